Background: an optimization exercise with open tools, aiming at small area and a short achievable clock period. Do not read the settings as production practice. RTL that was checked went through simulation tests only; none was proved equivalent to the original. Order is by start time. A run may have started before the one above it ended, and the first run may already hold edits. Not every run is shown, and edits may drop behaviour that the tests do not exercise. For runs 2, 3, 6 and 7, only the layout was checked, not whether the RTL still works.

--- flow/config.mk ---
export PLATFORM = sky130hd
export DESIGN_NAME = uart_ring_dump_ctrl
export DESIGN_NICKNAME = uart_ring_dump_ctrl
export VERILOG_FILES = /design/flow/design.v
export SDC_FILE = /design/flow/constraint.sdc
export NUM_CORES = 4
export LEC_CHECK = 0
export CAP_MARGIN = 20
export CORE_MARGIN = 2
export CORE_UTILIZATION = 40
export SLEW_MARGIN = 20
--- flow/constraint.sdc ---
create_clock -name core_clock -period 7.0 [get_ports {Clk}]
set_input_delay 1.4000 -clock core_clock [delete_from_list [all_inputs] [get_ports {Clk}]]
set_output_delay 1.4000 -clock core_clock [all_outputs]
set_load 0.01 [all_outputs]
--- flow/design.v ---
`default_nettype none
package uart_ring_pkg;
  typedef enum logic [2:0] {
    S_IDLE = 3'd0,
    S_RD   = 3'd1,
    S_WAIT = 3'd2,
    S_SEND = 3'd3,
    S_WTX  = 3'd4
  } state_t;
  localparam logic MODE_DRAIN  = 1'b0;
  localparam logic MODE_REPLAY = 1'b1;
endpackage
`default_nettype wire
`default_nettype none
module uart_ring_ram #(
  parameter int DATA_W = 8,
  parameter int ADDR_W = 8
) (
  input  logic              i_clk,
  input  logic              i_wr_en,
  input  logic [ADDR_W-1:0] i_wr_addr,
  input  logic [DATA_W-1:0] i_wr_data,
  input  logic [ADDR_W-1:0] i_rd_addr,
  output logic [DATA_W-1:0] o_rd_data
);
  localparam int c_depth = 1 << ADDR_W;
  logic [DATA_W-1:0] r_mem [0:c_depth-1];
  always_ff @(posedge i_clk) begin
    if (i_wr_en) begin
      r_mem[i_wr_addr] <= i_wr_data;
    end
    o_rd_data <= r_mem[i_rd_addr];
  end
endmodule
`default_nettype wire
`default_nettype none
module uart_ring_dump_ctrl #(
  parameter int   DATA_W    = 8,
  parameter int   ADDR_W    = 8,
  parameter logic KEY_PRESS = 1'b0
) (
  input  logic              Clk,
  input  logic              Rst,
  input  logic              Rx_done,
  input  logic [DATA_W-1:0] Rx_byte,
  input  logic              Key_flag,
  input  logic              Key_state,
  input  logic              Mode,
  input  logic              Tx_done,
  output logic              Tx_en,
  output logic [DATA_W-1:0] Tx_data,
  output logic              Busy,
  output logic              Empty,
  output logic              Full,
  output logic [ADDR_W:0]   Count,
  output logic              Overflow
);
  localparam logic [ADDR_W:0] c_depth = {1'b1, {ADDR_W{1'b0}}};
  localparam logic [ADDR_W:0] c_one   = {{ADDR_W{1'b0}}, 1'b1};
  uart_ring_pkg::state_t              r_state;
  uart_ring_pkg::state_t              w_next_state;
  logic [ADDR_W:0]     r_wr_ptr;
  logic [ADDR_W:0]     r_rd_ptr;
  logic [ADDR_W:0]     r_remain;
  logic [ADDR_W:0]     w_count;
  logic [ADDR_W-1:0]   r_scan_ptr;
  logic                r_mode;
  logic                r_overflow;
  logic [DATA_W-1:0]   r_tx_data;
  logic [DATA_W-1:0]   w_q;
  logic                w_full;
  logic                w_wr_en;
  logic                w_drop;
  logic                w_start;
  logic                w_pop;
  assign w_count = r_wr_ptr - r_rd_ptr;
  assign w_full  = (w_count == c_depth);
  assign w_wr_en = Rx_done && !w_full;
  assign w_drop  = Rx_done && w_full;
  assign w_start = (r_state == uart_ring_pkg::S_IDLE) && Key_flag && (Key_state == KEY_PRESS);
  assign w_pop   = (r_state == uart_ring_pkg::S_WTX) && Tx_done;
  uart_ring_ram #(
    .DATA_W (DATA_W),
    .ADDR_W (ADDR_W)
  ) u_ram (
    .i_clk     (Clk),
    .i_wr_en   (w_wr_en),
    .i_wr_addr (r_wr_ptr[ADDR_W-1:0]),
    .i_wr_data (Rx_byte),
    .i_rd_addr (r_scan_ptr),
    .o_rd_data (w_q)
  );
  always_ff @(posedge Clk or posedge Rst) begin
    if (Rst) begin
      r_state <= uart_ring_pkg::S_IDLE;
    end else begin
      r_state <= w_next_state;
    end
  end
  always_comb begin
    w_next_state = r_state;
    Tx_en        = 1'b0;
    case (r_state)
      uart_ring_pkg::S_IDLE: if (w_start && (w_count != '0)) w_next_state = uart_ring_pkg::S_RD;
      uart_ring_pkg::S_RD:   w_next_state = uart_ring_pkg::S_WAIT;
      uart_ring_pkg::S_WAIT: w_next_state = uart_ring_pkg::S_SEND;
      uart_ring_pkg::S_SEND: begin
        Tx_en        = 1'b1;
        w_next_state = uart_ring_pkg::S_WTX;
      end
      uart_ring_pkg::S_WTX:  if (Tx_done) w_next_state = (r_remain != c_one) ? uart_ring_pkg::S_RD : uart_ring_pkg::S_IDLE;
      default: w_next_state = uart_ring_pkg::S_IDLE;
    endcase
  end
  always_ff @(posedge Clk or posedge Rst) begin
    if (Rst) begin
      r_wr_ptr   <= '0;
      r_rd_ptr   <= '0;
      r_scan_ptr <= '0;
      r_remain   <= '0;
      r_mode     <= uart_ring_pkg::MODE_DRAIN;
      r_overflow <= 1'b0;
      r_tx_data  <= '0;
    end else begin
      if (w_wr_en) begin
        r_wr_ptr <= r_wr_ptr + c_one;
      end
      if (w_start) begin
        r_mode     <= Mode;
        r_scan_ptr <= r_rd_ptr[ADDR_W-1:0];
        r_remain   <= w_count;
      end else if (w_pop) begin
        r_scan_ptr <= r_scan_ptr + ADDR_W'(1);
        r_remain   <= r_remain - c_one;
        if (r_mode == uart_ring_pkg::MODE_DRAIN) begin
          r_rd_ptr <= r_rd_ptr + c_one;
        end
      end
      if (r_state == uart_ring_pkg::S_WAIT) begin
        r_tx_data <= w_q;
      end
      if (w_drop) begin
        r_overflow <= 1'b1;
      end else if (w_start) begin
        r_overflow <= 1'b0;
      end
    end
  end
  assign Tx_data  = r_tx_data;
  assign Busy     = (r_state != uart_ring_pkg::S_IDLE);
  assign Empty    = (w_count == '0);
  assign Full     = w_full;
  assign Count    = w_count;
  assign Overflow = r_overflow;
endmodule
`default_nettype wire
--- flow/run.sh ---
#!/bin/bash
# synth_recipe.tcl (not shown) runs the flow's synth.tcl, then flattens the netlist and writes it again
# the make line also repeats each setting of config.mk as NAME=value (left out here)
make -C /OpenROAD-flow-scripts/flow DESIGN_CONFIG=/design/flow/config.mk WORK_HOME=/design/flow/orfs CLKGATE_MAP_FILE= SYNTH_SCRIPT=/design/flow/synth_recipe.tcl finish
==> out/summary.txt, run 1 <==
Initial antenna violation count -> 6
Min-delay src -> u_ram.o_rd_data[3]
Unrepaired setup endpoints after global routing -> false
Cell area after synthesis -> 0.0831 mm2
Cell variety after synth -> 73
Die Area -> 0.211 mm2
Slowest CP cell -> xor2_1
Number of global-route vias before repair -> 42300
Most used DFF post-synth -> edfxtp_1
Post-synth EDFFs -> 2048
# H-tree levels -> 4
Net count after synthesis -> 4166
Final nets -> 4268
Reg-to-reg endpoint -> u_ram.r_mem[203][4]
Worst clock skew -> 34.0 ps
Period minus WS final -> 5920 ps
Core Box Area -> 0.207 mm2
Worst Hold Class -> flip-flop to flip-flop
Overall Global Routing Usage -> 20.8%
Final hold viol count -> 0
Synthesized area per cell -> 20.1 um2
Routed vias -> 42400
Post-synth ARST share -> 2.28%
Critical Path Fanout Max -> 8
Initial drt markers -> 5354
Die Y -> 460 um
Sink of the worst hold path -> r_tx_data[3]
Worst path required time -> 5600 ps
I/O Buffers -> 36
Fin crit share -> 84.6%
CP top delay family -> buffers and inverters
Row count -> 167
Rel. slew slack -> 20.6%
Resized cells post-CTS -> 0
Routed Antenna Nets -> 0
Area delta synth->final -> 13.3%
Post-synthesis cell count -> 4134
Most frequent cells in the layout -> edfxtp_1 (2048), mux4_2 (429), clkbuf_16 (214)
FF-to-FF setup slack -> 2190 ps
Final cell utilization of the core -> 45.5%
First-pass GRT wire length -> 315000 um
Post-route setup TNS -> 0 ps
Critical path class -> flip-flop to output pin
Cell count of the worst reg-to-reg path -> 11
DP Wirelength -> 128000 um
Flops & latches, synth -> 2104
Setup violations, final -> 0
GP Congestion -> 0.850
Worst-Skew Late Latency -> 850 ps
CTS Buffer Depth -> 3
Max Transition Viols Final -> 0
CTS tree -> done
Ports -> 37
Status -> timing/DRC/antenna clean
Grt ovf -> 0
# clock sinks -> 2104
Element type at the critical path end -> output pin
Hold depth -> 1
Vias per inst -> 5.96
Crit-path cells -> inv_1 -> ha_1 -> fa_1 -> nor2b_1 -> nor3_1 -> o31a_1 -> o21ai_1 -> xor2_1 -> inv_2 -> nor4b_1 -> clkdlybuf4s50_1
WP buf/inv -> 3
RR Startpoint -> r_wr_ptr[0]
Layout cell share with drive strength beyond 1 -> 25.9%
Drt drc -> 0
Post-CTS setup buffer count -> 0
Clock-pin slew of the registers on the worst-case setup and hold paths -> 60 ps
1st-pass router iterations -> 6
Worst slew pin tran -> 1180 ps
Crit path DAT -> 4520 ps
Leading cell type in the layout, fill and taps excluded -> edfxtp_1
CTS buffer count -> 209
Pin count of the biggest net entering global routing -> 170
Max_cap viols -> 0
Die width -> 460 um
Yosys warning count -> 2
Sequential area share after synthesis -> 75.7%
CTS Hold Bufs -> 0
Detailed-route wire length per cell -> 31.1 um
Root buffer cell -> clkbuf_16
Total wire length -> 221000 um
Peak Freq -> 169 MHz
Slowest Stage Delay on Critical Path -> 600 ps
Starting Density -> 40.2%
Critical path launch point type -> flip-flop
-- synth_stat cells (10+ instances only) --
library cell / instances / area share [%]
xnor2_1: 15 / 0.16
nor2b_1: 30 / 0.23
a22oi_1: 73 / 0.66
nor3_1: 288 / 1.7
buf_4: 26 / 0.23
o21ai_0: 61 / 0.37
o221ai_1: 35 / 0.37
nor2_1: 64 / 0.29
clkbuf_1: 112 / 0.51
a221oi_1: 31 / 0.33
a311oi_1: 10 / 0.11
ha_1: 16 / 0.24
nand3_1: 47 / 0.28
o22ai_1: 12 / 0.090
mux2i_1: 167 / 2.0
buf_1: 19 / 0.086
mux4_2: 429 / 12
nand2b_1: 15 / 0.11
edfxtp_1: 2048 / 74
xor2_1: 13 / 0.14
dfrtp_1: 48 / 1.4
buf_6: 35 / 0.47
buf_2: 78 / 0.47
nand2_1: 101 / 0.46
a21oi_1: 65 / 0.39
o211ai_1: 16 / 0.14
inv_1: 20 / 0.090
mux2_2: 79 / 1.1
a31oi_1: 12 / 0.090
a211oi_1: 35 / 0.32
-- how the worst max path moves through the flow --
stage / start / to / slack (ps) / cells after the start
finish: r_wr_ptr[0] / Empty / 1080 / 11
CTS: r_wr_ptr[0] / Empty / 1030 / 11
detailed placement: r_wr_ptr[0] / Empty / 1990 / 11
floorplan: r_wr_ptr[0] / Empty / 2830 / 10
global route: r_wr_ptr[0] / Empty / 880 / 11
global placement: r_wr_ptr[0] / Empty / 1990 / 11
-- per-stage QoR --
stage               instance area [um2]  hold WS, ps  cells  setup WS (ps)
finish                            94100          466   7115           1080
global route                      94100          482   7113            881
CTS                               93300          468   7108           1030
detailed placement                86800          453   6726           1990
global placement                  86500          450   6715           1990
floorplan                         83100          439   4134           2830
-- logic make-up (layout without fill, tap and decap cells) --
kind of cell	after synthesis	after routing	share of synthesized area (%)
AO/OA/AOI/OAI	426	426	3.66
XOR/XNOR	28	28	0.295
adder cells (fa/ha/maj)	17	17	0.265
buffers and inverters	293	566	1.90
flip-flops	2104	2104	75.7
multiplexers	676	676	14.7
other	0	4	0
AND/OR/NAND/NOR	590	590	3.47
-- flip-flops by register name, indices dropped and copies added, names as in the netlist --
name             count
r_overflow           1
u_ram.r_mem       2048
r_wr_ptr             9
r_scan_ptr           8
r_rd_ptr             9
u_ram.o_rd_data      8
r_mode               1
r_remain             9
r_tx_data            8
r_state              3
-- layout make-up --
type | count | area [um2]
Tap cell | 2704 | 3380
Antenna cell | 4 | 10.0
Clock buffer | 261 | 5530
Fill cell | 17200 | 113000
Inverter | 21 | 78.8
Timing Repair Buffer | 163 | 1560
Sequential cell | 2104 | 62900
Clock inverter | 121 | 942
Multi-Input combinational cell | 1737 | 19700
-- worst reg2reg max path: cells and delay by family (launching register included) --
family	cells	cell delay [ps]
DFF	1	430
adders and majority gates	2	650
and+or+nand+nor	3	1430
xor gates and xnor gates	1	600
buffers and inverters	2	550
AOI/OAI and AO/OA	3	750
-- routing by layer --
layer	global-route usage [%]	share of wire [%]	up-vias
met5	0	0	-
met4	6.62	2.7	0
met3	4.30	8.7	294
met2	31.9	47	2083
met1	29.8	42	22500
li1	-	-	17500
Power of run 1 is not shown: the default activity estimate is doubtful for this run.
==> run 2: changes to the inputs <==
==> flow/design.v (replaced) <==
`default_nettype none
package uart_ring_pkg;
  localparam logic MODE_DRAIN  = 1'b0;
  localparam logic MODE_REPLAY = 1'b1;
endpackage
`default_nettype wire
`default_nettype none
module uart_ring_ram (
  input  logic        i_clk,
  input  logic [15:0] i_we_hi,
  input  logic [15:0] i_we_lo,
  input  logic [7:0]  i_wr_data,
  input  logic [15:0] i_rd_hi,
  input  logic [15:0] i_rd_lo,
  output logic [7:0]  o_rd_data
);
  logic [255:0][7:0] r_mem;
  for (genvar r = 0; r < 256; r++) begin : g_row
    always_ff @(posedge i_clk) begin
      if (i_we_hi[r / 16] && i_we_lo[r % 16]) begin
        r_mem[r] <= i_wr_data;
      end
    end
  end
  logic [15:0][7:0] w_grp;
  logic [3:0][7:0] w_qtr;
  logic [3:0][7:0] r_qtr;
  always_comb begin
    for (int k = 0; k < 4; k++) begin
      w_qtr[k] = '0;
      for (int i = 4 * k; i < 4 * k + 4; i++) begin
        w_grp[i] = '0;
        for (int j = 0; j < 16; j++) begin
          w_grp[i] = w_grp[i] | ({8{i_rd_lo[j]}} & r_mem[16 * i + j]);
        end
        w_qtr[k] = w_qtr[k] | ({8{i_rd_hi[i]}} & w_grp[i]);
      end
    end
  end
  always_ff @(posedge i_clk) begin
    r_qtr <= w_qtr;
  end
  assign o_rd_data = r_qtr[0] | r_qtr[1] | r_qtr[2] | r_qtr[3];
endmodule
`default_nettype wire
`default_nettype none
module uart_ring_dump_ctrl #(
  parameter int   DATA_W    = 8,
  parameter int   ADDR_W    = 8,
  parameter logic KEY_PRESS = 1'b0
) (
  input  logic              Clk,
  input  logic              Rst,
  input  logic              Rx_done,
  input  logic [DATA_W-1:0] Rx_byte,
  input  logic              Key_flag,
  input  logic              Key_state,
  input  logic              Mode,
  input  logic              Tx_done,
  output logic              Tx_en,
  output logic [DATA_W-1:0] Tx_data,
  output logic              Busy,
  output logic              Empty,
  output logic              Full,
  output logic [ADDR_W:0]   Count,
  output logic              Overflow
);
  logic        r_busy;
  logic        r_s_rd;
  logic        r_s_wait;
  logic        r_s_send;
  logic        r_s_wtx;
  logic [8:0]  r_count;
  logic        r_empty;
  logic        r_overflow;
  logic        r_mode;
  logic [8:0]  r_remain;      
  logic        r_last;        
  logic [7:0]  r_rd_ptr;      
  logic [15:0] r_scan_hi;     
  logic [15:0] r_scan_lo;
  logic        r_wr_en;       
  logic [7:0]  r_wr_data;
  logic [15:0] r_wr_hi;       
  logic [15:0] r_wr_lo;
  logic [7:0]  r_tx_data;
  logic [7:0]  w_q;
  logic w_full, w_inc, w_drop, w_start, w_go, w_pop, w_fin, w_dec;
  assign w_full  = r_count[8];
  assign w_inc   = Rx_done && !w_full;
  assign w_drop  = Rx_done && w_full;
  assign w_start = !r_busy && Key_flag && (Key_state == KEY_PRESS);
  assign w_go    = w_start && !r_empty;
  assign w_pop   = r_s_wtx && Tx_done;
  assign w_fin   = w_pop && r_last;
  assign w_dec   = w_pop && (r_mode == uart_ring_pkg::MODE_DRAIN);
  function automatic logic [15:0] f_dec4(input logic [3:0] a);
    f_dec4 = 16'd1 << a;
  endfunction
  function automatic logic [3:0] f_enc16(input logic [15:0] h);
    f_enc16 = '0;
    for (int i = 0; i < 16; i++) begin
      if (h[i]) f_enc16 = f_enc16 | 4'(i);
    end
  endfunction
  uart_ring_ram u_ram (
    .i_clk     (Clk),
    .i_we_hi   (r_wr_hi),
    .i_we_lo   (r_wr_lo & {16{r_wr_en}}),
    .i_wr_data (r_wr_data),
    .i_rd_hi   (r_scan_hi),
    .i_rd_lo   (r_scan_lo),
    .o_rd_data (w_q)
  );
  always_ff @(posedge Clk or posedge Rst) begin
    if (Rst) begin
      r_busy   <= 1'b0;
      r_s_rd   <= 1'b0;
      r_s_wait <= 1'b0;
      r_s_send <= 1'b0;
      r_s_wtx  <= 1'b0;
    end else begin
      r_busy   <= w_go || (r_busy && !w_fin);
      r_s_rd   <= w_go || (w_pop && !r_last);
      r_s_wait <= r_s_rd;
      r_s_send <= r_s_wait;
      r_s_wtx  <= r_s_send || (r_s_wtx && !Tx_done);
    end
  end
  always_ff @(posedge Clk or posedge Rst) begin
    if (Rst) begin
      r_count <= '0;
      r_empty <= 1'b1;
    end else if (w_inc && !w_dec) begin
      r_count <= r_count + 9'd1;
      r_empty <= 1'b0;
    end else if (w_dec && !w_inc) begin
      r_count <= r_count - 9'd1;
      r_empty <= (r_count == 9'd1);
    end
  end
  always_ff @(posedge Clk or posedge Rst) begin
    if (Rst) begin
      r_overflow <= 1'b0;
    end else if (w_drop) begin
      r_overflow <= 1'b1;
    end else if (w_start) begin
      r_overflow <= 1'b0;
    end
  end
  always_ff @(posedge Clk) begin
    if (!r_busy) begin
      r_mode    <= Mode;
      r_remain  <= r_count;
      r_scan_hi <= f_dec4(r_rd_ptr[7:4]);
      r_scan_lo <= f_dec4(r_rd_ptr[3:0]);
    end else if (r_s_wait) begin
      r_remain  <= r_remain - 9'd1;
      r_last    <= (r_remain == 9'd1);
      r_scan_lo <= {r_scan_lo[14:0], r_scan_lo[15]};
      if (r_scan_lo[15]) r_scan_hi <= {r_scan_hi[14:0], r_scan_hi[15]};
    end
  end
  always_ff @(posedge Clk or posedge Rst) begin
    if (Rst) begin
      r_rd_ptr <= '0;
    end else if (r_busy && (r_mode == uart_ring_pkg::MODE_DRAIN)) begin
      r_rd_ptr <= {f_enc16(r_scan_hi), f_enc16(r_scan_lo)};
    end
  end
  always_ff @(posedge Clk) begin
    r_wr_data <= Rx_byte;
  end
  always_ff @(posedge Clk or posedge Rst) begin
    if (Rst) begin
      r_wr_en <= 1'b0;
      r_wr_hi <= 16'd1;
      r_wr_lo <= 16'd1;
    end else begin
      r_wr_en <= w_inc;
      if (r_wr_en) begin
        r_wr_lo <= {r_wr_lo[14:0], r_wr_lo[15]};
        if (r_wr_lo[15]) r_wr_hi <= {r_wr_hi[14:0], r_wr_hi[15]};
      end
    end
  end
  always_ff @(posedge Clk or posedge Rst) begin
    if (Rst) begin
      r_tx_data <= '0;
    end else if (r_s_wait) begin
      r_tx_data <= w_q;
    end
  end
  assign Tx_en    = r_s_send;
  assign Tx_data  = r_tx_data;
  assign Busy     = r_busy;
  assign Empty    = r_empty;
  assign Full     = w_full;
  assign Count    = r_count;
  assign Overflow = r_overflow;
endmodule
`default_nettype wire
--- a/flow/config.mk
+++ b/flow/config.mk
@@ -8,4 +8,5 @@
 export CAP_MARGIN = 20
 export CORE_MARGIN = 2
 export CORE_UTILIZATION = 40
+export SETUP_SLACK_MARGIN = 4.0
 export SLEW_MARGIN = 20
==> run 2 against run 1 <==
Compared with the run above: clock skew rose by 20 ps; fmax is 98% higher; die area down 2.8%; via count increased by 6.4%; largest cell class unchanged; first-iteration DRC count grew 19%; still clean on timing, DRC and antenna.
==> out/summary.txt, run 2 <==
Seq. cell area -> 0.0653 mm2
Initial drt markers -> 6350
Reg-to-reg endpoint -> u_ram.r_qtr[27]
Yosys warning count -> 2
Routed Antenna Nets -> 0
Total wire length -> 226000 um
Routing usage on met1 -> 30.6%
RR Startpoint -> r_scan_lo[15]
Die width -> 453 um
Worst-Skew Late Latency -> 870 ps
1st-pass router iterations -> 9
PnR worst setup slack -> 4010 ps
Peak Freq -> 335 MHz
DP Wirelength -> 125000 um
Min-delay src -> r_s_rd
Clock-pin slew of the registers on the worst-case setup and hold paths -> 60 ps
Row count -> 164
Detailed-route wire length per cell -> 31.1 um
Vias per inst -> 6.20
Worst slew pin tran -> 1140 ps
GR peak layer -> met2
Worst path required time -> 5600 ps
Biggest register -> u_ram.r_mem
# H-tree levels -> 4
Drt drc -> 0
CTS tree -> done
Post-synth top area share -> 77.8%
Worst clock skew -> 53.6 ps
Layout fillers -> 17000
Cell count of the worst reg-to-reg path -> 6
Critical Path Fanout Max -> 11
Setup violations, final -> 0
Most frequent cells in the layout -> edfxtp_1 (2091), a22o_1 (353), a22oi_1 (352)
Synthesized area per cell -> 18.4 um2
First-pass GRT wire length -> 323000 um
Critical path class -> flip-flop to output pin
Max FFs per register -> 2048
Starting Density -> 40.3%
Grt ovf -> 0
Fin crit share -> 42.6%
Flops & latches, synth -> 2196
Ports -> 37
Pin count of the biggest net entering global routing -> 206
Commonest cells in the netlist -> edfxtp_1 (2091), a22o_1 (353), a22oi_1 (352)
Status -> timing/DRC/antenna clean
Worst Hold Class -> flip-flop to flip-flop
Crit-path cells -> buf_16 -> clkbuf_2
Sequential area share after synthesis -> 80.8%
Post-synthesis cell count -> 4396
Hold WS -> 359 ps
GP Congestion -> 0.823
WP buf/inv -> 2
FF-to-FF setup slack -> 4040 ps
Rel. slew slack -> 24.1%
Slowest Stage Delay on Critical Path -> 440 ps
Cell variety after synth -> 45
Post-synth ARST share -> 2.96%
Post-synth EDFFs -> 2091
CTS Hold Bufs -> 0
Routed vias -> 45100
Final nets -> 4439
GRT met2 Usage -> 34.0%
Core Box Area -> 0.200 mm2
Critical path launch point type -> flip-flop
Sink of the worst hold path -> r_s_wait
Number of global-route vias before repair -> 43700
M3 GR Usage -> 3.79%
Crit path DAT -> 1590 ps
Area delta synth->final -> 12.8%
Max Transition Viols Final -> 0
I/O Buffers -> 36
Most common cell in the netlist -> edfxtp_1
Element type at the critical path end -> output pin
Unrepaired setup endpoints after global routing -> true
Area leader, netlist -> edfxtp_1
Slowest CP cell -> dfrtp_2
CTS buffer count -> 218
Net count after synthesis -> 4417
Cell area after synthesis -> 0.0808 mm2
Post-layout instance area -> 0.0911 mm2
Overall Global Routing Usage -> 21.6%
Period minus WS final -> 2990 ps
Post-DP Area -> 0.0837 mm2
Max_cap viols -> 0
Multi-input logic area -> 0.0140 mm2
Root buffer cell -> clkbuf_16
Place WS -> 3470 ps
# clock sinks -> 2196
Layout cell share with drive strength beyond 1 -> 11.6%
Final hold viol count -> 0
Hold depth -> 0
Initial antenna violation count -> 14
CP top delay family -> flip-flops
Leading cell type in the layout, fill and taps excluded -> edfxtp_1
Most used DFF post-synth -> edfxtp_1
Post-route setup TNS -> 0 ps
Top cells by area, synth -> edfxtp_1 (78%), a22o_1 (3.8%), a22oi_1 (3.3%), a221oi_1 (3.3%), and3_1 (2.0%)
CTS Buffer Depth -> 3
Die Area -> 0.205 mm2
Biggest regs -> u_ram.r_mem (2048), u_ram.r_qtr (32)
Die Y -> 453 um
run 2: cells by family (layout without fill, tap and decap cells):
kind of cell | count (synthesis) | count (layout) | share of synthesized area, %
buffers and inverters | 338 | 550 | 1.97
and+or+nand+nor | 618 | 618 | 4.36
other | 0 | 14 | 0
DFF | 2196 | 2196 | 80.8
adders and majority gates | 6 | 6 | 0.0930
AOI/OAI and AO/OA | 1207 | 1207 | 12.4
xor gates and xnor gates | 15 | 15 | 0.163
muxes | 16 | 16 | 0.222
run 2: worst max path at each step:
stage	startpoint	slack, ps	end	cells after the start
after global routing	r_busy	3970	Busy	2
after global placement	Tx_done	3430	r_count[8]	8
after floorplan	Tx_done	4030	r_count[6]	8
after detailed placement	Tx_done	3470	r_count[8]	8
after CTS	r_busy	3840	Busy	2
final	r_busy	4010	Busy	2
run 2: final cells by class:
| cell class | instances | share of cell area [%] |
|---|---|---|
| Antenna cell | 14 | 0.0385 |
| Tap cell | 2656 | 3.65 |
| Timing Repair Buffer | 128 | 1.43 |
| Clock buffer | 292 | 6.56 |
| Inverter | 12 | 0.0536 |
| Clock inverter | 118 | 1.23 |
| Sequential cell | 2196 | 71.7 |
| Multi-Input combinational cell | 1862 | 15.3 |
run 2: repair_timing:
action	4_1_cts	5_1_grt
resized for setup	79	4
gates cloned	2	1
endpoints found under the hold margin	0	0
endpoints found under the setup margin	22	12
setup buffers	11	1
run 2: through the flow:
stage | utilization (%) | std cells
floorplan | - | 4396
global placement | 41.8 | 6839
detailed placement | 41.8 | 6839
CTS | 45.4 | 7262
global route | 45.4 | 7265
finish | 45.5 | 7278
run 2: per-layer routing:
| metal | wire length [um] | vias to the layer above |
|---|---|---|
| li1 | - | 18700 |
| met2 | 107000 | 2359 |
| met4 | 6250 | 0 |
| met3 | 20300 | 356 |
| met1 | 92900 | 23700 |
| met5 | 0 | - |
Power of run 2 is not shown: the default activity estimate is doubtful for this run.
==> run 3: changes to the inputs <==
--- a/flow/design.v
+++ b/flow/design.v
@@ -10,8 +10,8 @@
   input  logic [15:0] i_we_hi,
   input  logic [15:0] i_we_lo,
   input  logic [7:0]  i_wr_data,
-  input  logic [15:0] i_rd_hi,
-  input  logic [15:0] i_rd_lo,
+  input  logic [7:0]  i_rd_hi,
+  input  logic [31:0] i_rd_lo,
   output logic [7:0]  o_rd_data
 );
   logic [255:0][7:0] r_mem;
@@ -22,16 +22,16 @@
       end
     end
   end
-  logic [15:0][7:0] w_grp;
+  logic [7:0][7:0] w_grp;
   logic [3:0][7:0] w_qtr;
   logic [3:0][7:0] r_qtr;
   always_comb begin
     for (int k = 0; k < 4; k++) begin
       w_qtr[k] = '0;
-      for (int i = 4 * k; i < 4 * k + 4; i++) begin
+      for (int i = 2 * k; i < 2 * k + 2; i++) begin
         w_grp[i] = '0;
-        for (int j = 0; j < 16; j++) begin
-          w_grp[i] = w_grp[i] | ({8{i_rd_lo[j]}} & r_mem[16 * i + j]);
+        for (int j = 0; j < 32; j++) begin
+          w_grp[i] = w_grp[i] | ({8{i_rd_lo[j]}} & r_mem[32 * i + j]);
         end
         w_qtr[k] = w_qtr[k] | ({8{i_rd_hi[i]}} & w_grp[i]);
       end
@@ -65,7 +65,8 @@
   output logic [ADDR_W:0]   Count,
   output logic              Overflow
 );
-  logic        r_busy;
+  logic        r_busy;        
+  logic        r_idle;        
   logic        r_s_rd;
   logic        r_s_wait;
   logic        r_s_send;
@@ -77,10 +78,8 @@
   logic [8:0]  r_remain;      
   logic        r_last;        
   logic [7:0]  r_rd_ptr;      
-  logic [15:0] r_scan_hi;     
-  logic [15:0] r_scan_lo;
-  logic        r_wr_en;       
-  logic [7:0]  r_wr_data;
+  logic [7:0]  r_scan_hi;     
+  logic [31:0] r_scan_lo;
   logic [15:0] r_wr_hi;       
   logic [15:0] r_wr_lo;
   logic [7:0]  r_tx_data;
@@ -89,25 +88,34 @@
   assign w_full  = r_count[8];
   assign w_inc   = Rx_done && !w_full;
   assign w_drop  = Rx_done && w_full;
-  assign w_start = !r_busy && Key_flag && (Key_state == KEY_PRESS);
+  assign w_start = r_idle && Key_flag && (Key_state == KEY_PRESS);
   assign w_go    = w_start && !r_empty;
   assign w_pop   = r_s_wtx && Tx_done;
   assign w_fin   = w_pop && r_last;
   assign w_dec   = w_pop && (r_mode == uart_ring_pkg::MODE_DRAIN);
-  function automatic logic [15:0] f_dec4(input logic [3:0] a);
-    f_dec4 = 16'd1 << a;
-  endfunction
-  function automatic logic [3:0] f_enc16(input logic [15:0] h);
-    f_enc16 = '0;
-    for (int i = 0; i < 16; i++) begin
-      if (h[i]) f_enc16 = f_enc16 | 4'(i);
+  function automatic logic [7:0] f_dec3(input logic [2:0] a);
+    f_dec3 = 8'd1 << a;
+  endfunction
+  function automatic logic [31:0] f_dec5(input logic [4:0] a);
+    f_dec5 = 32'd1 << a;
+  endfunction
+  function automatic logic [2:0] f_enc8(input logic [7:0] h);
+    f_enc8 = '0;
+    for (int i = 0; i < 8; i++) begin
+      if (h[i]) f_enc8 = f_enc8 | 3'(i);
+    end
+  endfunction
+  function automatic logic [4:0] f_enc32(input logic [31:0] h);
+    f_enc32 = '0;
+    for (int i = 0; i < 32; i++) begin
+      if (h[i]) f_enc32 = f_enc32 | 5'(i);
     end
   endfunction
   uart_ring_ram u_ram (
     .i_clk     (Clk),
     .i_we_hi   (r_wr_hi),
-    .i_we_lo   (r_wr_lo & {16{r_wr_en}}),
-    .i_wr_data (r_wr_data),
+    .i_we_lo   (r_wr_lo & {16{w_inc}}),
+    .i_wr_data (Rx_byte),
     .i_rd_hi   (r_scan_hi),
     .i_rd_lo   (r_scan_lo),
     .o_rd_data (w_q)
@@ -115,12 +123,14 @@
   always_ff @(posedge Clk or posedge Rst) begin
     if (Rst) begin
       r_busy   <= 1'b0;
+      r_idle   <= 1'b1;
       r_s_rd   <= 1'b0;
       r_s_wait <= 1'b0;
       r_s_send <= 1'b0;
       r_s_wtx  <= 1'b0;
     end else begin
-      r_busy   <= w_go || (r_busy && !w_fin);
+      r_busy   <= w_go || (!r_idle && !w_fin);
+      r_idle   <= !w_go && (r_idle || w_fin);
       r_s_rd   <= w_go || (w_pop && !r_last);
       r_s_wait <= r_s_rd;
       r_s_send <= r_s_wait;
@@ -149,36 +159,31 @@
     end
   end
   always_ff @(posedge Clk) begin
-    if (!r_busy) begin
+    if (r_idle) begin
       r_mode    <= Mode;
       r_remain  <= r_count;
-      r_scan_hi <= f_dec4(r_rd_ptr[7:4]);
-      r_scan_lo <= f_dec4(r_rd_ptr[3:0]);
+      r_scan_hi <= f_dec3(r_rd_ptr[7:5]);
+      r_scan_lo <= f_dec5(r_rd_ptr[4:0]);
     end else if (r_s_wait) begin
       r_remain  <= r_remain - 9'd1;
       r_last    <= (r_remain == 9'd1);
-      r_scan_lo <= {r_scan_lo[14:0], r_scan_lo[15]};
-      if (r_scan_lo[15]) r_scan_hi <= {r_scan_hi[14:0], r_scan_hi[15]};
+      r_scan_lo <= {r_scan_lo[30:0], r_scan_lo[31]};
+      if (r_scan_lo[31]) r_scan_hi <= {r_scan_hi[6:0], r_scan_hi[7]};
     end
   end
   always_ff @(posedge Clk or posedge Rst) begin
     if (Rst) begin
       r_rd_ptr <= '0;
-    end else if (r_busy && (r_mode == uart_ring_pkg::MODE_DRAIN)) begin
-      r_rd_ptr <= {f_enc16(r_scan_hi), f_enc16(r_scan_lo)};
-    end
-  end
-  always_ff @(posedge Clk) begin
-    r_wr_data <= Rx_byte;
-  end
-  always_ff @(posedge Clk or posedge Rst) begin
-    if (Rst) begin
-      r_wr_en <= 1'b0;
+    end else if (!r_idle && (r_mode == uart_ring_pkg::MODE_DRAIN)) begin
+      r_rd_ptr <= {f_enc8(r_scan_hi), f_enc32(r_scan_lo)};
+    end
+  end
+  always_ff @(posedge Clk or posedge Rst) begin
+    if (Rst) begin
       r_wr_hi <= 16'd1;
       r_wr_lo <= 16'd1;
     end else begin
-      r_wr_en <= w_inc;
-      if (r_wr_en) begin
+      if (w_inc) begin
         r_wr_lo <= {r_wr_lo[14:0], r_wr_lo[15]};
         if (r_wr_lo[15]) r_wr_hi <= {r_wr_hi[14:0], r_wr_hi[15]};
       end
--- a/flow/config.mk
+++ b/flow/config.mk
@@ -8,5 +8,5 @@
 export CAP_MARGIN = 20
 export CORE_MARGIN = 2
 export CORE_UTILIZATION = 40
-export SETUP_SLACK_MARGIN = 4.0
+export SETUP_SLACK_MARGIN = 4.5
 export SLEW_MARGIN = 20
==> run 3 against run 2 <==
Compared with the run above: wire length increased by 22%; sequential cell count unchanged; sequential share of layout area decreased by 1.4 points; setup slack improved by 83 ps; non-clock buffer count increased by 39; design area increased by 2.1%; highest routed layer is now met5; critical path depth decreased by 1; fmax increased by 2.9%; cell count increased by 0.93%; utilization increased by 1.2 points; critical path type unchanged.
==> out/summary.txt, run 3 <==
Status -> timing/DRC/antenna clean
Post-route setup TNS -> 0 ps
Post-synth ARST share -> 2.96%
Most frequent cells in the layout -> edfxtp_1 (2099), a22oi_1 (781), clkbuf_16 (224)
Hold depth -> 0
Area delta synth->final -> 16.1%
Yosys warning count -> 2
Routed vias -> 49100
Biggest regs -> u_ram.r_mem (2048), r_scan_lo (32), u_ram.r_qtr (32)
Critical path launch point type -> flip-flop
Place WS -> 2760 ps
CTS buffer count -> 215
GRT met2 Usage -> 39.4%
Number of global-route vias before repair -> 45900
Cell area after synthesis -> 0.0800 mm2
CTS tree -> done
Ports -> 37
Vias per inst -> 6.68
Min-delay src -> r_s_rd
Sequential area share after synthesis -> 81.6%
Net count after synthesis -> 4447
Worst-Skew Late Latency -> 860 ps
Worst path required time -> 5600 ps
Routed Antenna Nets -> 0
PnR worst setup slack -> 4100 ps
Slowest Stage Delay on Critical Path -> 490 ps
Leading cell type in the layout, fill and taps excluded -> edfxtp_1
Die Y -> 451 um
Grt ovf -> 0
Drt drc -> 0
Area leader, netlist -> edfxtp_1
DP Wirelength -> 160000 um
Max_cap viols -> 0
Peak Freq -> 345 MHz
Post-synth top area share -> 78.8%
Biggest register -> u_ram.r_mem
Critical path class -> flip-flop to output pin
Reg-to-reg endpoint -> u_ram.r_qtr[14]
Placed Instances -> 6910
Worst setup path start -> r_tx_data[3]
Cell count of the worst reg-to-reg path -> 6
Rel. slew slack -> 23.6%
CTS Hold Bufs -> 0
CTS Buffer Depth -> 3
Core Box Area -> 0.199 mm2
Max Transition Viols Final -> 0
Clock-pin slew of the registers on the worst-case setup and hold paths -> 60 ps
I/O Buffers -> 36
# clock sinks -> 2196
Crit-path cells -> buf_6
Critical Path Fanout Max -> 2
RR Startpoint -> r_scan_lo[18]
Die width -> 451 um
Final nets -> 4521
M3 GR Usage -> 5.87%
Initial drt markers -> 9120
FF-to-FF setup slack -> 4430 ps
Final hold viol count -> 0
Non-filler cells, final -> 7346
Total wire length -> 277000 um
Row count -> 164
Unrepaired setup endpoints after global routing -> true
Most used DFF post-synth -> edfxtp_1
Post-synthesis cell count -> 4426
# H-tree levels -> 4
Post-synth EDFFs -> 2099
WP buf/inv -> 1
Max FFs per register -> 2048
Flops & latches, synth -> 2196
Pin count of the biggest net entering global routing -> 152
Starting Density -> 40.2%
Initial antenna violation count -> 20
GP Congestion -> 0.936
Sink of the worst hold path -> r_s_wait
Fin crit share -> 41.5%
CP Depth -> 1
Most common cell in the netlist -> edfxtp_1
Period minus WS final -> 2900 ps
CP top delay family -> flip-flops
Routing usage on met1 -> 37.1%
Detailed-route wire length per cell -> 37.7 um
1st-pass router iterations -> 6
Element type at the critical path end -> output pin
Setup violations, final -> 0
Slowest CP cell -> dfrtp_2
Crit path DAT -> 1500 ps
First-pass GRT wire length -> 379000 um
Top cells by area, synth -> edfxtp_1 (79%), a22oi_1 (7.4%), and3_1 (2.0%), dfrtp_1 (1.9%), nand4_1 (1.6%)
Cell variety after synth -> 51
Root buffer cell -> clkbuf_16
Worst Hold Class -> flip-flop to flip-flop
GR peak layer -> met2
Worst slew pin tran -> 1150 ps
Commonest cells in the netlist -> edfxtp_1 (2099), a22oi_1 (792), and3_1 (256)
Die Area -> 0.204 mm2
Synthesized area per cell -> 18.1 um2
Worst clock skew -> 35.4 ps
Overall Global Routing Usage -> 26.5%
Layout cell share with drive strength beyond 1 -> 18.0%
-- run 3: cell types whose count changed after synthesis, moves of 35 or more --
cell       delta
a22oi_1     +440
nor4_1       +44
a221oi_2     -51
nand4_1     +104
buf_1        +53
o2bb2ai_1    +35
a221oi_1    -185
buf_2        -46
a22o_1      -236
nand3_1      -90
-- run 3: logic make-up (layout without fill, tap and decap cells) --
kind of cell / Yosys count / count (layout) / synth area share [%]
AOI/OAI and AO/OA: 1173 / 1173 / 11.3
xor gates and xnor gates: 15 / 15 / 0.164
adders and majority gates: 6 / 6 / 0.0938
buffers and inverters: 326 / 579 / 1.65
DFF: 2196 / 2196 / 81.6
muxes: 3 / 3 / 0.0375
other: 0 / 11 / 0
and+or+nand+nor: 707 / 707 / 5.19
-- run 3: how the worst max path moves through the flow --
stage                             to  slack, ps
floorplan                 r_count[7]       3690
global placement    u_ram.r_mem[766]       2800
detailed placement  u_ram.r_mem[766]       2760
CTS                            Empty       4050
global route                   Empty       4040
finish                    Tx_data[3]       4100
-- run 3: layout make-up --
type | instances | area (um2)
fillers | 16400 | 106000
flip-flops and latches | 2196 | 65300
multi-input cells | 1904 | 15000
clock buffers | 268 | 5870
well taps | 2656 | 3320
repair buffers | 167 | 1780
clock inverters | 128 | 1460
inverters | 14 | 72.6
diodes | 11 | 27.5
repair inverters | 2 | 17.5
-- run 3: through the flow --
step	utilization, %	hold slack, ps	area [um2]
after floorplan	-	331	81100
after global placement	42.4	334	84500
after detailed placement	42.4	335	84500
after CTS	46.6	349	92800
after global routing	46.6	359	92900
final	46.6	347	92900
-- run 3: layer usage --
layer	share of wire, %	vias up
li1	-	18800
met1	38	25200
met2	44	4243
met3	13	734
met4	5.3	10
met5	0.039	-
-- run 3: timing repair --
item | CTS | global route
endpoints found under the setup margin | 1715 | 43
gates cloned | 3 | 0
pin swaps | 14 | 16
setup buffers | 26 | 0
resized for setup | 248 | 28
Power of run 3 is not shown: the default activity estimate is doubtful for this run.
==> run 4: changes to the inputs <==
--- a/flow/design.v
+++ b/flow/design.v
@@ -7,8 +7,8 @@
 `default_nettype none
 module uart_ring_ram (
   input  logic        i_clk,
-  input  logic [15:0] i_we_hi,
-  input  logic [15:0] i_we_lo,
+  input  logic [15:0] i_we_hi_n,
+  input  logic [15:0] i_we_lo_n,
   input  logic [7:0]  i_wr_data,
   input  logic [7:0]  i_rd_hi,
   input  logic [31:0] i_rd_lo,
@@ -17,7 +17,7 @@
   logic [255:0][7:0] r_mem;
   for (genvar r = 0; r < 256; r++) begin : g_row
     always_ff @(posedge i_clk) begin
-      if (i_we_hi[r / 16] && i_we_lo[r % 16]) begin
+      if (!(i_we_hi_n[r / 16] || i_we_lo_n[r % 16])) begin
         r_mem[r] <= i_wr_data;
       end
     end
@@ -71,8 +71,11 @@
   logic        r_s_wait;
   logic        r_s_send;
   logic        r_s_wtx;
-  logic [8:0]  r_count;
+  logic [8:0]  r_count;       
   logic        r_empty;
+  logic [8:0]  r_count_n;     
+  logic        r_empty_n;
+  logic [8:0]  w_count;
   logic        r_overflow;
   logic        r_mode;
   logic [8:0]  r_remain;      
@@ -80,16 +83,17 @@
   logic [7:0]  r_rd_ptr;      
   logic [7:0]  r_scan_hi;     
   logic [31:0] r_scan_lo;
-  logic [15:0] r_wr_hi;       
-  logic [15:0] r_wr_lo;
+  logic [15:0] r_wr_hi_n;     
+  logic [15:0] r_wr_lo_n;
   logic [7:0]  r_tx_data;
   logic [7:0]  w_q;
   logic w_full, w_inc, w_drop, w_start, w_go, w_pop, w_fin, w_dec;
-  assign w_full  = r_count[8];
+  assign w_count = ~r_count_n;
+  assign w_full  = w_count[8];
   assign w_inc   = Rx_done && !w_full;
   assign w_drop  = Rx_done && w_full;
   assign w_start = r_idle && Key_flag && (Key_state == KEY_PRESS);
-  assign w_go    = w_start && !r_empty;
+  assign w_go    = w_start && r_empty_n;
   assign w_pop   = r_s_wtx && Tx_done;
   assign w_fin   = w_pop && r_last;
   assign w_dec   = w_pop && (r_mode == uart_ring_pkg::MODE_DRAIN);
@@ -113,8 +117,8 @@
   endfunction
   uart_ring_ram u_ram (
     .i_clk     (Clk),
-    .i_we_hi   (r_wr_hi),
-    .i_we_lo   (r_wr_lo & {16{w_inc}}),
+    .i_we_hi_n (r_wr_hi_n),
+    .i_we_lo_n (r_wr_lo_n | {16{!w_inc}}),
     .i_wr_data (Rx_byte),
     .i_rd_hi   (r_scan_hi),
     .i_rd_lo   (r_scan_lo),
@@ -139,14 +143,20 @@
   end
   always_ff @(posedge Clk or posedge Rst) begin
     if (Rst) begin
-      r_count <= '0;
-      r_empty <= 1'b1;
+      r_count   <= '0;
+      r_empty   <= 1'b1;
+      r_count_n <= '1;
+      r_empty_n <= 1'b0;
     end else if (w_inc && !w_dec) begin
-      r_count <= r_count + 9'd1;
-      r_empty <= 1'b0;
+      r_count   <= w_count + 9'd1;
+      r_empty   <= 1'b0;
+      r_count_n <= ~(w_count + 9'd1);
+      r_empty_n <= 1'b1;
     end else if (w_dec && !w_inc) begin
-      r_count <= r_count - 9'd1;
-      r_empty <= (r_count == 9'd1);
+      r_count   <= w_count - 9'd1;
+      r_empty   <= (w_count == 9'd1);
+      r_count_n <= ~(w_count - 9'd1);
+      r_empty_n <= (w_count != 9'd1);
     end
   end
   always_ff @(posedge Clk or posedge Rst) begin
@@ -161,7 +171,7 @@
   always_ff @(posedge Clk) begin
     if (r_idle) begin
       r_mode    <= Mode;
-      r_remain  <= r_count;
+      r_remain  <= w_count;
       r_scan_hi <= f_dec3(r_rd_ptr[7:5]);
       r_scan_lo <= f_dec5(r_rd_ptr[4:0]);
     end else if (r_s_wait) begin
@@ -180,12 +190,12 @@
   end
   always_ff @(posedge Clk or posedge Rst) begin
     if (Rst) begin
-      r_wr_hi <= 16'd1;
-      r_wr_lo <= 16'd1;
+      r_wr_hi_n <= 16'hFFFE;
+      r_wr_lo_n <= 16'hFFFE;
     end else begin
       if (w_inc) begin
-        r_wr_lo <= {r_wr_lo[14:0], r_wr_lo[15]};
-        if (r_wr_lo[15]) r_wr_hi <= {r_wr_hi[14:0], r_wr_hi[15]};
+        r_wr_lo_n <= {r_wr_lo_n[14:0], r_wr_lo_n[15]};
+        if (!r_wr_lo_n[15]) r_wr_hi_n <= {r_wr_hi_n[14:0], r_wr_hi_n[15]};
       end
     end
   end
@@ -200,7 +210,7 @@
   assign Tx_data  = r_tx_data;
   assign Busy     = r_busy;
   assign Empty    = r_empty;
-  assign Full     = w_full;
+  assign Full     = r_count[8];
   assign Count    = r_count;
   assign Overflow = r_overflow;
 endmodule
==> flow/config.mk (replaced) <==
export PLATFORM = sky130hd
export DESIGN_NAME = uart_ring_dump_ctrl
export DESIGN_NICKNAME = uart_ring_dump_ctrl
export VERILOG_FILES = /design/flow/design.v
export SDC_FILE = /design/flow/constraint.sdc
export NUM_CORES = 4
export LEC_CHECK = 0
export CAP_MARGIN = 30
export CORE_MARGIN = 2
export CORE_UTILIZATION = 65
export CTS_CLUSTER_DIAMETER = 60
export CTS_CLUSTER_SIZE = 20
export SETUP_SLACK_MARGIN = 4.4
export SLEW_MARGIN = 30
==> run 4 against run 3 <==
Compared with the run above: still clean; synthesized cell count up 1.1%; sequential share of layout area grew 3.1 points; non-clock buffer count is 19 higher; register-to-register slack got worse by 190 ps; fmax is 1.2% higher; sequential cell count increased by 10; die area decreased by 38%; largest cell class unchanged.
==> out/summary.txt, run 4 <==
Starting Density -> 65.6%
Slowest CP cell -> dfrtp_2
Largest family of logic cells by synthesized area -> compound AO/OA/AOI/OAI gates
Commonest cells in the netlist -> edfxtp_1 (2099), a22oi_1 (769), nor2_1 (295)
I/O Buffers -> 36
# H-tree levels -> 4
Worst path required time -> 5600 ps
Cell variety after synth -> 56
Slowest Stage Delay on Critical Path -> 500 ps
Period minus WS final -> 2870 ps
Post-synth ARST share -> 3.40%
Core Box Area -> 0.122 mm2
Area leader, netlist -> edfxtp_1
Die Y -> 355 um
CTS buffer count -> 142
Vias per inst -> 7.83
Sequential area share after synthesis -> 81.9%
Drt drc -> 0
Grt ovf -> 0
Net count after synthesis -> 4494
Area share of fa/ha/maj cells after synthesis -> 0.0938%
Worst Hold Class -> flip-flop to flip-flop
CTS tree -> done
Clock-pin slew of the registers on the worst-case setup and hold paths -> 80 ps
# clock sinks -> 2206
Fin crit share -> 41.0%
DP Wirelength -> 160000 um
Initial drt markers -> 10400
Worst slew pin tran -> 1090 ps
WP buf/inv -> 1
Crit-path cells -> buf_6
Final nets -> 4502
Biggest register -> u_ram.r_mem
Post-synthesis compound-gate area fraction -> 11.0%
Setup violations, final -> 0
Max FFs per register -> 2048
GP Congestion -> 1.00
Peak Freq -> 349 MHz
Rel. slew slack -> 27.5%
Critical path launch point type -> flip-flop
Biggest regs -> u_ram.r_mem (2048), r_scan_lo (32), u_ram.r_qtr (32)
Total wire length -> 265000 um
CP top delay family -> flip-flops
Layout fillers -> 7414
Most used DFF post-synth -> edfxtp_1
Multiplexer share of the synthesized area -> 0.577%
Initial antenna violation count -> 7
Routed vias -> 48500
Post-synth EDFFs -> 2099
Final hold viol count -> 0
Area delta synth->final -> 11.6%
Simple logic cell fraction of the synthesized area -> 4.26%
Flops & latches, synth -> 2206
Worst-Skew Late Latency -> 820 ps
XOR/XNOR share of the synthesized area -> 0.252%
Die width -> 355 um
Element type at the critical path end -> output pin
Number of global-route vias before repair -> 44300
Post-route setup TNS -> 0 ps
Worst clock skew -> 25.3 ps
Critical Path Fanout Max -> 2
Met3 WL -> 42700 um
Ports -> 37
Hold WS -> 361 ps
Detailed-route wire length per cell -> 42.8 um
Die Area -> 0.126 mm2
Unrepaired setup endpoints after global routing -> true
Crit path DAT -> 1470 ps
Max Transition Viols Final -> 0
Post-synth top area share -> 78.7%
CTS Buffer Depth -> 3
Pin count of the biggest net entering global routing -> 157
First-pass GRT wire length -> 361000 um
Yosys warning count -> 2
DR top layer -> met5
Status -> timing/DRC/antenna clean
Layout cell share with drive strength beyond 1 -> 17.6%
Synthesized area per cell -> 17.9 um2
Most frequent cells in the layout -> edfxtp_1 (2099), a22oi_1 (761), nand4_1 (216)
Overall Global Routing Usage -> 42.1%
Root buffer cell -> clkbuf_16
Routed Antenna Nets -> 0
Met2 WL -> 116000 um
Leading cell type in the layout, fill and taps excluded -> edfxtp_1
Post-synthesis cell count -> 4473
Most common cell in the netlist -> edfxtp_1
Critical path class -> flip-flop to output pin
Cell area after synthesis -> 0.0801 mm2
Row count -> 128
Top cells by area, synth -> edfxtp_1 (79%), a22oi_1 (7.2%), nand4_1 (1.7%), a221oi_1 (1.4%), a22o_1 (1.4%)
Max_cap viols -> 0
M1 WL -> 92700 um
1st-pass router iterations -> 9
run 4: cell types whose count changed after synthesis, moves of 21 or more:
cell,delta
inv_1,+32
o2bb2ai_1,-35
o22ai_1,+35
and3_1,-254
nand2_1,-58
mux2_2,+21
dfrtp_1,-27
nor2_1,+270
a22oi_1,-23
dfstp_2,+37
run 4: cells by family after synthesis:
kind of cell | Yosys count
AO/OA/AOI/OAI | 1156
XOR/XNOR | 23
multiplexers | 37
buffers and inverters | 371
adder cells (fa/ha/maj) | 6
flip-flops | 2206
AND/OR/NAND/NOR | 674
run 4: metal layers:
layer	track usage, %	vias up
met5	0	-
met1	61.9	24200
met2	60.8	5040
li1	-	18500
met3	11.7	752
met4	17.0	8
run 4: area by class of cell:
type / count / area [um2] / area share, %
diodes: 1 / 2.50 / 0.00280
multi-input cells: 1897 / 15200 / 17.0
repair buffers: 186 / 1880 / 2.11
clock inverters: 61 / 524 / 0.587
inverters: 48 / 184 / 0.206
well taps: 1625 / 2030 / 2.28
clock buffers: 174 / 3940 / 4.41
flip-flops and latches: 2206 / 65600 / 73.4
run 4: path summary, 6_finish.rpt:
kind	startpoint	end	slack (ps)	cells after the start
worst max-delay path	r_tx_data[7]	Tx_data[7]	4130	1
worst min-delay path	r_s_rd	r_s_wait	360	0
worst max register to register	r_scan_lo[21]	u_ram.r_qtr[11]	4240	7
worst min register to register	r_s_rd	r_s_wait	360	0
max in group asynchronous	Rst	r_tx_data[1]	4790	3
min in group asynchronous	Rst	r_count[6]	920	2
run 4: stage by stage:
step | area (um2) | util (%) | cells | worst slack, ps
after floorplan | 81500 | - | 4473 | 4080
after global placement | 83300 | 68.3 | 5922 | 2790
after detailed placement | 83300 | 68.3 | 5922 | 2740
after CTS | 88800 | 72.8 | 6172 | 4100
after global routing | 89400 | 73.2 | 6197 | 4100
final | 89400 | 73.2 | 6198 | 4130
run 4: what timing repair did:
item,4_1_cts,5_1_grt
pin swaps,9,20
endpoints found under the hold margin,0,0
resized for setup,311,47
setup buffers,14,24
gates cloned,1,0
hold buffers,0,0
setup endpoints to repair,2046,692
Power of run 4 is not shown: the default activity estimate is doubtful for this run.
==> run 5: changes to the inputs <==
--- a/flow/config.mk
+++ b/flow/config.mk
@@ -8,7 +8,7 @@
 export CAP_MARGIN = 30
 export CORE_MARGIN = 2
 export CORE_UTILIZATION = 65
-export CTS_CLUSTER_DIAMETER = 60
-export CTS_CLUSTER_SIZE = 20
+export CTS_CLUSTER_DIAMETER = 50
+export CTS_CLUSTER_SIZE = 26
 export SETUP_SLACK_MARGIN = 4.4
 export SLEW_MARGIN = 30
==> run 5 against run 4 <==
Compared with the run above: non-clock buffer count shrank 3; sequential cell count is the same; global-route usage grew 0.10 points; cell count grew 0.89%; wire length grew 0.29%; die area is the same; first-iteration DRC count shrank 4.5%; setup slack lost 9.4 ps; critical endpoint unchanged; highest routed layer unchanged.
==> out/summary.txt, run 5 <==
Status -> timing/DRC/antenna clean
Area leader, netlist -> edfxtp_1
Clock-pin slew of the registers on the worst-case setup and hold paths -> 80 ps
Sequential area share after synthesis -> 81.9%
CTS tree -> done
Leading cell type in the layout, fill and taps excluded -> edfxtp_1
Final nets -> 4512
Area delta synth->final -> 13.1%
# H-tree levels -> 4
Number of global-route vias before repair -> 44600
Top cells by area, synth -> edfxtp_1 (79%), a22oi_1 (7.2%), nand4_1 (1.7%), a221oi_1 (1.4%), a22o_1 (1.4%)
Biggest register -> u_ram.r_mem
Biggest regs -> u_ram.r_mem (2048), r_scan_lo (32), u_ram.r_qtr (32)
Root buffer cell -> clkbuf_16
Initial antenna violation count -> 6
Post-synth ARST share -> 3.40%
Critical path launch point type -> flip-flop
Unrepaired setup endpoints after global routing -> true
CP top delay family -> flip-flops
Layout fillers -> 7290
Cell area after synthesis -> 0.0801 mm2
Post-layout instance area -> 0.0905 mm2
Synthesized area per cell -> 17.9 um2
Most used DFF post-synth -> edfxtp_1
Starting Density -> 65.6%
Overall Global Routing Usage -> 42.2%
WP buf/inv -> 1
Post-DP Area -> 0.0833 mm2
Final cell utilization of the core -> 74.2%
Period minus WS final -> 2880 ps
CTS Buffer Depth -> 3
# clock sinks -> 2206
Post-route setup TNS -> 0 ps
Commonest cells in the netlist -> edfxtp_1 (2099), a22oi_1 (769), nor2_1 (295)
Total wire length -> 266000 um
Flops & latches, synth -> 2206
Core Box Area -> 0.122 mm2
Setup violations, final -> 0
Grt ovf -> 0
Net count after synthesis -> 4494
Worst path required time -> 5600 ps
Max FFs per register -> 2048
Multi-input logic area -> 0.0152 mm2
GP Congestion -> 1.00
Drt drc -> 0
Detailed-route wire length per cell -> 42.5 um
Ports -> 37
Routed vias -> 48600
Worst-Skew Late Latency -> 840 ps
Seq. cell area -> 0.0656 mm2
Die Y -> 355 um
Slowest CP cell -> dfrtp_2
Cell variety after synth -> 56
Die Area -> 0.126 mm2
Pin count of the biggest net entering global routing -> 157
DP Wirelength -> 160000 um
Vias per inst -> 7.78
Critical Path Fanout Max -> 2
Layout cell share with drive strength beyond 1 -> 18.9%
Critical path class -> flip-flop to output pin
Row count -> 128
Rel. slew slack -> 23.9%
Post-synth EDFFs -> 2099
Max Transition Viols Final -> 0
Element type at the critical path end -> output pin
Final hold viol count -> 0
CTS buffer count -> 155
Die width -> 355 um
Crit path DAT -> 1480 ps
Most common cell in the netlist -> edfxtp_1
Initial drt markers -> 9931
Worst clock skew -> 27.0 ps
Yosys warning count -> 2
Worst Hold Class -> flip-flop to flip-flop
First-pass GRT wire length -> 362000 um
Peak Freq -> 348 MHz
Routed Antenna Nets -> 0
Most frequent cells in the layout -> edfxtp_1 (2099), a22oi_1 (762), nand4_1 (216)
Post-synth top area share -> 78.7%
1st-pass router iterations -> 8
Max_cap viols -> 0
Slowest Stage Delay on Critical Path -> 500 ps
Crit-path cells -> buf_6
I/O Buffers -> 36
Worst slew pin tran -> 1140 ps
Post-synthesis cell count -> 4473
Fin crit share -> 41.1%
CTS Hold Bufs -> 0
## run 5: cell count changes in the layout (fill, tap and decap cells not counted), sizes merged
cell / before / now
bufinv: 4 / 13
clkinv: 38 / 50
buf: 172 / 169
inv: 61 / 86
clkbuf: 182 / 180
clkinvlp: 6 / 18
diode: 1 / 3
## run 5: cells by family (layout without fill, tap and decap cells)
kind of cell,Yosys count,after routing,share of synthesized area (%)
compound gates,1156,1156,11.0
xor+xnor,23,23,0.252
buf+inv,371,522,1.85
fa+ha+maj,6,6,0.0938
other cells,0,3,0
flops,2206,2206,81.9
mux,37,37,0.577
simple gates,674,675,4.26
## run 5: cell type report
type	count	area share (%)
Sequential cell	2206	72.5
Multi-Input combinational cell	1897	16.8
Clock buffer	172	4.57
Tap cell	1625	2.25
Timing Repair Buffer	183	2.04
Clock inverter	119	1.66
Inverter	48	0.203
Antenna cell	3	0.00829
## run 5: metal layers
metal | track usage [%] | vias to the layer above | wire [um]
met5 | 0 | - | 42
met4 | 17.3 | 8 | 14500
met3 | 12.2 | 782 | 41500
met2 | 61.3 | 4910 | 116000
met1 | 61.2 | 24400 | 93700
li1 | - | 18600 | -
## run 5: final timing paths
| check | depth (start not counted) | end | from | slack, ps |
|---|---|---|---|---|
| worst max-delay path | 1 | Tx_data[7] | r_tx_data[7] | 4120 |
| worst min-delay path | 0 | r_s_wait | r_s_rd | 350 |
| worst max register to register | 7 | u_ram.r_qtr[4] | r_scan_lo[18] | 4310 |
| worst min register to register | 0 | r_s_wait | r_s_rd | 350 |
| max in group asynchronous | 3 | r_tx_data[5] | Rst | 4820 |
| min in group asynchronous | 2 | r_count[6] | Rst | 910 |
## run 5: metrics by stage
| stage | setup slack, ps | std cells | hold WS [ps] |
|---|---|---|---|
| after global routing | 4090 | 6250 | 376 |
| after detailed placement | 2740 | 5922 | 338 |
| after global placement | 2790 | 5922 | 335 |
| after floorplan | 4080 | 4473 | 331 |
| final | 4120 | 6253 | 353 |
| after CTS | 4090 | 6229 | 355 |
## run 5: repair_timing
action,in CTS,in global routing
pin swaps,7,21
resized for setup,310,48
setup buffers,15,20
gates cloned,1,0
setup endpoints to repair,1940,732
Power of run 5 is not shown: the default activity estimate is doubtful for this run.
==> run 6: changes to the inputs <==
--- a/flow/design.v
+++ b/flow/design.v
@@ -83,9 +83,12 @@
   logic [7:0]  r_rd_ptr;      
   logic [7:0]  r_scan_hi;     
   logic [31:0] r_scan_lo;
+  logic        r_wr_en;       
+  logic [7:0]  r_wr_data;
   logic [15:0] r_wr_hi_n;     
   logic [15:0] r_wr_lo_n;
-  logic [7:0]  r_tx_data;
+  logic [7:0]  r_tx_data;     
+  logic [7:0]  r_tx_data_n;   
   logic [7:0]  w_q;
   logic w_full, w_inc, w_drop, w_start, w_go, w_pop, w_fin, w_dec;
   assign w_count = ~r_count_n;
@@ -118,8 +121,8 @@
   uart_ring_ram u_ram (
     .i_clk     (Clk),
     .i_we_hi_n (r_wr_hi_n),
-    .i_we_lo_n (r_wr_lo_n | {16{!w_inc}}),
-    .i_wr_data (Rx_byte),
+    .i_we_lo_n (r_wr_lo_n | {16{!r_wr_en}}),
+    .i_wr_data (r_wr_data),
     .i_rd_hi   (r_scan_hi),
     .i_rd_lo   (r_scan_lo),
     .o_rd_data (w_q)
@@ -188,12 +191,17 @@
       r_rd_ptr <= {f_enc8(r_scan_hi), f_enc32(r_scan_lo)};
     end
   end
-  always_ff @(posedge Clk or posedge Rst) begin
-    if (Rst) begin
+  always_ff @(posedge Clk) begin
+    r_wr_data <= Rx_byte;
+  end
+  always_ff @(posedge Clk or posedge Rst) begin
+    if (Rst) begin
+      r_wr_en   <= 1'b0;
       r_wr_hi_n <= 16'hFFFE;
       r_wr_lo_n <= 16'hFFFE;
     end else begin
-      if (w_inc) begin
+      r_wr_en <= w_inc;
+      if (r_wr_en) begin
         r_wr_lo_n <= {r_wr_lo_n[14:0], r_wr_lo_n[15]};
         if (!r_wr_lo_n[15]) r_wr_hi_n <= {r_wr_hi_n[14:0], r_wr_hi_n[15]};
       end
@@ -201,9 +209,13 @@
   end
   always_ff @(posedge Clk or posedge Rst) begin
     if (Rst) begin
-      r_tx_data <= '0;
+      r_tx_data   <= '0;
+      r_tx_data_n <= '1;
     end else if (r_s_wait) begin
-      r_tx_data <= w_q;
+      r_tx_data   <= w_q;
+      r_tx_data_n <= ~w_q;
+    end else begin
+      r_tx_data   <= ~r_tx_data_n;
     end
   end
   assign Tx_en    = r_s_send;
==> flow/config.mk (replaced) <==
export PLATFORM = sky130hd
export DESIGN_NAME = uart_ring_dump_ctrl
export DESIGN_NICKNAME = uart_ring_dump_ctrl
export VERILOG_FILES = /design/flow/design.v
export SDC_FILE = /design/flow/constraint.sdc
export NUM_CORES = 4
export LEC_CHECK = 0
export CAP_MARGIN = 25
export CORE_MARGIN = 2
export CORE_UTILIZATION = 65
export CTS_CLUSTER_DIAMETER = 70
export CTS_CLUSTER_SIZE = 30
export SETUP_SLACK_MARGIN = 4.3
export SLEW_MARGIN = 25
==> run 6 against run 5 <==
Compared with the run above: clock-buffer cell count is 42 lower; sequential cell count is 17 higher; sequential share of layout area increased by 2.3 points; setup slack improved by 33 ps; cell count is the same; largest cell class unchanged; highest routed layer unchanged.
==> out/summary.txt, run 6 <==
Root buffer cell -> clkbuf_16
Vias per inst -> 7.63
Sink of the worst hold path -> r_s_wait
First-pass GRT wire length -> 350000 um
Post-synth EDFFs -> 2099
Number of global-route vias before repair -> 44900
Cell area after synthesis -> 0.0804 mm2
Most common cell in the netlist -> edfxtp_1
Multiplexer share of the synthesized area -> 0.613%
Routed vias -> 47700
Biggest register -> u_ram.r_mem
Cell count of the worst reg-to-reg path -> 6
Net count after synthesis -> 4518
Final hold viol count -> 0
GR peak layer -> met2
Area share of fa/ha/maj cells after synthesis -> 0.0933%
Slowest Stage Delay on Critical Path -> 560 ps
Area delta synth->final -> 9.75%
Most used DFF post-synth -> edfxtp_1
# H-tree levels -> 3
Worst clock skew -> 42.3 ps
Post-synth ARST share -> 3.78%
Worst slew pin tran -> 1150 ps
Initial antenna violation count -> 4
Status -> timing/DRC/antenna clean
CP Depth -> 1
CTS Buffer Depth -> 3
Clock-pin slew of the registers on the worst-case setup and hold paths -> 100 ps
Core Box Area -> 0.123 mm2
RR Startpoint -> r_scan_lo[11]
Worst setup path start -> r_empty
DP Wirelength -> 146000 um
Row count -> 129
Layout cell share with drive strength beyond 1 -> 15.9%
Hold depth -> 0
Die Area -> 0.127 mm2
Drt drc -> 0
Synthesized area per cell -> 17.9 um2
Post-synthesis compound-gate area fraction -> 10.9%
Initial drt markers -> 8954
Worst-Skew Late Latency -> 800 ps
Cell variety after synth -> 52
Period minus WS final -> 2840 ps
Detailed-route wire length per cell -> 40.6 um
Element type at the critical path end -> output pin
Max FFs per register -> 2048
Max Transition Viols Final -> 0
Non-filler cells, final -> 6253
Routing usage on met1 -> 57.6%
Post-synthesis cell count -> 4497
Sequential area share after synthesis -> 82.0%
XOR/XNOR share of the synthesized area -> 0.250%
WP buf/inv -> 1
Top cells by area, synth -> edfxtp_1 (78%), a22oi_1 (7.2%), nand4_1 (1.6%), dfstp_2 (1.6%), a221oi_1 (1.4%)
Critical path class -> flip-flop to output pin
Starting Density -> 65.2%
Peak Freq -> 352 MHz
Grt ovf -> 0
Slowest CP cell -> dfstp_2
Yosys warning count -> 2
Most frequent cells in the layout -> edfxtp_1 (2099), a22oi_1 (772), nand4_1 (211)
Largest family of logic cells by synthesized area -> compound AO/OA/AOI/OAI gates
Die width -> 356 um
Final nets -> 4531
Placed Instances -> 6012
Crit-path cells -> buf_6
CP top delay family -> flip-flops
Fin crit share -> 40.6%
Crit path DAT -> 1440 ps
Max_cap viols -> 0
Reg-to-reg endpoint -> u_ram.r_qtr[10]
# clock sinks -> 2223
Rel. slew slack -> 23.1%
Critical Path Fanout Max -> 2
FF-to-FF setup slack -> 4180 ps
Routed Antenna Nets -> 0
CTS tree -> done
I/O Buffers -> 36
Commonest cells in the netlist -> edfxtp_1 (2099), a22oi_1 (772), nor2_1 (288)
Setup violations, final -> 0
Total wire length -> 254000 um
1st-pass router iterations -> 6
Leading cell type in the layout, fill and taps excluded -> edfxtp_1
Biggest regs -> u_ram.r_mem (2048), r_scan_lo (32), u_ram.r_qtr (32)
Ports -> 37
M3 GR Usage -> 9.20%
Worst path required time -> 5600 ps
Area leader, netlist -> edfxtp_1
Post-route setup TNS -> 0 ps
Worst Hold Class -> flip-flop to flip-flop
Overall Global Routing Usage -> 40.1%
GRT met2 Usage -> 60.0%
CTS buffer count -> 120
Min-delay src -> r_s_rd
Unrepaired setup endpoints after global routing -> true
Die Y -> 356 um
Critical path launch point type -> flip-flop
Post-synth top area share -> 78.4%
Pin count of the biggest net entering global routing -> 187
GP Congestion -> 0.902
Simple logic cell fraction of the synthesized area -> 4.26%
Flops & latches, synth -> 2223
## run 6: layout make-up
type | instances | area (um2)
clock inverter | 97 | 1270
clock buffer | 130 | 3140
multi-input combinational | 1896 | 13800
antenna | 1 | 2.50
timing repair buffer | 213 | 1800
sequential | 2223 | 66000
fill | 7617 | 35000
inverter | 56 | 214
tap | 1637 | 2050
## run 6: how the worst max path moves through the flow
stage,endpoint,slack (ps)
finish,Empty,4160
global route,Empty,4120
floorplan,r_count_n[8],4260
CTS,u_ram.r_mem[675],4090
global placement,r_count_n[7],3540
detailed placement,r_count_n[7],3590
## run 6: cells by family (layout without fill, tap and decap cells)
kind of cell,count (synthesis),after routing
mux,44,44
compound gates,1148,1148
xor+xnor,23,23
other cells,0,1
simple gates,675,675
flops,2223,2223
fa+ha+maj,6,6
buf+inv,378,496
## run 6: layer usage
layer,vias to the layer above,part of all wire (%)
met4,4,5.0
met1,24200,35
met3,687,14
met2,4209,45
met5,-,0.011
li1,18600,-
## run 6: what timing repair did
action	CTS	global route
hold buffers	0	0
setup buffers	6	2
pin swaps	0	0
gates resized for setup	199	44
setup endpoints to repair	796	265
endpoints found under the hold margin	0	0
## run 6: per-stage QoR
| stage | utilization, % | worst slack [ps] | hold WS, ps | cell area (um2) |
|---|---|---|---|---|
| 2_1_floorplan | - | 4260 | 331 | 80500 |
| 3_3_place_gp | 67.3 | 3540 | 336 | 83000 |
| 3_5_place_dp | 67.5 | 3590 | 352 | 83200 |
| 4_1_cts | 71.3 | 4090 | 375 | 87900 |
| 5_1_grt | 71.6 | 4120 | 389 | 88300 |
| 6_report | 71.6 | 4160 | 376 | 88300 |
Power of run 6 is not shown: the default activity estimate is doubtful for this run.
==> run 7: changes to the inputs <==
--- a/flow/config.mk
+++ b/flow/config.mk
@@ -7,7 +7,7 @@
 export LEC_CHECK = 0
 export CAP_MARGIN = 25
 export CORE_MARGIN = 2
-export CORE_UTILIZATION = 65
+export CORE_UTILIZATION = 75
 export CTS_CLUSTER_DIAMETER = 70
 export CTS_CLUSTER_SIZE = 30
 export SETUP_SLACK_MARGIN = 4.3
==> run 7 against run 6 <==
Compared with the run above: sequential share of layout area up 1.5 points; global-route usage increased by 4.9 points; first-iteration DRC count up 18%; design area fell by 1.9%; utilization increased by 9.5 points; synthesized cell count did not move; setup slack lost 94 ps; wire length shrank 2.3%; fmax fell by 3.2%; clock skew down 7.0 ps; critical endpoint is now Tx_data[2]; largest cell class unchanged.
==> out/summary.txt, run 7 <==
Initial drt markers -> 10500
Status -> timing/DRC/antenna clean
Row count -> 120
Vias per inst -> 8.13
First-pass GRT wire length -> 343000 um
Fin crit share -> 42.0%
Root buffer cell -> clkbuf_16
Ant. Diodes -> 0
M3 GR Usage -> 13.8%
Flops & latches, synth -> 2223
Post-synth ARST share -> 3.78%
CP top delay family -> flip-flops
Yosys warning count -> 2
CP Depth -> 1
Cell variety after synth -> 52
Hold depth -> 0
Slowest Stage Delay on Critical Path -> 470 ps
Synthesized area per cell -> 17.9 um2
Area delta synth->final -> 7.64%
Most common cell in the netlist -> edfxtp_1
Number of global-route vias before repair -> 45500
Final nets -> 4502
Detailed-route wire length per cell -> 41.6 um
Layout cell share with drive strength beyond 1 -> 13.7%
Worst clock skew -> 35.3 ps
Post-synth top area share -> 78.4%
Peak Freq -> 340 MHz
# clock sinks -> 2223
Crit path DAT -> 1540 ps
Max Transition Viols Final -> 0
Drt drc -> 0
Overall Global Routing Usage -> 45.1%
Routed vias -> 48400
Max_cap viols -> 0
Top cells by area, synth -> edfxtp_1 (78%), a22oi_1 (7.2%), nand4_1 (1.6%), dfstp_2 (1.6%), a221oi_1 (1.4%)
Net count after synthesis -> 4518
Final hold viol count -> 0
Die Area -> 0.110 mm2
Max FFs per register -> 2048
WP buf/inv -> 1
Post-route setup TNS -> 0 ps
Period minus WS final -> 2940 ps
# H-tree levels -> 3
Clock-pin slew of the registers on the worst-case setup and hold paths -> 100 ps
Setup violations, final -> 0
Worst-Skew Late Latency -> 750 ps
Worst slew pin tran -> 1180 ps
Ports -> 37
Critical path class -> flip-flop to output pin
Slowest CP cell -> dfrtp_2
Pin count of the biggest net entering global routing -> 199
DP Wirelength -> 143000 um
CTS Buffer Depth -> 3
Core Box Area -> 0.107 mm2
Starting Density -> 75.4%
CTS buffer count -> 100
Biggest register -> u_ram.r_mem
CTS tree -> done
1st-pass router iterations -> 9
Worst path required time -> 5600 ps
Layout fillers -> 5306
Critical Path Fanout Max -> 1
Most frequent cells in the layout -> edfxtp_1 (2099), a22oi_1 (772), nand4_1 (211)
Worst Hold Class -> flip-flop to flip-flop
GP Congestion -> 0.913
Initial antenna violation count -> 9
Total wire length -> 248000 um
Post-synthesis cell count -> 4497
Critical path launch point type -> flip-flop
Area leader, netlist -> edfxtp_1
Crit-path cells -> dlygate4sd2_1
Most used DFF post-synth -> edfxtp_1
GRT met2 Usage -> 65.6%
Routed Antenna Nets -> 0
Grt ovf -> 0
Cell area after synthesis -> 0.0804 mm2
Element type at the critical path end -> output pin
Routing usage on met1 -> 61.9%
Rel. slew slack -> 20.7%
I/O Buffers -> 36
Biggest regs -> u_ram.r_mem (2048), r_scan_lo (32), u_ram.r_qtr (32)
Leading cell type in the layout, fill and taps excluded -> edfxtp_1
Commonest cells in the netlist -> edfxtp_1 (2099), a22oi_1 (772), nor2_1 (288)
Sequential area share after synthesis -> 82.0%
Unrepaired setup endpoints after global routing -> true
Cell count of the worst reg-to-reg path -> 3
Die width -> 332 um
Post-synth EDFFs -> 2099
GR peak layer -> met2
Die Y -> 332 um
## run 7: cell counts after synthesis
No cell type changed its count.
## run 7: final cells by class
cell class / count / area (um2) / area share [%]
clock buffers: 122 / 2650 / 3.06
clock inverters: 54 / 678 / 0.783
inverters: 56 / 214 / 0.247
multi-input cells: 1896 / 13700 / 15.8
flip-flops and latches: 2223 / 66000 / 76.3
well taps: 1403 / 1760 / 2.03
repair buffers: 204 / 1590 / 1.84
## run 7: final timing paths
path	startpoint	to	slack, ps
hold reg to reg	r_s_rd	r_s_wait	360
min in group asynchronous	Rst	r_empty_n	1040
setup / recovery	r_tx_data[2]	Tx_data[2]	4060
setup reg to reg	r_wr_en	u_ram.r_mem[711]	4110
hold / removal	r_s_rd	r_s_wait	360
max in group asynchronous	Rst	r_tx_data[0]	4610
## run 7: kinds of logic after synthesis
family	count (synthesis)	share of synthesized area, %
xor+xnor	23	0.250
flops	2223	82.0
buf+inv	378	1.83
simple gates	675	4.26
fa+ha+maj	6	0.0933
compound gates	1148	10.9
mux	44	0.613
## run 7: repair_timing
item | CTS | global route
gates resized for setup | 118 | 51
hold buffers | 0 | 0
gates cloned | 0 | 0
setup buffers | 7 | 1
setup endpoints to repair | 103 | 308
pin swaps | 4 | 6
## run 7: metal layers
layer / share of wire [%] / routed length, um
met1: 31 / 77300
met2: 44 / 110000
met3: 18 / 43900
met4: 6.7 / 16600
met5: 0.024 / 59
## run 7: through the flow
| step | cells | utilization [%] | hold slack, ps | setup WS, ps | instance area (um2) |
|---|---|---|---|---|---|
| 3_5_place_dp | 5769 | 77.6 | 335 | 3590 | 82900 |
| 2_1_floorplan | 4497 | - | 331 | 4260 | 80500 |
| 6_report | 5958 | 81.1 | 358 | 4060 | 86600 |
| 4_1_cts | 5952 | 80.8 | 358 | 4040 | 86300 |
| 5_1_grt | 5958 | 81.1 | 379 | 4070 | 86600 |
| 3_3_place_gp | 5754 | 77.3 | 334 | 2700 | 82500 |
Power of run 7 is not shown: the default activity estimate is doubtful for this run.
==> run 8: changes to the inputs <==
--- a/flow/design.v
+++ b/flow/design.v
@@ -72,9 +72,10 @@
   logic        r_s_send;
   logic        r_s_wtx;
   logic [8:0]  r_count;       
-  logic        r_empty;
+  logic        r_full;
+  logic        r_nempty;
+  logic        r_empty;       
   logic [8:0]  r_count_n;     
-  logic        r_empty_n;
   logic [8:0]  w_count;
   logic        r_overflow;
   logic        r_mode;
@@ -83,10 +84,10 @@
   logic [7:0]  r_rd_ptr;      
   logic [7:0]  r_scan_hi;     
   logic [31:0] r_scan_lo;
-  logic        r_wr_en;       
-  logic [7:0]  r_wr_data;
-  logic [15:0] r_wr_hi_n;     
-  logic [15:0] r_wr_lo_n;
+  logic [7:0]  r_wr_ptr;      
+  logic [7:0]  r_wr_data;     
+  logic [15:0] r_we_hi_n;     
+  logic [15:0] r_we_lo_n;     
   logic [7:0]  r_tx_data;     
   logic [7:0]  r_tx_data_n;   
   logic [7:0]  w_q;
@@ -96,10 +97,13 @@
   assign w_inc   = Rx_done && !w_full;
   assign w_drop  = Rx_done && w_full;
   assign w_start = r_idle && Key_flag && (Key_state == KEY_PRESS);
-  assign w_go    = w_start && r_empty_n;
+  assign w_go    = w_start && !r_empty;
   assign w_pop   = r_s_wtx && Tx_done;
   assign w_fin   = w_pop && r_last;
   assign w_dec   = w_pop && (r_mode == uart_ring_pkg::MODE_DRAIN);
+  function automatic logic [15:0] f_dec4(input logic [3:0] a);
+    f_dec4 = 16'd1 << a;
+  endfunction
   function automatic logic [7:0] f_dec3(input logic [2:0] a);
     f_dec3 = 8'd1 << a;
   endfunction
@@ -120,8 +124,8 @@
   endfunction
   uart_ring_ram u_ram (
     .i_clk     (Clk),
-    .i_we_hi_n (r_wr_hi_n),
-    .i_we_lo_n (r_wr_lo_n | {16{!r_wr_en}}),
+    .i_we_hi_n (r_we_hi_n),
+    .i_we_lo_n (r_we_lo_n),
     .i_wr_data (r_wr_data),
     .i_rd_hi   (r_scan_hi),
     .i_rd_lo   (r_scan_lo),
@@ -147,19 +151,22 @@
   always_ff @(posedge Clk or posedge Rst) begin
     if (Rst) begin
       r_count   <= '0;
+      r_full    <= 1'b0;
+      r_nempty  <= 1'b0;
       r_empty   <= 1'b1;
       r_count_n <= '1;
-      r_empty_n <= 1'b0;
     end else if (w_inc && !w_dec) begin
       r_count   <= w_count + 9'd1;
+      r_full    <= (w_count == 9'd255);
+      r_nempty  <= 1'b1;
       r_empty   <= 1'b0;
       r_count_n <= ~(w_count + 9'd1);
-      r_empty_n <= 1'b1;
     end else if (w_dec && !w_inc) begin
       r_count   <= w_count - 9'd1;
+      r_full    <= 1'b0;
+      r_nempty  <= (w_count != 9'd1);
       r_empty   <= (w_count == 9'd1);
       r_count_n <= ~(w_count - 9'd1);
-      r_empty_n <= (w_count != 9'd1);
     end
   end
   always_ff @(posedge Clk or posedge Rst) begin
@@ -193,18 +200,14 @@
   end
   always_ff @(posedge Clk) begin
     r_wr_data <= Rx_byte;
-  end
-  always_ff @(posedge Clk or posedge Rst) begin
-    if (Rst) begin
-      r_wr_en   <= 1'b0;
-      r_wr_hi_n <= 16'hFFFE;
-      r_wr_lo_n <= 16'hFFFE;
-    end else begin
-      r_wr_en <= w_inc;
-      if (r_wr_en) begin
-        r_wr_lo_n <= {r_wr_lo_n[14:0], r_wr_lo_n[15]};
-        if (!r_wr_lo_n[15]) r_wr_hi_n <= {r_wr_hi_n[14:0], r_wr_hi_n[15]};
-      end
+    r_we_hi_n <= ~f_dec4(r_wr_ptr[7:4]);
+    r_we_lo_n <= ~(f_dec4(r_wr_ptr[3:0]) & {16{w_inc}});
+  end
+  always_ff @(posedge Clk or posedge Rst) begin
+    if (Rst) begin
+      r_wr_ptr <= '0;
+    end else if (w_inc) begin
+      r_wr_ptr <= r_wr_ptr + 8'd1;
     end
   end
   always_ff @(posedge Clk or posedge Rst) begin
@@ -221,8 +224,8 @@
   assign Tx_en    = r_s_send;
   assign Tx_data  = r_tx_data;
   assign Busy     = r_busy;
-  assign Empty    = r_empty;
-  assign Full     = r_count[8];
+  assign Empty    = !r_nempty;
+  assign Full     = r_full;
   assign Count    = r_count;
   assign Overflow = r_overflow;
 endmodule
--- a/flow/config.mk
+++ b/flow/config.mk
@@ -8,7 +8,7 @@
 export CAP_MARGIN = 25
 export CORE_MARGIN = 2
 export CORE_UTILIZATION = 75
-export CTS_CLUSTER_DIAMETER = 70
+export CTS_CLUSTER_DIAMETER = 60
 export CTS_CLUSTER_SIZE = 30
 export SETUP_SLACK_MARGIN = 4.3
 export SLEW_MARGIN = 25
==> run 8 against run 7 <==
Compared with the run above: highest routed layer unchanged; wire length is essentially flat; first-iteration DRC count grew 1.9%; clock skew about the same; non-clock buffer count shrank 1; clock-buffer cell count is 40 higher; via count up 1.1%.
==> out/summary.txt, run 8 <==
Status -> timing/DRC/antenna clean
Period minus WS final -> 2820 ps
Post-synth ARST share -> 2.69%
Most frequent cells in the layout -> edfxtp_1 (2099), a22oi_1 (786), nor2_1 (205)
Ports -> 37
Crit path DAT -> 1420 ps
Worst clock skew -> 35.4 ps
Peak Freq -> 354 MHz
Critical path class -> flip-flop to output pin
Worst slew pin tran -> 1180 ps
Rel. slew slack -> 21.0%
Clock-pin slew of the registers on the worst-case setup and hold paths -> 90 ps
CTS Hold Bufs -> 0
Max FFs per register -> 2048
Grt ovf -> 0
Unrepaired setup endpoints after global routing -> true
Critical Path Fanout Max -> 1
Routed Antenna Nets -> 0
Root buffer cell -> clkbuf_16
Detailed-route wire length per cell -> 41.0 um
Starting Density -> 75.3%
Slowest CP cell -> dfrtp_2
Die Y -> 331 um
Pin count of the biggest net entering global routing -> 209
Max Transition Viols Final -> 0
Biggest regs -> u_ram.r_mem (2048), r_scan_lo (32), u_ram.r_qtr (32)
Core Box Area -> 0.107 mm2
Initial drt markers -> 10700
Area delta synth->final -> 9.21%
Layout fillers -> 5093
Cell variety after synth -> 55
Area leader, netlist -> edfxtp_1
Post-route setup TNS -> 0 ps
First-pass GRT wire length -> 342000 um
I/O Buffers -> 36
Fin crit share -> 40.4%
GP Congestion -> 0.934
Layout cell share with drive strength beyond 1 -> 12.4%
Critical path launch point type -> flip-flop
Total wire length -> 248000 um
Synthesized area per cell -> 17.8 um2
Crit-path cells -> buf_6
Post-layout instance area -> 0.0878 mm2
Worst-Skew Late Latency -> 800 ps
Post-synth top area share -> 78.4%
Max_cap viols -> 0
Drt drc -> 0
DP Wirelength -> 142000 um
Final hold viol count -> 0
Overall Global Routing Usage -> 45.1%
WP buf/inv -> 1
# H-tree levels -> 4
Hold WS -> 374 ps
Final cell utilization of the core -> 82.2%
Top cells by area, synth -> edfxtp_1 (78%), a22oi_1 (7.3%), dfxtp_1 (1.8%), nand4_1 (1.6%), nor2_1 (1.3%)
CTS buffer count -> 138
Die Area -> 0.110 mm2
Routed vias -> 49000
CTS tree -> done
Most common cell in the netlist -> edfxtp_1
Number of global-route vias before repair -> 46500
Initial antenna violation count -> 6
Commonest cells in the netlist -> edfxtp_1 (2099), a22oi_1 (786), nor2_1 (283)
Vias per inst -> 8.09
Flops & latches, synth -> 2231
CP top delay family -> flip-flops
Net count after synthesis -> 4539
Post-DP Area -> 0.0827 mm2
Biggest register -> u_ram.r_mem
Setup violations, final -> 0
Die width -> 331 um
Post-synthesis cell count -> 4511
Slowest Stage Delay on Critical Path -> 480 ps
Most used DFF post-synth -> edfxtp_1
Final nets -> 4565
Leading cell type in the layout, fill and taps excluded -> edfxtp_1
Row count -> 120
Sequential area share after synthesis -> 82.1%
Element type at the critical path end -> output pin
CTS Buffer Depth -> 3
Yosys warning count -> 2
# clock sinks -> 2231
Cell area after synthesis -> 0.0804 mm2
Worst Hold Class -> flip-flop to flip-flop
Post-synth EDFFs -> 2099
Worst path required time -> 5600 ps
1st-pass router iterations -> 8
run 8: cell types whose count changed after synthesis, sizes merged, moves of 23 or more:
| cell | before | now |
|---|---|---|
| buf | 127 | 165 |
| clkbuf | 195 | 152 |
| dfstp | 49 | 19 |
| dfxtp | 40 | 72 |
| mux2 | 42 | 8 |
| nand2 | 22 | 64 |
| nand3 | 28 | 51 |
run 8: cell families after synthesis:
group	after synthesis	share of synthesized area, %
AND/OR/NAND/NOR	707	4.38
adder cells (fa/ha/maj)	13	0.202
AO/OA/AOI/OAI	1159	11.1
flip-flops	2231	82.1
multiplexers	13	0.174
buffers and inverters	360	1.80
XOR/XNOR	28	0.305
run 8: per-layer routing:
metal	routed length [um]	share of wire, %	vias up	GRT usage [%]
met4	16900	6.8	12	24.7
met5	80	0.032	-	0.347
met1	78400	32	23800	61.4
li1	-	-	18600	-
met3	43300	17	1030	14.6
met2	109000	44	5452	66.2
run 8: layout make-up:
| cell class | count | area (um2) | share of cell area, % |
|---|---|---|---|
| flip-flops and latches | 2231 | 66000 | 75.2 |
| multi-input cells | 1920 | 13500 | 15.4 |
| clock buffers | 162 | 3680 | 4.19 |
| well taps | 1403 | 1760 | 2.00 |
| repair buffers | 203 | 1650 | 1.88 |
| clock inverters | 83 | 967 | 1.10 |
| inverters | 43 | 168 | 0.191 |
| diodes | 3 | 7.51 | 0.00855 |
run 8: path summary, 6_finish.rpt:
check / depth (start not counted) / to / from / slack (ps)
setup / recovery: 1 / Tx_data[4] / r_tx_data[4] / 4180
hold / removal: 0 / r_s_wait / r_s_rd / 370
setup reg to reg: 7 / u_ram.r_qtr[22] / r_scan_lo[9] / 4240
hold reg to reg: 0 / r_s_wait / r_s_rd / 370
max in group asynchronous: 3 / r_tx_data[4] / Rst / 5030
min in group asynchronous: 3 / r_tx_data[0] / Rst / 1220
run 8: what timing repair did:
action / in CTS / in global routing
setup buffers: 9 / 2
resized for setup: 128 / 26
setup endpoints to repair: 47 / 43
pin swaps: 2 / 4
run 8: stage by stage:
stage          instances  worst slack (ps)
4_1_cts             6039              4170
3_5_place_dp        5785              3480
3_3_place_gp        5780              3320
5_1_grt             6045              4160
6_report            6048              4180
2_1_floorplan       4511              4140
Power of run 8 is not shown: the default activity estimate is doubtful for this run.
==> run 9: changes to the inputs <==
--- a/flow/config.mk
+++ b/flow/config.mk
@@ -7,8 +7,8 @@
 export LEC_CHECK = 0
 export CAP_MARGIN = 25
 export CORE_MARGIN = 2
-export CORE_UTILIZATION = 75
+export CORE_UTILIZATION = 70
 export CTS_CLUSTER_DIAMETER = 60
 export CTS_CLUSTER_SIZE = 30
-export SETUP_SLACK_MARGIN = 4.3
+export SETUP_SLACK_MARGIN = 4.35
 export SLEW_MARGIN = 25
==> run 9 against run 8 <==
Compared with the run above: via count decreased by 0.26%; setup slack worse by 12 ps; utilization decreased by 5.0 points; synthesized cell count is the same; register-to-register slack lost 80 ps; first-iteration DRC count is 11% lower; clock skew is 9.1 ps lower.
==> out/summary.txt, run 9 <==
Status -> timing/DRC/antenna clean
Unrepaired setup endpoints after global routing -> true
CTS buffer count -> 139
Number of global-route vias before repair -> 46100
Sink of the worst hold path -> r_s_wait
Initial drt markers -> 9574
Die width -> 343 um
Fin crit share -> 40.5%
Post-route setup TNS -> 0 ps
Core Box Area -> 0.114 mm2
PnR worst setup slack -> 4160 ps
1st-pass router iterations -> 8
Slowest CP cell -> nor4_1
Critical Path Fanout Max -> 23
Most common cell in the netlist -> edfxtp_1
Worst path required time -> 7640 ps
Cell area after synthesis -> 0.0804 mm2
Detailed-route wire length per cell -> 40.8 um
RR Startpoint -> r_scan_lo[0]
Worst-Skew Late Latency -> 800 ps
Final nets -> 4593
Max FFs per register -> 2048
Row count -> 124
Vias per inst -> 7.89
Synthesized area per cell -> 17.8 um2
Peak Freq -> 352 MHz
I/O Buffers -> 36
Critical path launch point type -> flip-flop
First-pass GRT wire length -> 347000 um
Period minus WS final -> 2840 ps
CTS Hold Bufs -> 0
Slowest Stage Delay on Critical Path -> 810 ps
Reg-to-reg endpoint -> u_ram.r_qtr[30]
Hold depth -> 0
CTS tree -> done
Post-synthesis cell count -> 4511
Flops & latches, synth -> 2231
Post-synth top area share -> 78.4%
Ports -> 37
Rel. slew slack -> 20.1%
Seq. cell area -> 0.0660 mm2
GP Congestion -> 0.918
Cell count of the worst reg-to-reg path -> 5
Cell variety after synth -> 55
Worst Hold Class -> flip-flop to flip-flop
Crit-path cells -> buf_4 -> a22oi_1 -> nand4_1 -> nor4_1 -> o21ai_0
Max Transition Viols Final -> 0
Post-synth ARST share -> 2.69%
Max_cap viols -> 0
# H-tree levels -> 4
Most frequent cells in the layout -> edfxtp_1 (2099), a22oi_1 (786), nor2_1 (209)
Routing usage on met1 -> 60.3%
Crit path DAT -> 3470 ps
Critical path class -> flip-flop to flip-flop
Worst setup path start -> r_scan_lo[0]
Most used DFF post-synth -> edfxtp_1
Min-delay src -> r_s_rd
Area leader, netlist -> edfxtp_1
Worst slew pin tran -> 1190 ps
M3 GR Usage -> 12.8%
Layout cell share with drive strength beyond 1 -> 12.8%
Pin count of the biggest net entering global routing -> 214
# clock sinks -> 2231
Top cells by area, synth -> edfxtp_1 (78%), a22oi_1 (7.3%), dfxtp_1 (1.8%), nand4_1 (1.6%), nor2_1 (1.3%)
Place WS -> 3490 ps
Routed Antenna Nets -> 0
Leading cell type in the layout, fill and taps excluded -> edfxtp_1
Drt drc -> 0
Grt ovf -> 0
Commonest cells in the netlist -> edfxtp_1 (2099), a22oi_1 (786), nor2_1 (283)
Overall Global Routing Usage -> 43.2%
FF-to-FF setup slack -> 4160 ps
GR peak layer -> met2
Routed vias -> 48800
Sequential area share after synthesis -> 82.1%
Post-synth EDFFs -> 2099
Area delta synth->final -> 9.71%
Clock-pin slew of the registers on the worst-case setup and hold paths -> 80 ps
Setup violations, final -> 0
Net count after synthesis -> 4539
Die Y -> 343 um
Total wire length -> 253000 um
Root buffer cell -> clkbuf_16
Initial antenna violation count -> 8
Multi-input logic area -> 0.0134 mm2
Starting Density -> 70.4%
Biggest register -> u_ram.r_mem
Final hold viol count -> 0
Layout fillers -> 6325
Element type at the critical path end -> flip-flop
Biggest regs -> u_ram.r_mem (2048), r_scan_lo (32), u_ram.r_qtr (32)
DP Wirelength -> 144000 um
Worst clock skew -> 26.3 ps
Die Area -> 0.118 mm2
Yosys warning count -> 2
CTS Buffer Depth -> 3
GRT met2 Usage -> 63.0%
run 9: cell counts after synthesis:
No cell type changed its count.
run 9: worst max-delay path by stage:
stage / to / slack (ps)
floorplan: r_count[7] / 4140
global placement: u_ram.r_qtr[27] / 3320
detailed placement: r_count[5] / 3490
CTS: Tx_data[5] / 4170
global route: Tx_data[6] / 4180
finish: u_ram.r_qtr[30] / 4160
run 9: area by class of cell:
class,instances,share of cell area [%]
Antenna cell,4,0.0113
Clock buffer,154,4.15
Clock inverter,93,1.18
Inverter,43,0.190
Multi-Input combinational cell,1920,15.2
Sequential cell,2231,74.9
Tap cell,1512,2.14
Timing Repair Buffer,230,2.25
run 9: repair_timing:
item                                    CTS  global route
pin swaps                                 0             1
endpoints found under the setup margin   53            40
resized for setup                       120             6
setup buffers                            21            10
run 9: routing by layer:
metal,part of all wire (%),wire length [um],vias to the layer above
li1,-,-,18700
met2,44,112000,4934
met1,33,83900,24300
met4,6.1,15400,14
met3,16,40900,871
met5,0.063,158,-
run 9: logic make-up after synthesis:
| kind of cell | Yosys count | synth area share (%) |
|---|---|---|
| flip-flops | 2231 | 82.1 |
| buffers and inverters | 360 | 1.80 |
| AND/OR/NAND/NOR | 707 | 4.38 |
| adder cells (fa/ha/maj) | 13 | 0.202 |
| XOR/XNOR | 28 | 0.305 |
| AO/OA/AOI/OAI | 1159 | 11.1 |
| multiplexers | 13 | 0.174 |
run 9: critical path, delay by kind of cell, from the launching register on:
kind / cells / cell delay (ps)
DFF: 1 / 720
and+or+nand+nor: 2 / 1040
buffers and inverters: 1 / 440
AOI/OAI and AO/OA: 2 / 440
run 9: stage by stage:
stage | util [%] | instances | instance area [um2] | hold WS, ps
after floorplan | - | 4511 | 80500 | 331
after global placement | 72.5 | 5892 | 82800 | 334
after global routing | 77.2 | 6183 | 88200 | 371
final | 77.2 | 6187 | 88200 | 354
after CTS | 77.0 | 6167 | 88000 | 358
after detailed placement | 72.7 | 5899 | 83000 | 340
Power of run 9 is not shown: the default activity estimate is doubtful for this run.
==> run 10: changes to the inputs <==
--- a/flow/design.v
+++ b/flow/design.v
@@ -23,24 +23,24 @@
     end
   end
   logic [7:0][7:0] w_grp;
-  logic [3:0][7:0] w_qtr;
-  logic [3:0][7:0] r_qtr;
+  logic [7:0][7:0] r_grp;
   always_comb begin
-    for (int k = 0; k < 4; k++) begin
-      w_qtr[k] = '0;
-      for (int i = 2 * k; i < 2 * k + 2; i++) begin
-        w_grp[i] = '0;
-        for (int j = 0; j < 32; j++) begin
-          w_grp[i] = w_grp[i] | ({8{i_rd_lo[j]}} & r_mem[32 * i + j]);
-        end
-        w_qtr[k] = w_qtr[k] | ({8{i_rd_hi[i]}} & w_grp[i]);
+    for (int i = 0; i < 8; i++) begin
+      w_grp[i] = '0;
+      for (int j = 0; j < 32; j++) begin
+        w_grp[i] = w_grp[i] | ({8{i_rd_lo[j]}} & r_mem[32 * i + j]);
       end
     end
   end
   always_ff @(posedge i_clk) begin
-    r_qtr <= w_qtr;
-  end
-  assign o_rd_data = r_qtr[0] | r_qtr[1] | r_qtr[2] | r_qtr[3];
+    r_grp <= w_grp;
+  end
+  always_comb begin
+    o_rd_data = '0;
+    for (int i = 0; i < 8; i++) begin
+      o_rd_data = o_rd_data | ({8{i_rd_hi[i]}} & r_grp[i]);
+    end
+  end
 endmodule
 `default_nettype wire
 `default_nettype none
--- a/flow/config.mk
+++ b/flow/config.mk
@@ -7,8 +7,8 @@
 export LEC_CHECK = 0
 export CAP_MARGIN = 25
 export CORE_MARGIN = 2
-export CORE_UTILIZATION = 70
+export CORE_UTILIZATION = 75
 export CTS_CLUSTER_DIAMETER = 60
 export CTS_CLUSTER_SIZE = 30
-export SETUP_SLACK_MARGIN = 4.35
+export SETUP_SLACK_MARGIN = 4.3
 export SLEW_MARGIN = 25
==> run 10 against run 9 <==
Compared with the run above: still clean on timing, DRC and antenna; critical path depth fell by 1; wire length fell by 1.6%; area after synthesis rose by 1.3%; synthesized cell count rose by 1.2%; via count rose by 0.43%; first-iteration DRC count rose by 9.2%; design area fell by 0.14%; setup slack barely moved; non-clock buffer count fell by 45; clock-buffer cell count rose by 1; clock skew rose by 10 ps; sequential share of layout area rose by 0.83 points; highest routed layer unchanged.
==> out/summary.txt, run 10 <==
Multiplexer share of the synthesized area -> 0.123%
Pin count of the biggest net entering global routing -> 209
Setup violations, final -> 0
Post-synthesis cell count -> 4565
Multi-input logic area -> 0.0133 mm2
Clock-pin slew of the registers on the worst-case setup and hold paths -> 90 ps
Root buffer cell -> clkbuf_16
Ports -> 37
Post-synth ARST share -> 2.65%
Routed Antenna Nets -> 0
Worst path required time -> 7640 ps
Most used DFF post-synth -> edfxtp_1
Slowest Stage Delay on Critical Path -> 750 ps
# H-tree levels -> 4
Initial antenna violation count -> 11
First-pass GRT wire length -> 343000 um
Area share of fa/ha/maj cells after synthesis -> 0.200%
Starting Density -> 75.9%
Max_cap viols -> 0
Grt ovf -> 0
CTS Hold Bufs -> 0
Leading cell type in the layout, fill and taps excluded -> edfxtp_1
CP top delay family -> simple AND/OR/NAND/NOR gates
Simple logic cell fraction of the synthesized area -> 4.88%
Routed vias -> 49000
Post-synth EDFFs -> 2099
Post-synth top area share -> 77.4%
Net count after synthesis -> 4593
Detailed-route wire length per cell -> 40.9 um
Most frequent cells in the layout -> edfxtp_1 (2099), a22oi_1 (1042), nand4_1 (271)
Sequential area share after synthesis -> 81.8%
Max FFs per register -> 2048
Placed Instances -> 5815
Worst-Skew Late Latency -> 800 ps
Hold WS -> 364 ps
Fin crit share -> 40.5%
Yosys warning count -> 2
Overall Global Routing Usage -> 44.9%
Die Area -> 0.111 mm2
DP Wirelength -> 138000 um
Crit path DAT -> 3480 ps
Post-route setup TNS -> 0 ps
CTS Buffer Depth -> 3
I/O Buffers -> 36
Max Transition Viols Final -> 0
CTS buffer count -> 136
Commonest cells in the netlist -> edfxtp_1 (2099), a22oi_1 (1042), nor2_1 (284)
Element type at the critical path end -> flip-flop
Area leader, netlist -> edfxtp_1
Crit-path cells -> buf_4 -> a22oi_1 -> nand4_1 -> or4_1
Largest family of logic cells by synthesized area -> compound AO/OA/AOI/OAI gates
Layout fillers -> 5202
Layout cell share with drive strength beyond 1 -> 11.7%
Worst clock skew -> 36.5 ps
Top cells by area, synth -> edfxtp_1 (77%), a22oi_1 (9.6%), dfxtp_1 (2.6%), nand4_1 (2.1%), nor2_1 (1.3%)
Biggest regs -> u_ram.r_mem (2048), u_ram.r_grp (64), r_scan_lo (32)
Biggest register -> u_ram.r_mem
WP buf/inv -> 1
Final hold viol count -> 0
Critical path class -> flip-flop to flip-flop
Row count -> 120
1st-pass router iterations -> 9
# clock sinks -> 2263
Unrepaired setup endpoints after global routing -> true
Worst slew pin tran -> 1200 ps
Peak Freq -> 352 MHz
Number of global-route vias before repair -> 45800
Seq. cell area -> 0.0667 mm2
Worst Hold Class -> flip-flop to flip-flop
Final nets -> 4590
Initial drt markers -> 10500
GP Congestion -> 0.890
Total wire length -> 249000 um
Critical path launch point type -> flip-flop
Critical Path Fanout Max -> 54
CTS tree -> done
Synthesized area per cell -> 17.8 um2
Core Box Area -> 0.107 mm2
Die Y -> 334 um
Non-filler cells, final -> 6078
Period minus WS final -> 2840 ps
XOR/XNOR share of the synthesized area -> 0.290%
Status -> timing/DRC/antenna clean
Die width -> 334 um
Vias per inst -> 8.07
Rel. slew slack -> 20.3%
Cell area after synthesis -> 0.0814 mm2
Drt drc -> 0
Area delta synth->final -> 8.16%
Most common cell in the netlist -> edfxtp_1
Post-synthesis compound-gate area fraction -> 10.5%
Final cell utilization of the core -> 82.1%
Cell variety after synth -> 52
Slowest CP cell -> edfxtp_1
Flops & latches, synth -> 2263
## run 10: changes by cell type after synthesis, sizes merged, moves of 16 or more
cell,before,now
nand3,51,25
a22oi,786,1042
o41ai,18,1
or4,2,65
clkbuf,152,175
nor4,54,13
a221oi,119,8
dfxtp,72,104
o21ai,44,22
nand2,64,48
o22ai,26,7
a22o,119,8
nand4,204,271
## run 10: final timing paths
check                      slack (ps)              end          start  depth (start not counted)
setup / recovery                 4160  u_ram.r_grp[16]  r_scan_lo[26]                          4
hold / removal                    360         r_s_wait         r_s_rd                          0
setup reg to reg                 4160  u_ram.r_grp[16]  r_scan_lo[26]                          4
hold reg to reg                   360         r_s_wait         r_s_rd                          0
max in group asynchronous        5190     r_tx_data[0]            Rst                          3
min in group asynchronous        1250       r_overflow            Rst                          3
## run 10: layer usage
metal	track usage (%)	wire, um	share of wire [%]
met1	62.9	80100	32
met3	15.6	45600	18
met5	0	103	0.041
met4	21.0	13300	5.3
met2	64.7	110000	44
## run 10: layout make-up
cell class / count / share of cell area [%]
clock inverters: 91 / 1.22
repair buffers: 185 / 1.68
clock buffers: 155 / 4.14
diodes: 5 / 0.0142
multi-input cells: 1945 / 15.1
inverters: 31 / 0.142
flip-flops and latches: 2263 / 75.7
well taps: 1403 / 1.99
## run 10: per-stage QoR
| step | setup slack (ps) | area, um2 |
|---|---|---|
| after floorplan | 4250 | 81500 |
| after global placement | 3650 | 83000 |
| after detailed placement | 3630 | 83200 |
| after CTS | 4230 | 87900 |
| after global routing | 4240 | 88100 |
| final | 4160 | 88100 |
## run 10: timing repair
item	CTS	global route
setup buffers	4	4
gates resized for setup	89	4
endpoints found under the setup margin	26	24
hold endpoints to repair	0	0
pin swaps	0	0
## run 10: cell families (layout without fill, tap and decap cells)
logic type	after synthesis	count (layout)
fa+ha+maj	13	13
other cells	0	5
compound gates	1143	1143
flops	2263	2263
mux	10	10
xor+xnor	27	27
buf+inv	357	462
simple gates	752	752
Power of run 10 is not shown: the default activity estimate is doubtful for this run.
==> run 11: changes to the inputs <==
--- a/flow/design.v
+++ b/flow/design.v
@@ -23,24 +23,24 @@
     end
   end
   logic [7:0][7:0] w_grp;
-  logic [7:0][7:0] r_grp;
+  logic [3:0][7:0] w_qtr;
+  logic [3:0][7:0] r_qtr;
   always_comb begin
-    for (int i = 0; i < 8; i++) begin
-      w_grp[i] = '0;
-      for (int j = 0; j < 32; j++) begin
-        w_grp[i] = w_grp[i] | ({8{i_rd_lo[j]}} & r_mem[32 * i + j]);
+    for (int k = 0; k < 4; k++) begin
+      w_qtr[k] = '0;
+      for (int i = 2 * k; i < 2 * k + 2; i++) begin
+        w_grp[i] = '0;
+        for (int j = 0; j < 32; j++) begin
+          w_grp[i] = w_grp[i] | ({8{i_rd_lo[j]}} & r_mem[32 * i + j]);
+        end
+        w_qtr[k] = w_qtr[k] | ({8{i_rd_hi[i]}} & w_grp[i]);
       end
     end
   end
   always_ff @(posedge i_clk) begin
-    r_grp <= w_grp;
-  end
-  always_comb begin
-    o_rd_data = '0;
-    for (int i = 0; i < 8; i++) begin
-      o_rd_data = o_rd_data | ({8{i_rd_hi[i]}} & r_grp[i]);
-    end
-  end
+    r_qtr <= w_qtr;
+  end
+  assign o_rd_data = r_qtr[0] | r_qtr[1] | r_qtr[2] | r_qtr[3];
 endmodule
 `default_nettype wire
 `default_nettype none
@@ -82,6 +82,8 @@
   logic [8:0]  r_remain;      
   logic        r_last;        
   logic [7:0]  r_rd_ptr;      
+  logic [7:0]  r_scan;        
+  logic [7:0]  w_scan_next;
   logic [7:0]  r_scan_hi;     
   logic [31:0] r_scan_lo;
   logic [7:0]  r_wr_ptr;      
@@ -110,18 +112,6 @@
   function automatic logic [31:0] f_dec5(input logic [4:0] a);
     f_dec5 = 32'd1 << a;
   endfunction
-  function automatic logic [2:0] f_enc8(input logic [7:0] h);
-    f_enc8 = '0;
-    for (int i = 0; i < 8; i++) begin
-      if (h[i]) f_enc8 = f_enc8 | 3'(i);
-    end
-  endfunction
-  function automatic logic [4:0] f_enc32(input logic [31:0] h);
-    f_enc32 = '0;
-    for (int i = 0; i < 32; i++) begin
-      if (h[i]) f_enc32 = f_enc32 | 5'(i);
-    end
-  endfunction
   uart_ring_ram u_ram (
     .i_clk     (Clk),
     .i_we_hi_n (r_we_hi_n),
@@ -182,20 +172,30 @@
     if (r_idle) begin
       r_mode    <= Mode;
       r_remain  <= w_count;
-      r_scan_hi <= f_dec3(r_rd_ptr[7:5]);
-      r_scan_lo <= f_dec5(r_rd_ptr[4:0]);
     end else if (r_s_wait) begin
       r_remain  <= r_remain - 9'd1;
       r_last    <= (r_remain == 9'd1);
-      r_scan_lo <= {r_scan_lo[30:0], r_scan_lo[31]};
-      if (r_scan_lo[31]) r_scan_hi <= {r_scan_hi[6:0], r_scan_hi[7]};
-    end
+    end
+  end
+  always_comb begin
+    if (r_idle) begin
+      w_scan_next = r_rd_ptr;
+    end else if (r_s_wait) begin
+      w_scan_next = r_scan + 8'd1;
+    end else begin
+      w_scan_next = r_scan;
+    end
+  end
+  always_ff @(posedge Clk) begin
+    r_scan    <= w_scan_next;
+    r_scan_hi <= f_dec3(w_scan_next[7:5]);
+    r_scan_lo <= f_dec5(w_scan_next[4:0]);
   end
   always_ff @(posedge Clk or posedge Rst) begin
     if (Rst) begin
       r_rd_ptr <= '0;
     end else if (!r_idle && (r_mode == uart_ring_pkg::MODE_DRAIN)) begin
-      r_rd_ptr <= {f_enc8(r_scan_hi), f_enc32(r_scan_lo)};
+      r_rd_ptr <= r_scan;
     end
   end
   always_ff @(posedge Clk) begin
==> run 11 against run 10 <==
Compared with the run above: non-clock buffer count is 18 lower; synthesized cell count is 1.4% lower; setup slack better by 39 ps; via count is 1.1% lower; fmax is 1.4% higher; utilization hardly changed; die area is 1.4% lower; critical path depth is 1 higher; clock-buffer cell count is 1 lower; area after synthesis is 1.4% lower; cell count is 1.0% lower; highest routed layer unchanged; clock skew is 7.1 ps lower.
==> out/summary.txt, run 11 <==
CTS Buffer Depth -> 3
Initial antenna violation count -> 3
Ports -> 37
Post-synth top area share -> 77.0%
Status -> timing/DRC/antenna clean
Post-synth EDFFs -> 2059
Sequential area share after synthesis -> 81.9%
Flops & latches, synth -> 2239
CTS buffer count -> 140
Number of global-route vias before repair -> 45400
Worst Hold Class -> flip-flop to flip-flop
Pin count of the biggest net entering global routing -> 199
Unrepaired setup endpoints after global routing -> true
Area leader, netlist -> edfxtp_1
Crit path DAT -> 3390 ps
Post-synthesis cell count -> 4501
Layout cell share with drive strength beyond 1 -> 13.0%
# clock sinks -> 2239
Most used DFF post-synth -> edfxtp_1
Post-synth ARST share -> 2.68%
CTS tree -> done
Max_cap viols -> 0
Routed Antenna Nets -> 0
Worst clock skew -> 29.4 ps
Critical path class -> flip-flop to flip-flop
# H-tree levels -> 4
Post-DP Area -> 0.0823 mm2
Final nets -> 4524
Element type at the critical path end -> flip-flop
Root buffer cell -> clkbuf_16
Most common cell in the netlist -> edfxtp_1
Non-filler cells, final -> 6015
Area delta synth->final -> 8.99%
Fin crit share -> 40.0%
Net count after synthesis -> 4530
Overall Global Routing Usage -> 45.4%
Initial drt markers -> 10100
Most frequent cells in the layout -> edfxtp_1 (2059), a22oi_1 (789), nor2_1 (233)
Peak Freq -> 357 MHz
Layout fillers -> 5179
Yosys warning count -> 2
Die Area -> 0.110 mm2
Biggest regs -> u_ram.r_mem (2048), r_scan_lo (32), u_ram.r_qtr (32)
Worst-Skew Late Latency -> 800 ps
First-pass GRT wire length -> 338000 um
Routed vias -> 48500
Die Y -> 331 um
GP Congestion -> 0.926
Grt ovf -> 0
Total wire length -> 246000 um
Final hold viol count -> 0
Leading cell type in the layout, fill and taps excluded -> edfxtp_1
DP Wirelength -> 143000 um
Multi-input logic area -> 0.0134 mm2
I/O Buffers -> 36
Cell variety after synth -> 58
Drt drc -> 0
Worst slew pin tran -> 1190 ps
Vias per inst -> 8.06
Placed Instances -> 5750
Rel. slew slack -> 20.5%
Commonest cells in the netlist -> edfxtp_1 (2059), a22oi_1 (789), nor2_1 (320)
Post-route setup TNS -> 0 ps
Setup violations, final -> 0
Biggest register -> u_ram.r_mem
Core Box Area -> 0.107 mm2
Die width -> 331 um
Top cells by area, synth -> edfxtp_1 (77%), a22oi_1 (7.4%), dfxtp_1 (3.0%), nand4_1 (1.5%), nor2_1 (1.5%)
Clock-pin slew of the registers on the worst-case setup and hold paths -> 80 ps
Cell area after synthesis -> 0.0803 mm2
Worst path required time -> 7590 ps
1st-pass router iterations -> 8
Critical path launch point type -> flip-flop
Seq. cell area -> 0.0659 mm2
Critical Path Fanout Max -> 38
Detailed-route wire length per cell -> 41.0 um
Row count -> 120
Max Transition Viols Final -> 0
Post-layout instance area -> 0.0875 mm2
Period minus WS final -> 2800 ps
Max FFs per register -> 2048
Starting Density -> 75.3%
Synthesized area per cell -> 17.8 um2
## run 11: logic make-up (layout without fill, tap and decap cells)
family	Yosys count	after routing	share of synthesized area (%)
xor+xnor	32	32	0.349
compound gates	1130	1130	11.0
buf+inv	341	445	1.90
other cells	0	7	0
flops	2239	2239	81.9
fa+ha+maj	14	14	0.218
simple gates	722	722	4.33
mux	23	23	0.313
## run 11: worst max-delay path, stage by stage, from the launching register on
cell and delay, ps:
dfxtp_4 630, buf_4 390, a22oi_1 200, nand4_1 230
o41ai_1 820, nand2_1 290
## run 11: timing repair
item                       in CTS  in global routing
setup buffers                   4                  0
hold endpoints to repair        0                  0
resized for setup              93                 18
setup endpoints to repair      31                 39
pin swaps                       1                  3
hold buffers                    0                  0
## run 11: routing by layer
layer,track usage (%),wire length [um]
met1,62.2,79600
met2,67.1,111000
met3,13.6,40600
met4,24.2,15600
met5,0,39
## run 11: final cells by class
class                           instances  share of cell area [%]
Antenna cell                            7                  0.0200
Clock buffer                          154                    4.21
Clock inverter                         98                    1.49
Inverter                               26                   0.130
Multi-Input combinational cell       1921                    15.3
Sequential cell                      2239                    75.3
Tap cell                             1403                    2.01
Timing Repair Buffer                  167                    1.50
## run 11: per-stage QoR
stage	hold WS, ps	worst slack [ps]	utilization, %
after global placement	338	3410	77.0
after detailed placement	354	3340	77.2
after CTS	362	4120	81.9
final	355	4200	82.1
after global routing	365	4210	82.1
after floorplan	331	4180	-
## run 11: path summary, 6_finish.rpt
path	slack [ps]	depth (start not counted)	startpoint	end
worst max-delay path	4200	5	r_scan_lo[0]	u_ram.r_qtr[18]
worst min-delay path	360	0	r_s_rd	r_s_wait
worst max register to register	4200	5	r_scan_lo[0]	u_ram.r_qtr[18]
worst min register to register	360	0	r_s_rd	r_s_wait
max in group asynchronous	5160	3	Rst	r_busy
min in group asynchronous	1240	3	Rst	r_tx_data[0]
Power of run 11 is not shown: the default activity estimate is doubtful for this run.
==> run 12: changes to the inputs <==
--- a/flow/design.v
+++ b/flow/design.v
@@ -9,7 +9,7 @@
   input  logic        i_clk,
   input  logic [15:0] i_we_hi_n,
   input  logic [15:0] i_we_lo_n,
-  input  logic [7:0]  i_wr_data,
+  input  logic [3:0][7:0] i_wr_data,   
   input  logic [7:0]  i_rd_hi,
   input  logic [31:0] i_rd_lo,
   output logic [7:0]  o_rd_data
@@ -18,29 +18,29 @@
   for (genvar r = 0; r < 256; r++) begin : g_row
     always_ff @(posedge i_clk) begin
       if (!(i_we_hi_n[r / 16] || i_we_lo_n[r % 16])) begin
-        r_mem[r] <= i_wr_data;
+        r_mem[r] <= i_wr_data[r / 64];
       end
     end
   end
   logic [7:0][7:0] w_grp;
-  logic [3:0][7:0] w_qtr;
-  logic [3:0][7:0] r_qtr;
+  logic [7:0][7:0] r_grp;
   always_comb begin
-    for (int k = 0; k < 4; k++) begin
-      w_qtr[k] = '0;
-      for (int i = 2 * k; i < 2 * k + 2; i++) begin
-        w_grp[i] = '0;
-        for (int j = 0; j < 32; j++) begin
-          w_grp[i] = w_grp[i] | ({8{i_rd_lo[j]}} & r_mem[32 * i + j]);
-        end
-        w_qtr[k] = w_qtr[k] | ({8{i_rd_hi[i]}} & w_grp[i]);
+    for (int i = 0; i < 8; i++) begin
+      w_grp[i] = '0;
+      for (int j = 0; j < 32; j++) begin
+        w_grp[i] = w_grp[i] | ({8{i_rd_lo[j]}} & r_mem[32 * i + j]);
       end
     end
   end
   always_ff @(posedge i_clk) begin
-    r_qtr <= w_qtr;
-  end
-  assign o_rd_data = r_qtr[0] | r_qtr[1] | r_qtr[2] | r_qtr[3];
+    r_grp <= w_grp;
+  end
+  always_comb begin
+    o_rd_data = '0;
+    for (int i = 0; i < 8; i++) begin
+      o_rd_data = o_rd_data | ({8{i_rd_hi[i]}} & r_grp[i]);
+    end
+  end
 endmodule
 `default_nettype wire
 `default_nettype none
@@ -88,6 +88,9 @@
   logic [31:0] r_scan_lo;
   logic [7:0]  r_wr_ptr;      
   logic [7:0]  r_wr_data;     
+  logic [7:0]  r_wr_data_b;   
+  logic [7:0]  r_wr_data_c_n; 
+  logic [7:0]  r_wr_data_d_n;
   logic [15:0] r_we_hi_n;     
   logic [15:0] r_we_lo_n;     
   logic [7:0]  r_tx_data;     
@@ -116,7 +119,7 @@
     .i_clk     (Clk),
     .i_we_hi_n (r_we_hi_n),
     .i_we_lo_n (r_we_lo_n),
-    .i_wr_data (r_wr_data),
+    .i_wr_data ({~r_wr_data_d_n, ~r_wr_data_c_n, r_wr_data_b, r_wr_data}),
     .i_rd_hi   (r_scan_hi),
     .i_rd_lo   (r_scan_lo),
     .o_rd_data (w_q)
@@ -198,8 +201,18 @@
       r_rd_ptr <= r_scan;
     end
   end
+  always_ff @(posedge Clk or posedge Rst) begin
+    if (Rst) begin
+      r_wr_data_b   <= '0;
+      r_wr_data_d_n <= '1;
+    end else begin
+      r_wr_data_b   <= Rx_byte;
+      r_wr_data_d_n <= ~Rx_byte;
+    end
+  end
   always_ff @(posedge Clk) begin
-    r_wr_data <= Rx_byte;
+    r_wr_data     <= Rx_byte;
+    r_wr_data_c_n <= ~Rx_byte;
     r_we_hi_n <= ~f_dec4(r_wr_ptr[7:4]);
     r_we_lo_n <= ~(f_dec4(r_wr_ptr[3:0]) & {16{w_inc}});
   end
--- a/flow/config.mk
+++ b/flow/config.mk
@@ -7,7 +7,7 @@
 export LEC_CHECK = 0
 export CAP_MARGIN = 25
 export CORE_MARGIN = 2
-export CORE_UTILIZATION = 75
+export CORE_UTILIZATION = 80
 export CTS_CLUSTER_DIAMETER = 60
 export CTS_CLUSTER_SIZE = 30
 export SETUP_SLACK_MARGIN = 4.3
==> run 12 against run 11 <==
Compared with the run above: sequential share of layout area grew 0.97 points; utilization grew 4.8 points; wire length grew 2.4%; worst hold slack lost 5.0 ps; die area shrank 4.9%; setup slack gained 56 ps; largest cell class unchanged.
==> out/summary.txt, run 12 <==
Status -> timing/DRC/antenna clean
Most common cell in the netlist -> edfxtp_1
M1 WL -> 74600 um
Worst clock skew -> 43.0 ps
Yosys warning count -> 2
Area leader, netlist -> edfxtp_1
Cell count of the worst reg-to-reg path -> 4
Die Y -> 323 um
Rel. slew slack -> 18.6%
Post-synth ARST share -> 3.31%
Synthesized area per cell -> 17.7 um2
DP Wirelength -> 138000 um
Element type at the critical path end -> flip-flop
Routed vias -> 50100
Critical path class -> flip-flop to flip-flop
Vias per inst -> 8.29
PnR worst setup slack -> 4260 ps
Leading cell type in the layout, fill and taps excluded -> edfxtp_1
Flops & latches, synth -> 2295
Core Box Area -> 0.101 mm2
First-pass GRT wire length -> 348000 um
Ports -> 37
Worst Hold Class -> flip-flop to flip-flop
Period minus WS final -> 2740 ps
Worst-Skew Late Latency -> 820 ps
CTS tree -> done
Most frequent cells in the layout -> edfxtp_1 (2059), a22oi_1 (1041), nand4_1 (269)
Setup violations, final -> 0
Commonest cells in the netlist -> edfxtp_1 (2059), a22oi_1 (1041), nor2_1 (276)
# H-tree levels -> 4
Cell area after synthesis -> 0.0814 mm2
Critical Path Fanout Max -> 38
Max FFs per register -> 2048
1st-pass router iterations -> 7
Number of global-route vias before repair -> 47400
I/O Buffers -> 36
Drt drc -> 0
Layout cell share with drive strength beyond 1 -> 11.7%
Total wire length -> 252000 um
Most used DFF post-synth -> edfxtp_1
Cell variety after synth -> 59
Initial drt markers -> 11900
Post-synth EDFFs -> 2059
Met3 WL -> 47000 um
Top cells by area, synth -> edfxtp_1 (76%), a22oi_1 (9.6%), dfxtp_1 (3.9%), nand4_1 (2.1%), dfrtp_1 (1.5%)
Final hold viol count -> 0
GP Congestion -> 0.935
Biggest register -> u_ram.r_mem
Post-synth top area share -> 76.0%
Max Transition Viols Final -> 0
Worst path required time -> 7590 ps
Grt ovf -> 0
Row count -> 117
Unrepaired setup endpoints after global routing -> true
Critical path launch point type -> flip-flop
CTS Hold Bufs -> 0
Fin crit share -> 39.2%
Overall Global Routing Usage -> 49.1%
Root buffer cell -> clkbuf_16
Hold depth -> 0
Crit path DAT -> 3330 ps
Peak Freq -> 365 MHz
Clock-pin slew of the registers on the worst-case setup and hold paths -> 100 ps
Worst slew pin tran -> 1220 ps
Max_cap viols -> 0
Initial antenna violation count -> 22
Biggest regs -> u_ram.r_mem (2048), u_ram.r_grp (64), r_scan_lo (32)
CTS buffer count -> 133
Met2 WL -> 110000 um
Detailed-route wire length per cell -> 41.8 um
Post-route setup TNS -> 0 ps
Pin count of the biggest net entering global routing -> 65
Starting Density -> 80.4%
CTS Buffer Depth -> 3
Sequential area share after synthesis -> 82.3%
Area delta synth->final -> 8.09%
Die width -> 323 um
Die Area -> 0.104 mm2
Routed Antenna Nets -> 0
Final nets -> 4590
# clock sinks -> 2295
Post-synthesis cell count -> 4612
Place WS -> 3610 ps
DR top layer -> met5
Net count after synthesis -> 4641
run 12: stage by stage:
stage / hold WS, ps / area, um2 / utilization [%] / std cells
2_1_floorplan: 331 / 81500 / - / 4612
3_3_place_gp: 336 / 83000 / 82.0 / 5771
3_5_place_dp: 346 / 83200 / 82.2 / 5776
4_1_cts: 351 / 87700 / 86.6 / 6020
5_1_grt: 373 / 88000 / 86.8 / 6032
6_report: 350 / 88000 / 86.9 / 6038
run 12: cell type report:
class	instances	area, um2
Antenna cell	6	15.0
Clock buffer	157	3600
Clock inverter	81	926
Fill cell	4156	13300
Inverter	53	231
Multi-Input combinational cell	1939	13300
Sequential cell	2295	67100
Tap cell	1368	1710
Timing Repair Buffer	139	1110
run 12: cell families after synthesis:
kind of cell | share of synthesized area, %
flops | 82.3
compound gates | 10.2
simple gates | 4.95
buf+inv | 1.77
xor+xnor | 0.323
mux | 0.234
fa+ha+maj | 0.215
run 12: worst paths after layout:
kind | from | endpoint | slack, ps
max | r_scan_lo[21] | u_ram.r_grp[58] | 4260
min | r_s_rd | r_s_wait | 350
max reg2reg | r_scan_lo[21] | u_ram.r_grp[58] | 4260
min reg2reg | r_s_rd | r_s_wait | 350
max in group asynchronous | Rst | r_wr_data_b[6] | 4750
min in group asynchronous | Rst | r_count[7] | 960
run 12: worst max-delay path, cell delays in order, from the launching register on:
cell and delay (ps):
dfxtp_4 580, buf_4 500, a22oi_1 280, nand4_1 380
or4_1 730
run 12: timing repair:
action                                  4_1_cts  5_1_grt
gates resized for setup                      88        8
setup buffers                                 6        4
endpoints found under the setup margin       22       24
cloned                                        0        0
run 12: layer usage:
metal,global-route usage [%],up-vias
met3,20.1,1432
met2,70.1,6004
met1,63.0,24000
li1,-,18600
met4,32.6,32
met5,0,-
Power of run 12 is not shown: the default activity estimate is doubtful for this run.
==> run 13: changes to the inputs <==
--- a/flow/config.mk
+++ b/flow/config.mk
@@ -7,7 +7,7 @@
 export LEC_CHECK = 0
 export CAP_MARGIN = 25
 export CORE_MARGIN = 2
-export CORE_UTILIZATION = 80
+export CORE_UTILIZATION = 75
 export CTS_CLUSTER_DIAMETER = 60
 export CTS_CLUSTER_SIZE = 30
 export SETUP_SLACK_MARGIN = 4.3
==> run 13 against run 12 <==
Compared with the run above: highest routed layer unchanged; sequential cell count stayed put; clock-buffer cell count rose by 5; wire length shrank 1.4%; sequential share of layout area is 0.086 points lower; design area grew 0.11%; critical endpoint is now u_ram.r_grp[46]; first-iteration DRC count shrank 12%; fmax is 0.61% lower; clock skew fell by 10 ps; via count fell by 2.2%.
==> out/summary.txt, run 13 <==
Status -> timing/DRC/antenna clean
Layout cell share with drive strength beyond 1 -> 12.0%
Critical Path Fanout Max -> 36
CTS tree -> done
Yosys warning count -> 2
Net count after synthesis -> 4641
Biggest register -> u_ram.r_mem
Initial antenna violation count -> 10
Total wire length -> 249000 um
Routing usage on met1 -> 61.9%
GRT met2 Usage -> 65.4%
Overall Global Routing Usage -> 45.1%
Critical path class -> flip-flop to flip-flop
1st-pass router iterations -> 10
Biggest regs -> u_ram.r_mem (2048), u_ram.r_grp (64), r_scan_lo (32)
Die Area -> 0.111 mm2
DP Wirelength -> 142000 um
Most common cell in the netlist -> edfxtp_1
Ports -> 37
Grt ovf -> 0
Worst slew pin tran -> 1200 ps
Number of global-route vias before repair -> 46100
Vias per inst -> 8.06
Cell area after synthesis -> 0.0814 mm2
Period minus WS final -> 2760 ps
Post-synth EDFFs -> 2059
Die width -> 333 um
Area leader, netlist -> edfxtp_1
Commonest cells in the netlist -> edfxtp_1 (2059), a22oi_1 (1041), nor2_1 (276)
Crit path DAT -> 3370 ps
Worst clock skew -> 32.9 ps
Unrepaired setup endpoints after global routing -> true
I/O Buffers -> 36
Area delta synth->final -> 8.22%
Layout fillers -> 5231
Worst Hold Class -> flip-flop to flip-flop
# clock sinks -> 2295
GP Congestion -> 0.964
Root buffer cell -> clkbuf_16
Rel. slew slack -> 19.6%
Max FFs per register -> 2048
First-pass GRT wire length -> 343000 um
Sequential area share after synthesis -> 82.3%
Leading cell type in the layout, fill and taps excluded -> edfxtp_1
GR peak layer -> met2
Starting Density -> 75.8%
Post-synthesis cell count -> 4612
Place WS -> 3630 ps
Critical path launch point type -> flip-flop
Row count -> 120
Post-DP Area -> 0.0833 mm2
Worst path required time -> 7610 ps
Fin crit share -> 39.4%
Core Box Area -> 0.107 mm2
Max_cap viols -> 0
Synthesized area per cell -> 17.7 um2
Element type at the critical path end -> flip-flop
Max Transition Viols Final -> 0
M3 GR Usage -> 14.4%
Cell variety after synth -> 59
Post-route setup TNS -> 0 ps
Post-synth top area share -> 76.0%
Pin count of the biggest net entering global routing -> 65
CTS Buffer Depth -> 3
Final cell utilization of the core -> 82.1%
Die Y -> 333 um
Detailed-route wire length per cell -> 41.0 um
Routed vias -> 49000
# H-tree levels -> 4
Peak Freq -> 362 MHz
Most used DFF post-synth -> edfxtp_1
Routed Antenna Nets -> 0
Initial drt markers -> 10600
Final nets -> 4590
Worst-Skew Late Latency -> 800 ps
CTS buffer count -> 139
Flops & latches, synth -> 2295
Post-synth ARST share -> 3.31%
Final hold viol count -> 0
Setup violations, final -> 0
Drt drc -> 0
Top cells by area, synth -> edfxtp_1 (76%), a22oi_1 (9.6%), dfxtp_1 (3.9%), nand4_1 (2.1%), dfrtp_1 (1.5%)
PnR worst setup slack -> 4240 ps
Post-layout instance area -> 0.0881 mm2
Most frequent cells in the layout -> edfxtp_1 (2059), a22oi_1 (1041), nand4_1 (269)
Clock-pin slew of the registers on the worst-case setup and hold paths -> 80 ps
[run 13: changes by cell type in the layout (fill, tap and decap cells not counted), sizes merged]
| cell | previous run | this run |
|---|---|---|
| clkbuf | 158 | 162 |
| clkinv | 46 | 45 |
| clkinvlp | 11 | 16 |
| diode | 6 | 5 |
| bufinv | 4 | 13 |
| buf | 124 | 119 |
| inv | 73 | 65 |
[run 13: critical path, cell delays in order, from the launching register on]
cell and delay (ps):
dfxtp_4 570, buf_4 470, a22oi_1 320, nand4_1 410, or4_1 740
[run 13: final cells by class]
type	count	area, um2	area share [%]
sequential	2295	67100	76.2
multi-input combinational	1939	13300	15.1
clock buffer	162	3670	4.16
tap	1403	1760	1.99
timing repair buffer	133	1010	1.14
clock inverter	86	978	1.11
inverter	53	234	0.266
antenna	5	12.5	0.0142
[run 13: routing by layer]
layer  share of wire (%)  vias to the layer above
met3                  18                      971
met2                  44                     5312
li1                    -                    18700
met1                  32                    24000
met4                 6.7                       12
met5               0.036                        -
[run 13: worst paths after layout]
check / to / slack (ps) / start / depth (start not counted)
worst max-delay path: u_ram.r_grp[46] / 4240 / r_scan_lo[30] / 4
worst min-delay path: r_s_wait / 390 / r_s_rd / 0
worst max register to register: u_ram.r_grp[46] / 4240 / r_scan_lo[30] / 4
worst min register to register: r_s_wait / 390 / r_s_rd / 0
max in group asynchronous: r_wr_data_b[6] / 4690 / Rst / 3
min in group asynchronous: r_count[7] / 1150 / Rst / 2
[run 13: logic make-up (layout without fill, tap and decap cells)]
logic type,after synthesis,after routing,share of synthesized area [%]
AO/OA/AOI/OAI,1114,1114,10.2
XOR/XNOR,30,30,0.323
adder cells (fa/ha/maj),14,14,0.215
buffers and inverters,378,434,1.77
flip-flops,2295,2295,82.3
multiplexers,18,18,0.234
other,0,5,0
AND/OR/NAND/NOR,763,763,4.95
[run 13: repair_timing]
action	4_1_cts	5_1_grt
endpoints found under the setup margin	22	20
hold buffers	0	0
resized for setup	88	5
setup buffers	3	5
[run 13: metrics by stage]
step                hold WS (ps)  cells
global placement             379   5805
CTS                          399   6062
global route                 396   6071
detailed placement           385   5811
finish                       392   6076
floorplan                    331   4612
Power of run 13 is not shown: the default activity estimate is doubtful for this run.
==> run 14: changes to the inputs <==
--- a/flow/config.mk
+++ b/flow/config.mk
@@ -7,8 +7,8 @@
 export LEC_CHECK = 0
 export CAP_MARGIN = 25
 export CORE_MARGIN = 2
-export CORE_UTILIZATION = 75
+export CORE_UTILIZATION = 80
 export CTS_CLUSTER_DIAMETER = 60
 export CTS_CLUSTER_SIZE = 30
-export SETUP_SLACK_MARGIN = 4.3
+export SETUP_SLACK_MARGIN = 4.4
 export SLEW_MARGIN = 25
==> run 14 against run 13 <==
Compared with the run above: wire length is 1.3% higher; die area is 6.2% lower; clock-buffer cell count down 10; first-iteration DRC count grew 8.5%; register-to-register slack better by 190 ps; cell count decreased by 0.64%; critical endpoint is now Count[7].
==> out/summary.txt, run 14 <==
WP buf/inv -> 1
Detailed-route wire length per cell -> 41.8 um
Ports -> 37
Synthesized area per cell -> 17.7 um2
Max_cap viols -> 0
Layout fillers -> 4042
Root buffer cell -> clkbuf_16
Critical path class -> flip-flop to output pin
Commonest cells in the netlist -> edfxtp_1 (2059), a22oi_1 (1041), nor2_1 (276)
Final nets -> 4586
Critical Path Fanout Max -> 2
Post-synth top area share -> 76.0%
Max Transition Viols Final -> 0
DP Wirelength -> 139000 um
GP Congestion -> 0.943
Pin count of the biggest net entering global routing -> 65
Status -> timing/DRC/antenna clean
Post-synth EDFFs -> 2059
CP top delay family -> flip-flops
Slowest Stage Delay on Critical Path -> 410 ps
Max FFs per register -> 2048
Fin crit share -> 39.2%
Peak Freq -> 365 MHz
Post-synthesis cell count -> 4612
PnR worst setup slack -> 4260 ps
Net count after synthesis -> 4641
Setup violations, final -> 0
Die Area -> 0.104 mm2
Biggest register -> u_ram.r_mem
Worst path required time -> 5600 ps
Final cell utilization of the core -> 87.1%
Overall Global Routing Usage -> 49.1%
Vias per inst -> 8.32
CTS tree -> done
Routed vias -> 50200
CTS buffer count -> 133
Element type at the critical path end -> output pin
Biggest regs -> u_ram.r_mem (2048), u_ram.r_grp (64), r_scan_lo (32)
Place WS -> 3630 ps
Critical path launch point type -> flip-flop
CTS Buffer Depth -> 3
Slowest CP cell -> dfrtp_1
Core Box Area -> 0.101 mm2
Cell area after synthesis -> 0.0814 mm2
Rel. slew slack -> 16.1%
Period minus WS final -> 2740 ps
Post-synth ARST share -> 3.31%
Most used DFF post-synth -> edfxtp_1
Starting Density -> 80.4%
Initial drt markers -> 11500
Crit-path cells -> buf_2
Row count -> 117
Layout cell share with drive strength beyond 1 -> 12.3%
Unrepaired setup endpoints after global routing -> true
Post-route setup TNS -> 0 ps
Area leader, netlist -> edfxtp_1
Final hold viol count -> 0
Most frequent cells in the layout -> edfxtp_1 (2059), a22oi_1 (1040), nand4_1 (269)
Area delta synth->final -> 8.42%
Initial antenna violation count -> 16
1st-pass router iterations -> 9
Number of global-route vias before repair -> 47900
Crit path DAT -> 1340 ps
Flops & latches, synth -> 2295
Die width -> 323 um
Cell count of the worst reg-to-reg path -> 4
Worst clock skew -> 36.7 ps
Routed Antenna Nets -> 0
Die Y -> 323 um
Total wire length -> 252000 um
# H-tree levels -> 4
Hold depth -> 0
Leading cell type in the layout, fill and taps excluded -> edfxtp_1
CP Depth -> 1
I/O Buffers -> 36
Top cells by area, synth -> edfxtp_1 (76%), a22oi_1 (9.6%), dfxtp_1 (3.9%), nand4_1 (2.1%), dfrtp_1 (1.5%)
Worst Hold Class -> flip-flop to flip-flop
Grt ovf -> 0
Drt drc -> 0
Yosys warning count -> 2
Most common cell in the netlist -> edfxtp_1
First-pass GRT wire length -> 348000 um
Worst-Skew Late Latency -> 800 ps
Sequential area share after synthesis -> 82.3%
Clock-pin slew of the registers on the worst-case setup and hold paths -> 100 ps
Worst slew pin tran -> 1250 ps
Cell variety after synth -> 59
# clock sinks -> 2295
-- run 14: final timing paths --
check	from	endpoint	slack, ps
min	r_s_rd	r_s_wait	400
min in group asynchronous	Rst	r_count[7]	1120
max	r_count[7]	Count[7]	4260
max reg2reg	r_scan_lo[16]	u_ram.r_grp[52]	4430
min reg2reg	r_s_rd	r_s_wait	400
max in group asynchronous	Rst	r_wr_data_b[1]	4720
-- run 14: area by class of cell --
class	instances	area (um2)	share of cell area [%]
inverter	53	231	0.262
antenna	5	12.5	0.0142
timing repair buffer	135	1090	1.23
clock buffer	152	3630	4.12
tap	1368	1710	1.94
multi-input combinational	1939	13300	15.1
sequential	2295	67100	76.1
clock inverter	90	1140	1.29
-- run 14: kinds of logic (layout without fill, tap and decap cells) --
| logic type | Yosys count | after routing | synth area share, % |
|---|---|---|---|
| compound gates | 1114 | 1114 | 10.2 |
| xor+xnor | 30 | 30 | 0.323 |
| fa+ha+maj | 14 | 14 | 0.215 |
| buf+inv | 378 | 430 | 1.77 |
| flops | 2295 | 2295 | 82.3 |
| mux | 18 | 18 | 0.234 |
| other cells | 0 | 5 | 0 |
| simple gates | 763 | 763 | 4.95 |
-- run 14: metrics by stage --
step	instances	instance area, um2	hold WS (ps)
detailed placement	5776	83200	396
CTS	6025	87900	406
finish	6037	88300	404
global placement	5766	83000	377
global route	6033	88200	404
floorplan	4612	81500	331
-- run 14: per-layer routing --
layer / GRT usage, % / part of all wire [%] / vias up
met3: 22.7 / 20 / 1359
li1: - / - / 18700
met2: 69.0 / 43 / 6382
met1: 63.3 / 29 / 23800
met4: 30.0 / 7.4 / 20
met5: 0 / 0.058 / -
-- run 14: repair_timing --
| action | 4_1_cts | 5_1_grt |
|---|---|---|
| endpoints found under the setup margin | 22 | 29 |
| setup buffers | 7 | 3 |
| hold buffers | 0 | 0 |
| resized for setup | 88 | 9 |
| pin swaps | 0 | 2 |
Power of run 14 is not shown: the default activity estimate is doubtful for this run.

-- separate check: timing with driven ports --
How much do the figures lean on ideal ports? The routed layouts below were timed once more, with nothing changed but the port constraints. Step 1 sets driving cells, clkbuf_16 on the clock port and buf_2 on the other inputs (assumed; they add their load-dependent delay and slew). Step 2, shift: input delay + t, output delay - t, t = (earliest + latest rising clock arrival at the registers) / 2. This alone moves slack from input paths to output paths. Slacks: no drivers / after step 1 / after step 2; pairs: no drivers / after step 1.
run | t (ns) | slack for setup (ns) | clock arrival spread, ns | worst register clock-pin slew, ns
run 1 | 0.920 | 1.077 / 0.990 / 1.910 | 0.040 / 0.039 | 0.06 / 0.06
run 2 | 0.930 | 4.015 / 3.928 / 3.455 | 0.057 / 0.057 | 0.07 / 0.07
run 3 | 0.933 | 4.098 / 4.002 / 3.741 | 0.040 / 0.040 | 0.07 / 0.07
run 4 | 0.889 | 4.133 / 4.045 / 3.457 | 0.031 / 0.031 | 0.09 / 0.09
run 5 | 0.899 | 4.124 / 4.042 / 3.449 | 0.037 / 0.037 | 0.10 / 0.10
run 6 | 0.861 | 4.156 / 4.073 / 3.621 | 0.045 / 0.046 | 0.12 / 0.12
run 7 | 0.809 | 4.062 / 3.985 / 3.666 | 0.037 / 0.037 | 0.12 / 0.12
run 8 | 0.857 | 4.175 / 4.101 / 3.890 | 0.044 / 0.044 | 0.10 / 0.10
run 9 | 0.857 | 4.163 / 4.112 / 3.769 | 0.028 / 0.029 | 0.11 / 0.11
run 10 | 0.849 | 4.163 / 4.163 / 3.594 | 0.049 / 0.049 | 0.11 / 0.11
run 11 | 0.863 | 4.201 / 4.174 / 3.753 | 0.039 / 0.039 | 0.11 / 0.11
run 12 | 0.867 | 4.257 / 4.203 / 3.509 | 0.052 / 0.052 | 0.11 / 0.11
run 13 | 0.859 | 4.240 / 4.203 / 3.606 | 0.037 / 0.037 | 0.11 / 0.11
run 14 | 0.861 | 4.259 / 4.178 / 3.916 | 0.047 / 0.047 | 0.11 / 0.11
After both steps setup and hold are still met in every run listed. The setup slack of run 12, which loses most, moves by -0.054 ns with the drivers and by -0.748 ns with both steps. Setup slack includes reset recovery checks.
